Source: an optimization exercise on an open RTL-to-GDS flow (aim: small area). Production flows keep margins and buffers that such runs may drop. At most, simulation tests tie the RTL to the original design; equivalence was not proved. Order is by start time. A run may have started before the one above it ended, and the first run may already hold edits. The series may have gaps, and a smaller design here may also do less where the tests do not look. Function not checked in run 1: the RTL went through the layout flow alone. No activity file was given, so power comes from the tool's default toggle rates. The flow treats the clock pin as an ideal source, which a real chip does not have.

===== flow/design.v =====
package avalon_st_pkg;
    localparam int unsigned BEAT_BYTES = 16;
    localparam int unsigned DATA_WIDTH = 8 * BEAT_BYTES;
    function automatic int unsigned empty_width(input int unsigned bytes);
        empty_width = (bytes > 1) ? $clog2(bytes) : 1;
    endfunction
    function automatic int unsigned ptr_width(input int unsigned depth);
        ptr_width = $clog2(depth) + 1;
    endfunction
    localparam int unsigned EMPTY_WIDTH = empty_width(BEAT_BYTES);
    typedef struct packed {
        logic [DATA_WIDTH-1:0]  data;
        logic                   sop;
        logic                   eop;
        logic [EMPTY_WIDTH-1:0] empty;
    } avalon_beat_t;
endpackage
module fifo_mem
#(
    parameter int unsigned DEPTH = 16,
    parameter int unsigned WIDTH = 134
) (
    input  logic                  clk,
    input  logic [DEPTH-1:0]      we,
    input  logic [WIDTH-1:0]      wdata,
    input  logic [DEPTH-1:0]      rsel,
    output logic [WIDTH-1:0]      rdata
);
    logic [WIDTH-1:0] mem [0:DEPTH-1];
    for (genvar i = 0; i < DEPTH; i++) begin : g_row
        always_ff @(posedge clk) begin
            if (we[i]) begin
                mem[i] <= wdata;
            end
        end
    end
    always_comb begin
        rdata = '0;
        for (int i = 0; i < DEPTH; i++) begin
            rdata = rdata | (mem[i] & {WIDTH{rsel[i]}});
        end
    end
endmodule
module avalon_st_fifo
#(
    parameter int unsigned DATA_WIDTH_IN_BYTES = 16,
    parameter int unsigned DEPTH               = 16,
    parameter int unsigned ALMOST_FULL_THRESH  = DEPTH - 4
) (
    input  logic                        clk,
    input  logic                        rst,
    input  logic [8*DATA_WIDTH_IN_BYTES-1:0]                          sink_data,
    input  logic                                                      sink_valid,
    input  logic                                                      sink_sop,
    input  logic                                                      sink_eop,
    input  logic [avalon_st_pkg::empty_width(DATA_WIDTH_IN_BYTES)-1:0] sink_empty,
    output logic                                                      sink_rdy,
    output logic [8*DATA_WIDTH_IN_BYTES-1:0]                          src_data,
    output logic                                                      src_valid,
    output logic                                                      src_sop,
    output logic                                                      src_eop,
    output logic [avalon_st_pkg::empty_width(DATA_WIDTH_IN_BYTES)-1:0] src_empty,
    input  logic                                                      src_rdy,
    output logic [avalon_st_pkg::ptr_width(DEPTH)-1:0] fill_level,
    output logic [avalon_st_pkg::ptr_width(DEPTH)-1:0] pkt_count,
    output logic                        almost_full
);
    localparam int unsigned PW = avalon_st_pkg::ptr_width(DEPTH);
    localparam int unsigned AW = PW - 1;
    localparam int unsigned EW = avalon_st_pkg::empty_width(DATA_WIDTH_IN_BYTES);
    localparam int unsigned BW = 8*DATA_WIDTH_IN_BYTES + EW + 2;
    logic [AW-1:0] wr_q;      
    logic [AW-1:0] hp_q;      
    logic          shown_q;   
    logic [PW-1:0] fill_q, fill_d;
    logic [PW-1:0] pkt_q;
    logic          rdy_q;
    logic          empty, push, pop, hd_inc;
    logic [DEPTH-1:0] we, rsel;
    logic [BW-1:0] wbeat, rbeat;
    assign empty  = (fill_q == '0);
    assign push   = sink_valid && rdy_q;
    assign pop    = !empty && src_rdy;
    assign fill_d = fill_q + PW'(push) - PW'(pop);
    assign hd_inc = (fill_d != '0) && (pop || empty);
    always_comb begin
        for (int i = 0; i < DEPTH; i++) begin
            we[i]   = push && (wr_q == AW'(i));
            rsel[i] = shown_q && (hp_q == AW'(i + 1));
        end
    end
    assign wbeat = {sink_data, sink_sop, sink_eop, sink_empty};
    fifo_mem #(
        .DEPTH (DEPTH),
        .WIDTH (BW)
    ) u_mem (
        .clk   (clk),
        .we    (we),
        .wdata (wbeat),
        .rsel  (rsel),
        .rdata (rbeat)
    );
    always_ff @(posedge clk or negedge rst) begin
        if (!rst) begin
            wr_q    <= '0;
            hp_q    <= '0;
            shown_q <= 1'b0;
            fill_q  <= '0;
            pkt_q   <= '0;
            rdy_q   <= 1'b0;
        end else begin
            wr_q    <= wr_q + AW'(push);
            hp_q    <= hp_q + AW'(hd_inc);
            shown_q <= shown_q || push;
            fill_q  <= fill_d;
            pkt_q   <= pkt_q + PW'(push && sink_eop) - PW'(pop && src_eop);
            rdy_q   <= (fill_d != PW'(DEPTH));
        end
    end
    assign {src_data, src_sop, src_eop, src_empty} = rbeat;
    assign sink_rdy    = rdy_q;
    assign src_valid   = !empty;
    assign fill_level  = fill_q;
    assign pkt_count   = pkt_q;
    assign almost_full = (fill_q >= PW'(ALMOST_FULL_THRESH));
endmodule

===== flow/run.sh =====
#!/bin/bash
# synth_recipe.tcl (not shown) runs the flow's synth.tcl, then flattens the netlist and writes it again
# the make line also repeats each setting of config.mk as NAME=value (left out here)
make -C /OpenROAD-flow-scripts/flow DESIGN_CONFIG=/design/flow/config.mk WORK_HOME=/design/flow/orfs CLKGATE_MAP_FILE= SYNTH_SCRIPT=/design/flow/synth_recipe.tcl finish

===== flow/config.mk =====
export PLATFORM = sky130hd
export DESIGN_NAME = avalon_st_fifo
export DESIGN_NICKNAME = avalon_st_fifo
export VERILOG_FILES = /design/flow/design.v
export SDC_FILE = /design/flow/constraint.sdc
export NUM_CORES = 4
export LEC_CHECK = 0
export CAP_MARGIN = 20
export CORE_MARGIN = 2
export CORE_UTILIZATION = 40
export SLEW_MARGIN = 20

===== flow/constraint.sdc =====
create_clock -name core_clock -period 7.0 [get_ports {clk}]
set_input_delay 1.4000 -clock core_clock [delete_from_list [all_inputs] [get_ports {clk}]]
set_output_delay 1.4000 -clock core_clock [all_outputs]
set_load 0.01 [all_outputs]

==> results of run 1 <==
[cells by family (layout without fill, tap and decap cells)]
group / count (synthesis) / after routing / share of synthesized area, %
AO/OA/AOI/OAI: 1079 / 1079 / 10.5
XOR/XNOR: 11 / 11 / 0.123
adder cells (fa/ha/maj): 19 / 19 / 0.324
buffers and inverters: 255 / 797 / 1.52
flip-flops: 2164 / 2164 / 83.1
multiplexers: 4 / 4 / 0.0673
other: 0 / 13 / 0
AND/OR/NAND/NOR: 716 / 716 / 4.28
[final cells by class]
cell class,instances,share of cell area [%]
Sequential cell,2164,71.1
Antenna cell,13,0.0357
Multi-Input combinational cell,1829,13.4
Clock inverter,123,1.22
Tap cell,2542,3.49
Timing Repair Buffer,380,4.48
Inverter,18,0.0741
Clock buffer,276,6.22
[routing by layer]
metal | share of wire, % | vias to the layer above
met1 | 39 | 22200
li1 | - | 18200
met3 | 7.5 | 354
met2 | 50 | 1931
met4 | 3.1 | 18
met5 | 0.048 | -
[power groups by stage]
stage                     Combinational [W]  Clock (W)  Sequential (W)
after detailed placement             0.0102          0          0.0164
after floorplan                     0.00450          0          0.0165
final                                0.0100     0.0111          0.0161
after CTS                            0.0102     0.0113          0.0161
after global routing                 0.0107     0.0118          0.0162
after global placement               0.0102          0          0.0163
[critical path, cell delays in order, from the launching register on]
cell             delay [ns]
dfrtp_1                0.55
nor3b_1                0.42
and2_4                 0.85
buf_4                  0.49
a22oi_1                0.15
nand2_1                0.11
or4_1                  0.31
clkdlybuf4s50_1        0.60
[worst min path at each step]
stage	from	endpoint	cells past startpoint
2_1_floorplan	hp_q[0]	hp_q[0]	1
3_3_place_gp	wr_q[0]	wr_q[0]	1
3_5_place_dp	wr_q[0]	wr_q[0]	1
4_1_cts	wr_q[0]	wr_q[0]	1
5_1_grt	rst	fill_q[4]	1
6_report	rst	fill_q[4]	1
[registers in the layout, summed over array words and instances, names as in the netlist]
signal and count:
pkt_q 5, rdy_q 1, wr_q 4, fill_q 5
hp_q 4, shown_q 1, u_mem.mem 2144
[per-stage QoR]
| stage | setup TNS (ns) | instances | worst slack, ns | total power (W) | hold WS (ns) |
|---|---|---|---|---|---|
| after floorplan | -1856.03 | 4248 | -1.13 | 0.0210 | 0.501 |
| after global placement | 0 | 6932 | 2.06 | 0.0265 | 0.560 |
| after detailed placement | 0 | 6933 | 2.00 | 0.0266 | 0.567 |
| after CTS | 0 | 7332 | 1.07 | 0.0376 | 0.583 |
| after global routing | 0 | 7344 | 1.06 | 0.0387 | 0.531 |
| final | 0 | 7345 | 1.20 | 0.0373 | 0.525 |
[cell usage in the layout, fill, tap and decap left out, types with 5 or more instances in the layout]
master	count
inv_6	7
clkinv_1	45
or3_1	16
clkbuf_16	218
nand2_1	504
clkbuf_1	58
dfrtp_1	20
buf_12	42
inv_1	18
clkinv_2	39
nor3_4	7
or4_1	117
a22oi_2	27
clkdlybuf4s50_1	283
diode_2	13
nor2_4	18
buf_4	54
clkinvlp_4	5
bufinv_16	15
nand4_1	18
nand2b_1	5
ha_1	17
a22oi_1	1039
xnor2_1	7
edfxtp_1	2144
nand3_1	5
==> summary.txt, run 1 <==
Design Area, Final -> 0.0912 mm^2
Vias in the first global route -> 42500
Top-area cell type share of the netlist area -> 82.5%
Clock Sinks -> 2164
Worst setup EP type -> output port
Fmax -> 172 MHz
Pint -> 0.0257 W
Register area share after synthesis -> 83.1%
Combinational share of power -> 26.9%
Crit. Startpoint -> hp_q[3]
Syn Nets -> 4405
Bufs on Longest Clock Path -> 3
Routability cong. -> 0.745
Clock transition at path regs -> 0.07 ns
Ys Warns -> 3
Layout area overhead -> 16.9%
IO Port Bufs -> 284
Placeable Area -> 0.194 mm^2
Antenna violation net count after detailed routing -> 0
Post-DP HPWL -> 107 mm
GRT Total Usage -> 22.1%
Max Cap Viol -> 0
Final-report hold violation count -> 0
TritonCTS clock tree -> built
Tmin final -> 5.80 ns
Row cnt -> 162
Pins Over Slew Limit -> 0
Die span in x -> 446 um
EDFF count, synth -> 2144
Asr flop ratio synth -> 0.924%
Placed Instance Area -> 0.0844 mm^2
Starting DRT DRC Count -> 4600
Post-CTS Hold Buffers -> 0
Worst-Skew Late Latency -> 0.85 ns
Least-Margin Pin Slew -> 1.11 ns
CTS resizes -> 0
Most Crowded Layer GR -> met2
Register area -> 0.0649 mm^2
Headroom to the max-slew limit -> 25.8%
Post-Syn Area -> 0.0780 mm^2
Initial core utilization -> 40.1%
First-pass GRT wire length -> 314 mm
Critical path startpoint category -> flip-flop
Sequential share of power -> 43.2%
Top cells by area, synth -> edfxtp_1 82%, a22oi_1 10%, nand2_1 2.4%
H-tree depth -> 4
Peak VDD IR -> 0.000286 V
Sw Ratio -> 31.1%
Initial antenna violation count -> 38
Data arrival, critical path -> 4.40 ns
CTS Buf Count -> 215
Met2 GRT Util -> 37.3%
Drt drc -> 0
CTS Root Buffer Type -> clkbuf_16
DR vias/cell -> 5.81
Num ports -> 285
Filler cell count -> 16200
Fraction of layout cells with a size suffix above 1 -> 9.54%
P_sw -> 0.0116 W
Yosys cell types -> 43
Grt met3 use -> 3.82%
Synth area leader -> edfxtp_1
Final setup vio count -> 0
DR pass1 iterations -> 5
R2r endpoint -> pkt_q[4]
Setup Skew -> 0.0233 ns
Syn avg cell area -> 18.4 um^2
Syn Inst Count -> 4248
PwrDens -> 409 mW/mm^2
Setup Buffers After CTS -> 0
Multi-input combinational cell area -> 0.0122 mm^2
Lkg Pwr -> 30.0 nW
Final core utilization -> 46.9%
Clock group share of total power -> 29.9%
Setup CP Type -> flip-flop to output port
Flop2flop setup slack -> 2.88 ns
Worst-case reg-to-reg path depth -> 13
Pin count of the biggest net entering global routing -> 110
Overflow after GRT -> 0
RSZ-0062 raised after global routing -> no
R2r startpoint -> hp_q[2]
Leading cell types by count after synthesis -> 2144 x edfxtp_1, 1039 x a22oi_1, 504 x nand2_1
Status -> complete, no violations
Main synth FF type -> edfxtp_1
Drt total wl -> 223 mm
Worst Path Required -> 5.60 ns
Final period utilization -> 82.9%
GR Util met1 -> 28.7%
Die H -> 446 um
CP max FO -> 50
Most frequent cell after synthesis -> edfxtp_1
Worst Hold Class -> primary input to async pin
Crit path capture -> src_empty[3]
Yosys reg bits -> 2164
Routed WL per cell -> 30.3 um
Die ar. -> 0.199 mm^2
NumNets Final -> 4765
Via count -> 42700
==> run 2, diff against run 1 <==
--- a/flow/design.v
+++ b/flow/design.v
@@ -22,6 +22,7 @@
 ) (
     input  logic                  clk,
     input  logic [DEPTH-1:0]      we,
+    input  logic [DEPTH-1:0]      hold,
     input  logic [WIDTH-1:0]      wdata,
     input  logic [DEPTH-1:0]      rsel,
     output logic [WIDTH-1:0]      rdata
@@ -29,9 +30,7 @@
     logic [WIDTH-1:0] mem [0:DEPTH-1];
     for (genvar i = 0; i < DEPTH; i++) begin : g_row
         always_ff @(posedge clk) begin
-            if (we[i]) begin
-                mem[i] <= wdata;
-            end
+            mem[i] <= (wdata & {WIDTH{we[i]}}) | (mem[i] & {WIDTH{hold[i]}});
         end
     end
     always_comb begin
@@ -70,13 +69,14 @@
     localparam int unsigned EW = avalon_st_pkg::empty_width(DATA_WIDTH_IN_BYTES);
     localparam int unsigned BW = 8*DATA_WIDTH_IN_BYTES + EW + 2;
     logic [AW-1:0] wr_q;      
+    logic [AW-1:0] wr2_q;     
     logic [AW-1:0] hp_q;      
     logic          shown_q;   
     logic [PW-1:0] fill_q, fill_d;
     logic [PW-1:0] pkt_q;
     logic          rdy_q;
     logic          empty, push, pop, hd_inc;
-    logic [DEPTH-1:0] we, rsel;
+    logic [DEPTH-1:0] we, hold, rsel;
     logic [BW-1:0] wbeat, rbeat;
     assign empty  = (fill_q == '0);
     assign push   = sink_valid && rdy_q;
@@ -86,6 +86,7 @@
     always_comb begin
         for (int i = 0; i < DEPTH; i++) begin
             we[i]   = push && (wr_q == AW'(i));
+            hold[i] = !(push && (wr2_q == AW'(i)));
             rsel[i] = shown_q && (hp_q == AW'(i + 1));
         end
     end
@@ -96,6 +97,7 @@
     ) u_mem (
         .clk   (clk),
         .we    (we),
+        .hold  (hold),
         .wdata (wbeat),
         .rsel  (rsel),
         .rdata (rbeat)
@@ -103,6 +105,7 @@
     always_ff @(posedge clk or negedge rst) begin
         if (!rst) begin
             wr_q    <= '0;
+            wr2_q   <= '0;
             hp_q    <= '0;
             shown_q <= 1'b0;
             fill_q  <= '0;
@@ -110,6 +113,7 @@
             rdy_q   <= 1'b0;
         end else begin
             wr_q    <= wr_q + AW'(push);
+            wr2_q   <= wr2_q + AW'(push);
             hp_q    <= hp_q + AW'(hd_inc);
             shown_q <= shown_q || push;
             fill_q  <= fill_d;
--- a/flow/config.mk
+++ b/flow/config.mk
@@ -7,5 +7,8 @@
 export LEC_CHECK = 0
 export CAP_MARGIN = 20
 export CORE_MARGIN = 2
-export CORE_UTILIZATION = 40
+export CORE_UTILIZATION = 60
+export CTS_BUF_LIST = sky130_fd_sc_hd__clkbuf_8
+export CTS_CLUSTER_DIAMETER = 60
+export CTS_CLUSTER_SIZE = 18
 export SLEW_MARGIN = 20
==> run 2 against run 1 <==
Net effect: still clean; synthesized cell count grew 68%; clock power shrank about 40%; critical path depth is the same; register-to-register slack lost 0.26 ns; cell count grew 16%; global-route usage grew 20 points; cell area shrank 7.8%; critical path type unchanged; critical endpoint is now src_data[5]; largest cell class unchanged; largest power group unchanged; highest routed layer unchanged.
==> summary.txt, run 2 <==
Overflow after GRT -> 0 (unchanged)
Clock Sinks -> 2168 (+0.18%)
CTS resizes -> 0 (unchanged)
Setup CP Type -> flip-flop to output port
Headroom to the max-slew limit -> 16.9% (-8.9 points)
Worst setup EP type -> output port
Top delay family on crit path -> simple AND/OR/NAND/NOR gates
Top cells by area, synth -> dfxtp_1 55%, a22o_1 24%, a22oi_1 10%
EDFF count, synth -> 0 (-100%)
Synth area leader -> dfxtp_1
Placeable Area -> 0.129 mm^2 (-33%)
Top-area cell type share of the netlist area -> 54.9% (-28 points)
Asr flop ratio synth -> 1.11% (+0.18 points)
RSZ-0062 raised after global routing -> no
First-pass GRT wire length -> 425 mm (+36%)
Biggest regs -> u_mem.mem: 2144 flops, fill_q: 5 flops, pkt_q: 5 flops
Yosys reg bits -> 2168 (+0.18%)
Ys Warns -> 3 (unchanged)
CP max FO -> 23 (-54%)
Post-Syn Area -> 0.0782 mm^2 (+0.26%)
Leading cell types by count after synthesis -> 2147 x a22o_1, 2144 x dfxtp_1, 1056 x a22oi_1
# placed instances -> 8318 (+20%)
Fraction of layout cells with a size suffix above 1 -> 5.52% (-4.0 points)
PwrDens -> 534 mW/mm^2 (+31%)
DR pass1 iterations -> 7 (+2)
Worst-case reg-to-reg path depth -> 13 (unchanged)
Most frequent cells in the layout -> 2147 x a22o_1, 2144 x dfxtp_1, 1056 x a22oi_1, 450 x nand2_1, 284 x clkdlybuf4s50_1
Final-report hold violation count -> 0 (unchanged)
Final period utilization -> 87.8% (+4.9 points)
Tmin final -> 6.14 ns (+0.342 ns)
Die H -> 365 um (-18%)
DR vias/cell -> 7.62 (+31%)
Pin count of the biggest net entering global routing -> 135 (+23%)
Status -> complete, no violations
Max incr delay on CP -> 0.94 ns (+0.09 ns)
Register area -> 0.0435 mm^2 (-33%)
Crit. Startpoint -> hp_q[3]
Worst hold start -> u_mem.mem[8][103]
Syn avg cell area -> 11.0 um^2 (-40%)
Worst-Skew Late Latency -> 0.97 ns (+0.12 ns)
Routed WL per cell -> 34.4 um (+13%)
Crit-path slowest cell -> nor2_4
IO Port Bufs -> 284 (unchanged)
Most flops, register -> u_mem.mem
CTS Root Buffer Type -> clkbuf_8
Die ar. -> 0.133 mm^2 (-33%)
Worst Hold Class -> flip-flop to flip-flop
Crit-path cells -> nand2b_1 > nor2_4 > buf_4 > a22oi_1 > nand2_1 > or3_1 > clkdlybuf4s50_1
Syn Nets -> 7289 (+65%)
Final setup vio count -> 0 (unchanged)
Post-CTS Hold Buffers -> 0 (unchanged)
Peak VDD IR -> 0.000385 V (+35%)
Max Cap Viol -> 0 (unchanged)
Main synth FF type -> dfxtp_1
Starting DRT DRC Count -> 10100 (+120%)
Crit path buffers/inverters -> 2 (unchanged)
Flop2flop setup slack -> 2.62 ns (-0.26 ns)
Max reg flops -> 2144 (unchanged)
Setup Skew -> 0.0303 ns (+0.00704 ns)
Fmax -> 163 MHz (-5.6%)
Fin cells -> 8550 (+16%)
Most frequent cell after synthesis -> a22o_1
Initial core utilization -> 60.4% (+20 points)
Via count -> 65200 (+53%)
Antenna violation net count after detailed routing -> 0 (unchanged)
GRT Total Usage -> 42.5% (+20 points)
Layout area overhead -> 7.53%
H-tree depth -> 4 (unchanged)
Setup TNS after final layout -> 0 ns (unchanged)
Data arrival, critical path -> 4.74 ns (+0.34 ns)
Routability cong. -> 0.797 (+7.0%)
R2r startpoint -> hp_q[0]
Crit. path cell count -> 7 (unchanged)
Least-Margin Pin Slew -> 1.25 ns (+0.136 ns)
Final core utilization -> 65.0% (+18 points)
Row cnt -> 132 (-19%)
Pins Over Slew Limit -> 0 (unchanged)
Drt drc -> 0 (unchanged)
Lkg Pwr -> 34.1 nW (+14%)
Initial antenna violation count -> 27 (-29%)
Bufs on Longest Clock Path -> 3 (unchanged)
Register area share after synthesis -> 55.6% (-28 points)
Critical path startpoint category -> flip-flop
Clock transition at path regs -> 0.11 ns (+0.04 ns)
Filler cell count -> 10400 (-36%)
TritonCTS clock tree -> built
Yosys cell types -> 51 (+19%)
Num ports -> 285 (unchanged)
CTS Buf Count -> 147 (-32%)
Commonest non-fill, non-tap cell in the layout -> a22o_1
Syn Inst Count -> 7130 (+68%)
NumNets Final -> 6885 (+44%)
Hold Path Depth -> 1
Die span in x -> 365 um (-18%)
Multi-input combinational cell area -> 0.0311 mm^2 (+160%)
Post-DP HPWL -> 137 mm (+28%)
Worst Path Required -> 5.60 ns (about the same)
Drt total wl -> 294 mm (+32%)
Vias in the first global route -> 61500 (+45%)
Setup Buffers After CTS -> 0 (unchanged)
[run 2: cells by family (layout without fill, tap and decap cells)]
| family | count (synthesis) | count (layout) | share of synthesized area (%) |
|---|---|---|---|
| XOR/XNOR | 13 | 13 | 0.146 |
| AO/OA/AOI/OAI | 3227 | 3227 | 34.4 |
| other | 0 | 15 | 0 |
| multiplexers | 3 | 3 | 0.0416 |
| adder cells (fa/ha/maj) | 21 | 21 | 0.355 |
| flip-flops | 2168 | 2168 | 55.6 |
| AND/OR/NAND/NOR | 720 | 720 | 4.41 |
| buffers and inverters | 978 | 641 | 5.03 |
[run 2: per-stage QoR]
step	setup WS, ns	hold slack (ns)	power [W]	cell area [um^2]
after global placement	1.93	0.461	0.0374	81200
after global routing	0.705	0.499	0.0467	84100
final	0.856	0.489	0.0449	84100
after CTS	0.789	0.491	0.0443	84100
after floorplan	3.33	0.442	0.0309	78200
after detailed placement	1.86	0.464	0.0378	81200
[run 2: area by class of cell]
cell class | instances | area share [%]
Antenna cell | 15 | 0.0446
Clock buffer | 169 | 2.76
Clock inverter | 47 | 0.613
Inverter | 18 | 0.0803
Multi-Input combinational cell | 3984 | 37.0
Sequential cell | 2168 | 51.7
Tap cell | 1742 | 2.59
Timing Repair Buffer | 407 | 5.15
[run 2: path summary, 6_finish.rpt]
check,to
min in group asynchronous,fill_q[2]
max in group asynchronous,wr2_q[0]
setup reg to reg,pkt_q[4]
hold / removal,u_mem.mem[8][103]
hold reg to reg,u_mem.mem[8][103]
setup / recovery,src_data[5]
[run 2: worst register-to-register path: cells and delay by family (launching register included)]
family	cells	cell delay [ns]
flip-flops	1	0.74
AND/OR/NAND/NOR	2	1.22
AO/OA/AOI/OAI	5	0.95
adder cells (fa/ha/maj)	3	0.79
buffers and inverters	2	0.49
XOR/XNOR	1	0.13
[run 2: power by group]
part           switching [W]  internal, W
Clock                0.00411      0.00258
Combinational        0.00852      0.00822
Sequential           0.00328       0.0182
Total                 0.0159       0.0290
[run 2: layer usage]
metal / GRT usage, % / share of wire [%] / vias up
li1: - / - / 26600
met5: 0 / 0.061 / -
met2: 65.8 / 45 / 4801
met1: 57.2 / 39 / 32800
met4: 18.9 / 4.3 / 26
met3: 9.01 / 12 / 901
==> run 3, diff against run 2 <==
==> flow/flow/run.sh (new file) <==
#!/bin/bash
# Standard layout with two changes: input/output ports are buffered with buf_1 cells, and
# clock tree synthesis builds the tree from clkbuf_8 cells without dummy balancing loads.
set -euo pipefail
export BUFFER_PORTS_ARGS="-buffer_cell sky130_fd_sc_hd__buf_1"
export CTS_ARGS="-sink_clustering_enable -repair_clock_nets -dont_use_dummy_load -buf_list sky130_fd_sc_hd__clkbuf_8 -sink_clustering_size 18 -sink_clustering_max_diameter 60"
bash standard.sh > make_finish.log 2>&1
==> flow/standard.sh (new file) <==
#!/bin/bash
# synth_recipe.tcl (not shown) runs the flow's synth.tcl, then flattens the netlist and writes it again
# the make line also repeats each setting of config.mk as NAME=value (left out here)
make -C /OpenROAD-flow-scripts/flow DESIGN_CONFIG=/design/flow/config.mk WORK_HOME=/design/flow/orfs CLKGATE_MAP_FILE= SYNTH_SCRIPT=/design/flow/synth_recipe.tcl "${@:-finish}"
--- a/flow/config.mk
+++ b/flow/config.mk
@@ -8,7 +8,4 @@
 export CAP_MARGIN = 20
 export CORE_MARGIN = 2
 export CORE_UTILIZATION = 60
-export CTS_BUF_LIST = sky130_fd_sc_hd__clkbuf_8
-export CTS_CLUSTER_DIAMETER = 60
-export CTS_CLUSTER_SIZE = 18
 export SLEW_MARGIN = 20
removed: flow/run.sh
==> run 3 against run 2 <==
Net effect: still clean on timing, DRC and antenna; area after synthesis unchanged; maximum frequency up 7.5%; wire length shrank 1.2%; sequential power hardly changed; core utilization down 2.0 points; cell area is 3.2% lower; clock power is 13% lower; die area unchanged; via count decreased by 0.94%; largest cell class unchanged; largest power group unchanged.
==> summary.txt, run 3 <==
Drt total wl -> 290 mm (-1.2%)
DR vias/cell -> 7.62 (about the same)
Drt drc -> 0 (unchanged)
Starting DRT DRC Count -> 9560 (-5.3%)
NumNets Final -> 6863 (-0.32%)
Tmin final -> 5.71 ns (-0.429 ns)
Fraction of layout cells with a size suffix above 1 -> 4.52% (-1.0 points)
Via count -> 64600 (-0.94%)
RSZ-0062 raised after global routing -> no
Simple-gate area share of the yosys netlist -> 4.41% (unchanged)
Post-synthesis xor/xnor area fraction -> 0.146% (unchanged)
Antenna violation net count after detailed routing -> 0 (unchanged)
Clock group share of total power -> 13.6% (-1.3 points)
Yosys reg bits -> 2168 (unchanged)
Max incr delay on CP -> 0.81 ns (-0.13 ns)
Asr flop ratio synth -> 1.11% (unchanged)
Biggest regs -> u_mem.mem: 2144 flops, fill_q: 5 flops, pkt_q: 5 flops
P_sw -> 0.0156 W (-1.9%)
Critical path startpoint category -> flip-flop
Syn Nets -> 7289 (unchanged)
Die H -> 365 um (unchanged)
Routed WL per cell -> 34.3 um (-0.25%)
R2r endpoint -> pkt_q[4]
Pins Over Slew Limit -> 0 (unchanged)
Worst Path Required -> 5.60 ns (about the same)
PwrDens -> 524 mW/mm^2 (-1.9%)
CP max FO -> 39 (+70%)
Crit-path slowest cell -> and2_4
Least-Margin Pin Slew -> 1.31 ns (+0.0589 ns)
Crit path buffers/inverters -> 2 (unchanged)
Synth area leader -> dfxtp_1
Placeable Area -> 0.129 mm^2 (unchanged)
Most flops, register -> u_mem.mem
Overflow after GRT -> 0 (unchanged)
Final WS setup -> 1.29 ns (+0.429 ns)
TritonCTS clock tree -> built
Ys Warns -> 3 (unchanged)
Status -> complete, no violations
Syn avg cell area -> 11.0 um^2 (unchanged)
Main synth FF type -> dfxtp_1
Sequential share of power -> 50.3% (+2.4 points)
Setup TNS after final layout -> 0 ns (unchanged)
Row cnt -> 132 (unchanged)
Adder-cell share of the synthesized area -> 0.355% (unchanged)
Syn Inst Count -> 7130 (unchanged)
Top delay family on crit path -> simple AND/OR/NAND/NOR gates
Commonest non-fill, non-tap cell in the layout -> a22o_1
Worst setup EP type -> output port
Bufs on Longest Clock Path -> 3 (unchanged)
Register area share after synthesis -> 55.6% (unchanged)
DR pass1 iterations -> 8 (+1)
EDFF count, synth -> 0 (unchanged)
Clock transition at path regs -> 0.10 ns (about the same)
Most frequent cell after synthesis -> a22o_1
Fmax -> 175 MHz (+7.5%)
Post-CTS Hold Buffers -> 0 (unchanged)
Top cells by area, synth -> dfxtp_1 55%, a22o_1 24%, a22oi_1 10%
Post-DP HPWL -> 129 mm (-5.4%)
Initial antenna violation count -> 32 (+19%)
Design Area, Final -> 0.0815 mm^2 (-3.2%)
Final-report hold violation count -> 0 (unchanged)
GRT Total Usage -> 42.0% (-0.46 points)
Flop2flop setup slack -> 2.82 ns (+0.20 ns)
Setup CP Type -> flip-flop to output port
Filler cell count -> 10800 (+3.3%)
Headroom to the max-slew limit -> 13.0% (-3.9 points)
Crit-path cells -> nor2b_1 > and2_4 > buf_4 > a22oi_1 > nand4_1 > or3_1 > buf_1
Routability cong. -> 0.790 (-0.89%)
Sw Ratio -> 36.6% (+1.2 points)
Post-Syn Area -> 0.0782 mm^2 (unchanged)
Final period utilization -> 81.6% (-6.1 points)
Max reg flops -> 2144 (unchanged)
Lkg Pwr -> 32.9 nW (-3.6%)
First-pass GRT wire length -> 421 mm (-1.1%)
Worst-Skew Late Latency -> 0.95 ns (-0.02 ns)
Yosys cell types -> 51 (unchanged)
Clock Sinks -> 2168 (unchanged)
Leading cell types by count after synthesis -> 2147 x a22o_1, 2144 x dfxtp_1, 1056 x a22oi_1
Vias in the first global route -> 60600 (-1.6%)
Layout area overhead -> 4.14%
Top-area cell type share of the netlist area -> 54.9% (unchanged)
Final setup vio count -> 0 (unchanged)
Pin count of the biggest net entering global routing -> 135 (unchanged)
Placed Instance Area -> 0.0794 mm^2 (-2.3%)
Largest family of logic cells by synthesized area -> compound AO/OA/AOI/OAI gates
Die span in x -> 365 um (unchanged)
Pint -> 0.0271 W (-6.7%)
CTS Root Buffer Type -> clkbuf_8
Setup Buffers After CTS -> 0 (unchanged)
IO Port Bufs -> 284 (unchanged)
CTS Buf Count -> 149 (+1.4%)
Combinational share of power -> 36.1% (-1.2 points)
Peak VDD IR -> 0.000329 V (-15%)
Worst Hold Class -> primary input to async pin
R2r startpoint -> hp_q[0]
Setup Skew -> 0.0956 ns (+0.0652 ns)
Data arrival, critical path -> 4.31 ns (-0.43 ns)
Most frequent cells in the layout -> 2147 x a22o_1, 2144 x dfxtp_1, 1056 x a22oi_1, 450 x nand2_1, 284 x buf_1
Post-synthesis mux area share -> 0.0416% (unchanged)
H-tree depth -> 4 (unchanged)
Worst-case reg-to-reg path depth -> 13 (unchanged)
CTS resizes -> 0 (unchanged)
Pre-CTS setup slack -> 2.26 ns (+0.405 ns)
Register area -> 0.0435 mm^2 (unchanged)
Max Cap Viol -> 0 (unchanged)
Initial core utilization -> 60.4% (unchanged)
Multi-input combinational cell area -> 0.0311 mm^2 (about the same)
Post-synthesis compound-gate area fraction -> 34.4% (unchanged)
Die ar. -> 0.133 mm^2 (unchanged)
Num ports -> 285 (unchanged)
==> run 3: cell types whose count changed in the layout (fill, tap and decap cells not counted), moves of 4 or more <==
cell	delta
buf_4	-29
clkbuf_8	-20
diode_2	+10
buf_1	+284
clkinv_2	-4
bufinv_16	-10
buf_12	+4
clkinvlp_4	-11
inv_1	-18
clkdlybuf4s50_1	-284
==> run 3: power groups by stage <==
stage / Clock [W] / Sequential, W / Combinational [W]
floorplan: 0 / 0.0207 / 0.0103
global placement: 0 / 0.0213 / 0.0147
detailed placement: 0 / 0.0215 / 0.0150
CTS: 0.00582 / 0.0213 / 0.0151
global route: 0.00626 / 0.0220 / 0.0162
finish: 0.00583 / 0.0215 / 0.0154
==> run 3: how the worst max path moves through the flow <==
stage	start	to	slack, ns	cells after the start
floorplan	sink_valid	hp_q[2]	3.33	13
global placement	hp_q[3]	src_data[42]	2.19	7
detailed placement	sink_valid	u_mem.mem[6][102]	2.26	6
CTS	hp_q[0]	src_data[58]	1.35	7
global route	hp_q[0]	src_data[58]	1.16	7
finish	hp_q[3]	src_data[63]	1.29	7
==> run 3: metal layers <==
metal / global-route usage [%] / vias up / share of wire [%]
li1: - / 26500 / -
met1: 56.8 / 32600 / 39
met2: 64.9 / 4644 / 44
met3: 9.02 / 813 / 12
met4: 18.4 / 24 / 4.3
met5: 0 / - / 0.053
==> run 3: area by class of cell <==
type / instances / area share (%)
flip-flops and latches: 2168 / 53.4
multi-input cells: 3984 / 38.2
repair buffers: 383 / 3.02
well taps: 1742 / 2.67
clock buffers: 149 / 2.52
inverters: 18 / 0.0829
diodes: 25 / 0.0768
==> run 3: kinds of logic (layout without fill, tap and decap cells) <==
family / Yosys count / in the layout
compound gates: 3227 / 3227
xor+xnor: 13 / 13
fa+ha+maj: 21 / 21
buf+inv: 978 / 550
flops: 2168 / 2168
mux: 3 / 3
other cells: 0 / 25
simple gates: 720 / 720
==> run 3: metrics by stage <==
| stage | hold WS [ns] | power [W] | std cells | utilization, % |
|---|---|---|---|---|
| 3_3_place_gp | 0.460 | 0.0360 | 8292 | 61.2 |
| 3_5_place_dp | 0.464 | 0.0365 | 8295 | 61.3 |
| 6_report | 0.471 | 0.0427 | 8469 | 62.9 |
| 5_1_grt | 0.476 | 0.0444 | 8460 | 62.9 |
| 2_1_floorplan | 0.442 | 0.0309 | 7130 | - |
| 4_1_cts | 0.431 | 0.0421 | 8444 | 62.9 |
==> run 4, diff against run 3 <==
==> flow/flow/run.sh (replaced) <==
#!/bin/bash
# The standard layout with three changes:
#  - synthesis maps the logic with flow/abc_map.script, an area-recovering ABC script, in
#    place of ORFS's ABC script; everything else in synthesis is the standard flow's own script, so the
#    registers, their names and cell types are the standard synthesis's;
#  - input/output ports are buffered with buf_1 cells;
#  - clock tree synthesis builds the tree from clkbuf_8 cells without dummy balancing loads.
# Each tool's output goes to ORFS's own per-step logs under orfs/logs; make's output to make_finish.log.
set -euo pipefail
W=$PWD
F=$W/flow

# ORFS synth.tcl, with the final abc call pointed at our script.
sed 's#^\(\s*\)log_cmd abc {\*}\$abc_args#\1set abc_args [lreplace $abc_args 1 1 '"$F"'/abc_map.script]\n\1log_cmd abc {*}$abc_args#' \
    "$FLOW_HOME/scripts/synth.tcl" > "$W/synth_orfs_abc.tcl"
[[ $(grep -c "abc_map.script" "$W/synth_orfs_abc.tcl") == 1 ]]
# The standard flow's synthesis script, sourcing that copy.
sed 's#\$::env(SCRIPTS_DIR)/synth.tcl#'"$W"'/synth_orfs_abc.tcl#' "$W/synth_recipe.tcl" > "$W/own_synth.tcl"
[[ $(grep -c "synth_orfs_abc.tcl" "$W/own_synth.tcl") == 1 ]]
# standard.sh, with our synthesis script.
sed 's#SYNTH_SCRIPT=[^ ]*#SYNTH_SCRIPT='"$W"'/own_synth.tcl#' "$W/standard.sh" > "$W/own_standard.sh"
[[ $(grep -c "own_synth.tcl" "$W/own_standard.sh") == 1 ]]

export BUFFER_PORTS_ARGS="-buffer_cell sky130_fd_sc_hd__buf_1"
export CTS_ARGS="-sink_clustering_enable -repair_clock_nets -dont_use_dummy_load -buf_list sky130_fd_sc_hd__clkbuf_8 -sink_clustering_size 18 -sink_clustering_max_diameter 60"
bash "$W/own_standard.sh" "$@" > "$W/make_finish.log" 2>&1
==> flow/flow/abc_map.script (new file) <==
&get -n
&st
&synch2
&nf -R 1000
&st
&dch
&nf -R 1000
&put
--- a/flow/config.mk
+++ b/flow/config.mk
@@ -5,7 +5,7 @@
 export SDC_FILE = /design/flow/constraint.sdc
 export NUM_CORES = 4
 export LEC_CHECK = 0
-export CAP_MARGIN = 20
+export CAP_MARGIN = 10
 export CORE_MARGIN = 2
 export CORE_UTILIZATION = 60
-export SLEW_MARGIN = 20
+export SLEW_MARGIN = 10
==> run 4 against run 3 <==
Net effect: still clean; clock skew grew 0.0094 ns; cell count shrank 8.0%; flip-flop and latch count is the same; register-to-register slack lost 0.24 ns; first-iteration DRC count grew 19%; clock power shrank 2%; critical path depth is the same; critical endpoint is now src_data[18]; largest cell class unchanged.
==> summary.txt, run 4 <==
GRT Total Usage -> 40.3% (-1.7 points)
Post-CTS Hold Buffers -> 0 (unchanged)
Setup CP Type -> flip-flop to output port
Initial antenna violation count -> 35 (+9.4%)
Yosys cell types -> 31 (-39%)
Syn Nets -> 5810 (-20%)
Setup Skew -> 0.105 ns (+0.00937 ns)
Antenna violation net count after detailed routing -> 0 (unchanged)
Drt drc -> 0 (unchanged)
RSZ-0062 raised after global routing -> no
Combinational share of power -> 35.3% (-0.8 points)
DR pass1 iterations -> 10 (+2)
Max Cap Viol -> 0 (unchanged)
Data arrival, critical path -> 4.36 ns (+0.05 ns)
Post-Syn Area -> 0.0728 mm^2 (-7.0%)
Crit-path slowest cell -> nor2_4
Most flops, register -> u_mem.mem
Top delay family on crit path -> simple AND/OR/NAND/NOR gates
Overflow after GRT -> 0 (unchanged)
EDFF count, synth -> 0 (unchanged)
Asr flop ratio synth -> 1.11% (unchanged)
Biggest regs -> u_mem.mem: 2144 flops, fill_q: 5 flops, pkt_q: 5 flops
Filler cell count -> 9351 (-13%)
Worst setup EP type -> output port
Initial core utilization -> 60.6% (+0.15 points)
Critical path startpoint category -> flip-flop
P_sw -> 0.0150 W (-4.1%)
Final-report hold violation count -> 0 (unchanged)
Clock group share of total power -> 13.6% (about the same)
Via count -> 61700 (-4.5%)
Routability cong. -> 0.770 (-2.6%)
Worst Hold Class -> primary input to async pin
Peak VDD IR -> 0.000538 V (+64%)
Main synth FF type -> dfxtp_1
Post-DP HPWL -> 118 mm (-9.0%)
Syn Inst Count -> 5651 (-21%)
Fraction of layout cells with a size suffix above 1 -> 4.51% (-0.010 points)
Layout area overhead -> 9.32%
Pin count of the biggest net entering global routing -> 135 (unchanged)
TritonCTS clock tree -> built
Pre-CTS setup slack -> 2.24 ns (-0.0273 ns)
Die H -> 352 um (-3.5%)
Setup TNS after final layout -> 0 ns (unchanged)
Top-area cell type share of the netlist area -> 59.0% (+4.1 points)
Clock Sinks -> 2168 (unchanged)
Synth area leader -> dfxtp_1
Lkg Pwr -> 29.8 nW (-9.5%)
Vias in the first global route -> 59800 (-1.2%)
H-tree depth -> 4 (unchanged)
Max incr delay on CP -> 0.94 ns (+0.13 ns)
Register area share after synthesis -> 59.8% (+4.2 points)
Row cnt -> 127 (-3.8%)
Setup Buffers After CTS -> 0 (unchanged)
Bufs on Longest Clock Path -> 3 (unchanged)
Top cells by area, synth -> dfxtp_1 59%, a22o_1 27%, a222oi_1 5.7%
NumNets Final -> 6324 (-7.9%)
Leading cell types by count after synthesis -> 2223 x a22o_1, 2144 x dfxtp_1, 413 x a222oi_1
Headroom to the max-slew limit -> 13.3% (+0.35 points)
Sequential share of power -> 51.1% (+0.8 points)
Multi-input combinational cell area -> 0.0296 mm^2 (-4.9%)
Die span in x -> 352 um (-3.5%)
First-pass GRT wire length -> 389 mm (-7.5%)
Ys Warns -> 3 (unchanged)
Worst-Skew Late Latency -> 0.96 ns (about the same)
Worst Path Required -> 5.60 ns (about the same)
Yosys reg bits -> 2168 (unchanged)
Clock transition at path regs -> 0.07 ns (-0.03 ns)
Syn avg cell area -> 12.9 um^2 (+17%)
Drt total wl -> 263 mm (-9.5%)
Sw Ratio -> 35.6% (-0.92 points)
CTS resizes -> 0 (unchanged)
Fmax -> 174 MHz (-0.77%)
CP max FO -> 25 (-36%)
Total power -> 0.0420 W (-1.7%)
PwrDens -> 528 mW/mm^2 (+0.71%)
Least-Margin Pin Slew -> 1.30 ns (-0.00520 ns)
Placeable Area -> 0.120 mm^2 (-7.2%)
Most frequent cells in the layout -> 2223 x a22o_1, 2144 x dfxtp_1, 413 x a222oi_1, 284 x buf_1, 233 x a22oi_1
WHS -> 0.485 ns (+0.0134 ns)
Crit path buffers/inverters -> 2 (unchanged)
Register area -> 0.0435 mm^2 (unchanged)
Starting DRT DRC Count -> 11400 (+19%)
Status -> complete, no violations
CTS Buf Count -> 145 (-2.7%)
CTS Root Buffer Type -> clkbuf_8
Max reg flops -> 2144 (unchanged)
Final period utilization -> 82.3% (+0.64 points)
Pins Over Slew Limit -> 0 (unchanged)
Commonest non-fill, non-tap cell in the layout -> a22o_1
IO Port Bufs -> 284 (unchanged)
Final core utilization -> 66.2% (+3.3 points)
Tmin final -> 5.76 ns (+0.0445 ns)
Final setup vio count -> 0 (unchanged)
Crit-path cells -> nand2b_1 > nor2_4 > buf_4 > a22oi_1 > and3_1 > nand4_1 > buf_1
Routed WL per cell -> 33.7 um (-1.7%)
Pint -> 0.0270 W (-0.24%)
DR vias/cell -> 7.91 (+3.8%)
Num ports -> 285 (unchanged)
Die ar. -> 0.124 mm^2 (-6.9%)
Most frequent cell after synthesis -> a22o_1
Final WS setup -> 1.24 ns (-0.0445 ns)
run 4: cell types whose count changed after synthesis, sizes merged, moves of 89 or more:
cell    before  now
a22oi     1056  233
buf        391    0
nand2      462  135
a222oi       1  413
clkbuf     569    0
or4         90    1
run 4: worst register-to-register path: cells and delay by family, from the launching register on:
family | cells | cell delay, ns
buf+inv | 2 | 0.51
xor+xnor | 1 | 0.13
fa+ha+maj | 3 | 0.77
compound gates | 3 | 0.59
simple gates | 4 | 1.67
flops | 1 | 0.69
run 4: area by class of cell:
| class | instances | area share (%) |
|---|---|---|
| antenna | 19 | 0.0598 |
| sequential | 2168 | 54.7 |
| tap | 1612 | 2.54 |
| timing repair buffer | 367 | 2.89 |
| clock buffer | 145 | 2.51 |
| inverter | 18 | 0.0849 |
| multi-input combinational | 3465 | 37.2 |
run 4: metal layers:
layer  wire [um]  track usage [%]  vias to the layer above
met5         228                0                        -
li1            -                -                    25400
met4        8790             15.9                       36
met1      104000             55.9                    31000
met2      116000             60.9                     4575
met3       33600             9.75                      682
run 4: power groups by stage:
stage	clock (W)	sequential (W)	combinational, W
detailed placement	0	0.0215	0.0145
floorplan	0	0.0207	0.00990
finish	0.00570	0.0215	0.0148
global placement	0	0.0213	0.0142
global route	0.00613	0.0220	0.0156
CTS	0.00570	0.0213	0.0145
run 4: worst paths after layout:
path                       cells after the start  slack (ns)              from               end
max                                            7        1.24           hp_q[3]      src_data[18]
min                                            2        0.48               rst          wr2_q[3]
max reg2reg                                   13        2.58           hp_q[3]          pkt_q[4]
min reg2reg                                    1        0.49  u_mem.mem[7][16]  u_mem.mem[7][16]
max in group asynchronous                      2        6.26               rst         fill_q[0]
min in group core_clock                        1        0.49  u_mem.mem[7][16]  u_mem.mem[7][16]
run 4: per-stage QoR:
stage               instance area, um^2  instances
floorplan                         72800       5651
global placement                  77500       7630
detailed placement                77500       7630
CTS                               79500       7775
global route                      79500       7788
finish                            79600       7794
run 4: cells by family (layout without fill, tap and decap cells):
logic type,Yosys count,in the layout,synth area share [%]
adder cells (fa/ha/maj),21,21,0.382
XOR/XNOR,13,13,0.156
AO/OA/AOI/OAI,2958,2958,35.9
multiplexers,1,1,0.0138
buffers and inverters,18,530,0.0928
flip-flops,2168,2168,59.8
AND/OR/NAND/NOR,472,472,3.67
other,0,19,0
==> run 5, diff against run 4 <==
--- a/flow/config.mk
+++ b/flow/config.mk
@@ -5,7 +5,7 @@
 export SDC_FILE = /design/flow/constraint.sdc
 export NUM_CORES = 4
 export LEC_CHECK = 0
-export CAP_MARGIN = 10
+export CAP_MARGIN = 20
 export CORE_MARGIN = 2
 export CORE_UTILIZATION = 60
-export SLEW_MARGIN = 10
+export SLEW_MARGIN = 20
==> run 5 against run 4 <==
Net effect: highest routed layer unchanged; total power is essentially flat; worst setup slack lost 0.058 ns; area after synthesis unchanged; non-clock buffer count grew 2; maximum frequency shrank 1.0%; wire length about the same; critical endpoint unchanged; critical path depth did not move; via count rose by 0.34%; flip-flop and latch count unchanged; combinational power about the same; still clean on timing, DRC and antenna; clock-buffer cell count unchanged.
==> summary.txt, run 5 <==
Pins Over Slew Limit -> 0 (unchanged)
RSZ-0062 raised after global routing -> no
Syn Inst Count -> 5651 (unchanged)
NumNets Final -> 6326 (+0.032%)
Via count -> 61900 (+0.34%)
Max reg flops -> 2144 (unchanged)
CTS resizes -> 0 (unchanged)
Max Cap Viol -> 0 (unchanged)
Final WS setup -> 1.18 ns (-0.0585 ns)
Synth area leader -> dfxtp_1
Final period utilization -> 83.1% (+0.84 points)
Main synth FF type -> dfxtp_1
Yosys reg bits -> 2168 (unchanged)
Layout area overhead -> 9.35% (about the same)
Crit-path slowest cell -> nor2_4
CTS Root Buffer Type -> clkbuf_8
Headroom to the max-slew limit -> 16.3% (+3.0 points)
Starting DRT DRC Count -> 11700 (+2.6%)
H-tree depth -> 4 (unchanged)
Bufs on Longest Clock Path -> 3 (unchanged)
Lkg Pwr -> 29.8 nW (about the same)
Simple-gate area share of the yosys netlist -> 3.67% (unchanged)
Biggest regs -> u_mem.mem: 2144 flops, fill_q: 5 flops, pkt_q: 5 flops
Worst-case reg-to-reg path depth -> 13 (unchanged)
Most frequent cells in the layout -> 2223 x a22o_1, 2144 x dfxtp_1, 413 x a222oi_1, 284 x buf_1, 233 x a22oi_1
Worst Hold Class -> primary input to async pin
Crit-path cells -> nand2b_1 > nor2_4 > buf_4 > a22oi_1 > and3_1 > nand4_1 > buf_1
Syn Nets -> 5810 (unchanged)
Register area share after synthesis -> 59.8% (unchanged)
Filler cell count -> 9287 (-0.68%)
Fmax -> 172 MHz (-1.0%)
Pin count of the biggest net entering global routing -> 135 (unchanged)
Drt total wl -> 263 mm (about the same)
Asr flop ratio synth -> 1.11% (unchanged)
DR vias/cell -> 7.94 (+0.33%)
Antenna violation net count after detailed routing -> 0 (unchanged)
Worst setup EP type -> output port
Routed WL per cell -> 33.7 um (about the same)
PwrDens -> 528 mW/mm^2 (about the same)
Die ar. -> 0.124 mm^2 (unchanged)
Setup CP Type -> flip-flop to output port
CP max FO -> 25 (unchanged)
R2r endpoint -> pkt_q[4]
Setup Buffers After CTS -> 0 (unchanged)
Critical path startpoint category -> flip-flop
Worst Path Required -> 5.60 ns (about the same)
Total power -> 0.0420 W (about the same)
Setup TNS after final layout -> 0 ns (unchanged)
Largest family of logic cells by synthesized area -> compound AO/OA/AOI/OAI gates
Row cnt -> 127 (unchanged)
Initial core utilization -> 60.6% (unchanged)
Top-area cell type share of the netlist area -> 59.0% (unchanged)
Post-CTS Hold Buffers -> 0 (unchanged)
Routability cong. -> 0.770 (unchanged)
Final-report hold violation count -> 0 (unchanged)
Peak VDD IR -> 0.000581 V (+8.0%)
Most frequent cell after synthesis -> a22o_1
Data arrival, critical path -> 4.42 ns (+0.06 ns)
Clock transition at path regs -> 0.07 ns (about the same)
Status -> complete, no violations
Multi-input combinational cell area -> 0.0296 mm^2 (unchanged)
R2r startpoint -> hp_q[3]
Vias in the first global route -> 59900 (+0.16%)
Post-synthesis mux area share -> 0.0138% (unchanged)
Commonest non-fill, non-tap cell in the layout -> a22o_1
Drt drc -> 0 (unchanged)
Yosys cell types -> 31 (unchanged)
Most flops, register -> u_mem.mem
Post-synthesis compound-gate area fraction -> 35.9% (unchanged)
TritonCTS clock tree -> built
Least-Margin Pin Slew -> 1.26 ns (-0.0452 ns)
GRT Total Usage -> 40.3% (about the same)
Top cells by area, synth -> dfxtp_1 59%, a22o_1 27%, a222oi_1 5.7%
CTS Buf Count -> 145 (unchanged)
Fraction of layout cells with a size suffix above 1 -> 4.54% (+0.031 points)
Pre-CTS setup slack -> 2.24 ns (+0.00414 ns)
Leading cell types by count after synthesis -> 2223 x a22o_1, 2144 x dfxtp_1, 413 x a222oi_1
Placeable Area -> 0.120 mm^2 (unchanged)
Post-DP HPWL -> 118 mm (about the same)
Register area -> 0.0435 mm^2 (unchanged)
Num ports -> 285 (unchanged)
Flop2flop setup slack -> 2.59 ns (about the same)
Die H -> 352 um (unchanged)
Worst-Skew Late Latency -> 0.95 ns (about the same)
Max incr delay on CP -> 0.97 ns (+0.03 ns)
DR pass1 iterations -> 9 (-1)
Tmin final -> 5.82 ns (+0.0585 ns)
Syn avg cell area -> 12.9 um^2 (unchanged)
Die span in x -> 352 um (unchanged)
Ys Warns -> 3 (unchanged)
Adder-cell share of the synthesized area -> 0.382% (unchanged)
Post-synthesis xor/xnor area fraction -> 0.156% (unchanged)
Overflow after GRT -> 0 (unchanged)
Clock Sinks -> 2168 (unchanged)
Setup Skew -> 0.0716 ns (-0.0334 ns)
Initial antenna violation count -> 31 (-11%)
EDFF count, synth -> 0 (unchanged)
IO Port Bufs -> 284 (unchanged)
First-pass GRT wire length -> 389 mm (about the same)
Final setup vio count -> 0 (unchanged)
Post-Syn Area -> 0.0728 mm^2 (unchanged)
## run 5: kinds of logic after synthesis
group / Yosys count
DFF: 2168
and+or+nand+nor: 472
adders and majority gates: 21
buffers and inverters: 18
AOI/OAI and AO/OA: 2958
muxes: 1
xor gates and xnor gates: 13
## run 5: worst max-delay path by stage
stage / cells after the start / startpoint / slack [ns] / endpoint
after detailed placement: 7 / hp_q[3] / 2.24 / src_data[18]
after floorplan: 5 / hp_q[3] / 0.12 / src_data[105]
final: 7 / hp_q[3] / 1.18 / src_data[18]
after CTS: 7 / hp_q[3] / 1.26 / src_data[18]
after global routing: 7 / hp_q[3] / 1.11 / src_sop
after global placement: 7 / hp_q[3] / 2.32 / src_data[18]
## run 5: layout make-up
type                            count  share of cell area, %
Antenna cell                       18                 0.0566
Multi-Input combinational cell   3465                   37.2
Inverter                           18                 0.0849
Timing Repair Buffer              369                   2.92
Sequential cell                  2168                   54.7
Clock buffer                      145                   2.51
Tap cell                         1612                   2.53
## run 5: power breakdown
group / internal (W) / switching, W / total, W
clock: 0.00187 / 0.00382 / 0.00569
sequential: 0.0182 / 0.00323 / 0.0215
combinational: 0.00692 / 0.00792 / 0.0148
total: 0.0270 / 0.0150 / 0.0420
## run 5: worst max-delay path, delay by kind of cell (launching register included)
family                 cells  cell delay (ns)
flip-flops                 1             0.68
AO/OA/AOI/OAI              1             0.17
buffers and inverters      2             0.78
AND/OR/NAND/NOR            4             1.82
## run 5: metrics by stage
stage	cells	util (%)	cell area [um^2]	hold WS (ns)
4_1_cts	7776	66.2	79500	0.415
6_report	7795	66.2	79600	0.460
5_1_grt	7788	66.2	79600	0.485
3_5_place_dp	7631	64.5	77500	0.463
2_1_floorplan	5651	-	72800	0.448
3_3_place_gp	7630	64.5	77500	0.460
## run 5: metal layers
| metal | share of wire (%) | wire length [um] | track usage, % |
|---|---|---|---|
| met1 | 40 | 104000 | 56.3 |
| met3 | 13 | 33400 | 9.69 |
| met5 | 0.086 | 226 | 0 |
| met4 | 3.2 | 8410 | 14.9 |
| met2 | 44 | 116000 | 60.8 |
==> run 6, diff against run 5 <==
--- a/flow/flow/run.sh
+++ b/flow/flow/run.sh
@@ -4,7 +4,7 @@
 #    place of ORFS's ABC script; everything else in synthesis is the standard flow's own script, so the
 #    registers, their names and cell types are the standard synthesis's;
 #  - input/output ports are buffered with buf_1 cells;
-#  - clock tree synthesis builds the tree from clkbuf_8 cells without dummy balancing loads.
+#  - clock tree synthesis builds the tree from clkbuf_16 cells without dummy balancing loads.
 # Each tool's output goes to ORFS's own per-step logs under orfs/logs; make's output to make_finish.log.
 set -euo pipefail
 W=$PWD
@@ -22,5 +22,5 @@
 [[ $(grep -c "own_synth.tcl" "$W/own_standard.sh") == 1 ]]
 
 export BUFFER_PORTS_ARGS="-buffer_cell sky130_fd_sc_hd__buf_1"
-export CTS_ARGS="-sink_clustering_enable -repair_clock_nets -dont_use_dummy_load -buf_list sky130_fd_sc_hd__clkbuf_8 -sink_clustering_size 18 -sink_clustering_max_diameter 60"
+export CTS_ARGS="-sink_clustering_enable -repair_clock_nets -dont_use_dummy_load -buf_list sky130_fd_sc_hd__clkbuf_16 -sink_clustering_size 32 -sink_clustering_max_diameter 80"
 bash "$W/own_standard.sh" "$@" > "$W/make_finish.log" 2>&1
==> run 6 against run 5 <==
Net effect: wire length is 0.63% lower; clock-buffer cell count down 60; area after synthesis is the same; die area is the same; synthesized cell count stayed put; critical path type unchanged; largest cell class unchanged.
==> summary.txt, run 6 <==
Status -> complete, no violations
Worst Hold Class -> flip-flop to flip-flop
CTS Buf Count -> 85 (-41%)
Yosys reg bits -> 2168 (unchanged)
Combinational share of power -> 35.1% (-0.2 points)
Synth area leader -> dfxtp_1
Pint -> 0.0273 W (+1.2%)
Die H -> 352 um (unchanged)
Via count -> 61400 (-0.81%)
Ys Warns -> 3 (unchanged)
Bufs on Longest Clock Path -> 3 (unchanged)
Antenna violation net count after detailed routing -> 0 (unchanged)
RSZ-0062 raised after global routing -> no
Setup Skew -> 0.0625 ns (-0.00912 ns)
Clock group share of total power -> 14.1% (+0.5 points)
Pin count of the biggest net entering global routing -> 135 (unchanged)
Yosys cell types -> 31 (unchanged)
Sw Ratio -> 35.2% (-0.41 points)
P_sw -> 0.0149 W (-0.63%)
Syn Inst Count -> 5651 (unchanged)
Routability cong. -> 0.770 (unchanged)
Most frequent cells in the layout -> 2223 x a22o_1, 2144 x dfxtp_1, 413 x a222oi_1, 284 x buf_1, 233 x a22oi_1
Headroom to the max-slew limit -> 16.9% (+0.53 points)
Most flops, register -> u_mem.mem
Post-Syn Area -> 0.0728 mm^2 (unchanged)
Asr flop ratio synth -> 1.11% (unchanged)
Pins Over Slew Limit -> 0 (unchanged)
Initial core utilization -> 60.6% (unchanged)
Top cells by area, synth -> dfxtp_1 59%, a22o_1 27%, a222oi_1 5.7%
Critical path startpoint category -> flip-flop
Leading cell types by count after synthesis -> 2223 x a22o_1, 2144 x dfxtp_1, 413 x a222oi_1
IO Port Bufs -> 284 (unchanged)
CP max FO -> 25 (unchanged)
Drt total wl -> 261 mm (-0.63%)
Register area share after synthesis -> 59.8% (unchanged)
Worst-Skew Late Latency -> 0.74 ns (-0.21 ns)
CTS Root Buffer Type -> clkbuf_16
Overflow after GRT -> 0 (unchanged)
Setup CP Type -> flip-flop to output port
Lkg Pwr -> 29.8 nW (about the same)
Design Area, Final -> 0.0797 mm^2 (+0.16%)
TritonCTS clock tree -> built
Top-area cell type share of the netlist area -> 59.0% (unchanged)
Starting DRT DRC Count -> 11700 (+0.13%)
Worst setup EP type -> output port
Least-Margin Pin Slew -> 1.25 ns (-0.00802 ns)
Max reg flops -> 2144 (unchanged)
Final core utilization -> 66.4% (+0.11 points)
Drt drc -> 0 (unchanged)
Clock Sinks -> 2168 (unchanged)
Final setup vio count -> 0 (unchanged)
Row cnt -> 127 (unchanged)
Placeable Area -> 0.120 mm^2 (unchanged)
Sequential share of power -> 50.8% (-0.3 points)
GRT Total Usage -> 40.0% (-0.26 points)
Data arrival, critical path -> 4.16 ns (-0.26 ns)
Fmax -> 180 MHz (+4.6%)
Tmin final -> 5.56 ns (-0.257 ns)
Die ar. -> 0.124 mm^2 (unchanged)
PwrDens -> 530 mW/mm^2 (+0.38%)
Most frequent cell after synthesis -> a22o_1
Syn Nets -> 5810 (unchanged)
NumNets Final -> 6266 (-0.95%)
Clock transition at path regs -> 0.08 ns (about the same)
Fraction of layout cells with a size suffix above 1 -> 3.60% (-0.94 points)
DR pass1 iterations -> 10 (+1)
Setup TNS after final layout -> 0 ns (unchanged)
Num ports -> 285 (unchanged)
Final-report hold violation count -> 0 (unchanged)
CTS resizes -> 0 (unchanged)
H-tree depth -> 3 (-1)
Initial antenna violation count -> 32 (+3.2%)
Routed WL per cell -> 33.8 um (+0.15%)
Max Cap Viol -> 0 (unchanged)
EDFF count, synth -> 0 (unchanged)
First-pass GRT wire length -> 387 mm (-0.37%)
Layout area overhead -> 9.53%
Syn avg cell area -> 12.9 um^2 (unchanged)
Post-DP HPWL -> 118 mm (unchanged)
Main synth FF type -> dfxtp_1
Biggest regs -> u_mem.mem: 2144 flops, fill_q: 5 flops, pkt_q: 5 flops
Peak VDD IR -> 0.000504 V (-13%)
Placed Instance Area -> 0.0775 mm^2 (unchanged)
Vias in the first global route -> 59300 (-1.0%)
Worst Path Required -> 5.60 ns (about the same)
Final period utilization -> 79.4% (-3.7 points)
Setup Buffers After CTS -> 0 (unchanged)
Die span in x -> 352 um (unchanged)
Commonest non-fill, non-tap cell in the layout -> a22o_1
DR vias/cell -> 7.94 (about the same)
Post-CTS Hold Buffers -> 0 (unchanged)
run 6: cell families after synthesis:
family / Yosys count / synth area share, %
AOI/OAI and AO/OA: 2958 / 35.9
DFF: 2168 / 59.8
and+or+nand+nor: 472 / 3.67
adders and majority gates: 21 / 0.382
buffers and inverters: 18 / 0.0928
xor gates and xnor gates: 13 / 0.156
muxes: 1 / 0.0138
run 6: path summary, 6_finish.rpt:
kind | slack (ns) | cells past startpoint | end | from
max | 1.44 | 7 | src_data[18] | hp_q[3]
min | 0.48 | 1 | u_mem.mem[10][34] | u_mem.mem[10][34]
max reg2reg | 2.67 | 13 | pkt_q[4] | hp_q[3]
min reg2reg | 0.48 | 1 | u_mem.mem[10][34] | u_mem.mem[10][34]
max in group asynchronous | 6.08 | 2 | pkt_q[2] | rst
min in group asynchronous | 0.62 | 2 | pkt_q[1] | rst
run 6: area by class of cell:
class / count / area [um^2]
Sequential cell: 2168 / 43500
Fill cell: 9257 / 40400
Multi-Input combinational cell: 3465 / 29600
Timing Repair Buffer: 369 / 2330
Clock buffer: 85 / 2130
Tap cell: 1612 / 2020
Inverter: 18 / 67.6
Antenna cell: 17 / 42.5
run 6: worst max-delay path: stages, from the launching register on:
cell and delay, ns:
dfrtp_1 0.67, nand2b_1 0.35, nor2_4 0.96, buf_4 0.58, a22oi_1 0.17, and3_1 0.25
nand4_1 0.25, buf_1 0.19
run 6: power groups by stage:
stage | logic (W) | registers (W) | clock network (W)
CTS | 0.0146 | 0.0213 | 0.00595
global placement | 0.0142 | 0.0213 | 0
detailed placement | 0.0145 | 0.0214 | 0
global route | 0.0157 | 0.0220 | 0.00635
finish | 0.0148 | 0.0215 | 0.00593
floorplan | 0.00990 | 0.0207 | 0
run 6: stage by stage:
stage	hold slack [ns]	power (W)	std cells	setup WS [ns]
2_1_floorplan	0.448	0.0306	5651	0.115
3_3_place_gp	0.460	0.0355	7630	2.32
3_5_place_dp	0.463	0.0360	7631	2.24
4_1_cts	0.484	0.0418	7716	1.53
5_1_grt	0.494	0.0440	7728	1.36
6_report	0.484	0.0422	7734	1.44
run 6: routing by layer:
metal  part of all wire, %  track usage, %  routed length (um)
met1                    40            56.1              104000
met3                    13            9.38               33000
met4                   3.6            14.5                9300
met2                    44            60.5              115000
met5                 0.087               0                 226
==> run 7, diff against run 6 <==
--- a/flow/flow/run.sh
+++ b/flow/flow/run.sh
@@ -4,7 +4,7 @@
 #    place of ORFS's ABC script; everything else in synthesis is the standard flow's own script, so the
 #    registers, their names and cell types are the standard synthesis's;
 #  - input/output ports are buffered with buf_1 cells;
-#  - clock tree synthesis builds the tree from clkbuf_16 cells without dummy balancing loads.
+#  - clock tree synthesis builds the tree from clkbuf_8 cells without dummy balancing loads.
 # Each tool's output goes to ORFS's own per-step logs under orfs/logs; make's output to make_finish.log.
 set -euo pipefail
 W=$PWD
@@ -22,5 +22,5 @@
 [[ $(grep -c "own_synth.tcl" "$W/own_standard.sh") == 1 ]]
 
 export BUFFER_PORTS_ARGS="-buffer_cell sky130_fd_sc_hd__buf_1"
-export CTS_ARGS="-sink_clustering_enable -repair_clock_nets -dont_use_dummy_load -buf_list sky130_fd_sc_hd__clkbuf_16 -sink_clustering_size 32 -sink_clustering_max_diameter 80"
+export CTS_ARGS="-sink_clustering_enable -repair_clock_nets -dont_use_dummy_load -buf_list sky130_fd_sc_hd__clkbuf_8 -sink_clustering_size 18 -sink_clustering_max_diameter 60"
 bash "$W/own_standard.sh" "$@" > "$W/make_finish.log" 2>&1
--- a/flow/config.mk
+++ b/flow/config.mk
@@ -5,7 +5,7 @@
 export SDC_FILE = /design/flow/constraint.sdc
 export NUM_CORES = 4
 export LEC_CHECK = 0
-export CAP_MARGIN = 20
+export CAP_MARGIN = 10
 export CORE_MARGIN = 2
-export CORE_UTILIZATION = 60
-export SLEW_MARGIN = 20
+export CORE_UTILIZATION = 70
+export SLEW_MARGIN = 10
==> run 7 against run 6 <==
Net effect: still clean; clock power is 5.6% lower; clock skew rose by 0.017 ns; area after synthesis did not move; core utilization rose by 10 points; hold slack gained 0.0030 ns; synthesized cell count unchanged; flip-flop and latch count is the same; combinational power barely moved; register-to-register slack got worse by 0.48 ns; critical path depth decreased by 1; sequential share of layout area rose by 0.34 points; cell count is 2.1% lower; critical endpoint is now src_data[111]; largest power group unchanged.
==> summary.txt, run 7 <==
Die span in x -> 326 um (-7.3%)
Leading cell types by count after synthesis -> 2223 x a22o_1, 2144 x dfxtp_1, 413 x a222oi_1
Fmax -> 171 MHz (-4.9%)
Lkg Pwr -> 29.7 nW (-0.10%)
Antenna violation net count after detailed routing -> 0 (unchanged)
Worst-Skew Late Latency -> 0.90 ns (+0.16 ns)
Die ar. -> 0.107 mm^2 (-14%)
GRT Total Usage -> 46.6% (+6.6 points)
Drt drc -> 0 (unchanged)
Commonest non-fill, non-tap cell in the layout -> a22o_1
Hold Path Depth -> 1 (unchanged)
Setup TNS after final layout -> 0 ns (unchanged)
Setup Skew -> 0.0796 ns (+0.0171 ns)
First-pass GRT wire length -> 385 mm (-0.55%)
Headroom to the max-slew limit -> 13.1% (-3.7 points)
Yosys reg bits -> 2168 (unchanged)
Initial core utilization -> 70.4% (+9.8 points)
Routability cong. -> 0.787 (+2.3%)
Row cnt -> 118 (-7.1%)
Pre-CTS setup slack -> 2.08 ns (-0.160 ns)
CP max FO -> 36 (+44%)
Post-DP HPWL -> 119 mm (+0.93%)
Worst Path Required -> 5.60 ns (about the same)
Max reg flops -> 2144 (unchanged)
Via count -> 63600 (+3.5%)
Post-Syn Area -> 0.0728 mm^2 (unchanged)
RSZ-0062 raised after global routing -> no
Syn Inst Count -> 5651 (unchanged)
CTS Root Buffer Type -> clkbuf_8
H-tree depth -> 4 (+1)
Top-area cell type share of the netlist area -> 59.0% (unchanged)
Num ports -> 285 (unchanged)
Peak VDD IR -> 0.000750 V (+49%)
CTS resizes -> 0 (unchanged)
Bufs on Longest Clock Path -> 3 (unchanged)
Placeable Area -> 0.103 mm^2 (-14%)
Crit-path slowest cell -> nor2_4
Final setup vio count -> 0 (unchanged)
EDFF count, synth -> 0 (unchanged)
Overflow after GRT -> 0 (unchanged)
Most flops, register -> u_mem.mem
Setup Buffers After CTS -> 0 (unchanged)
Syn avg cell area -> 12.9 um^2 (unchanged)
Worst Hold Class -> flip-flop to flip-flop
Final period utilization -> 83.5% (+4.1 points)
Setup CP Type -> flip-flop to output port
Crit. path cell count -> 6 (-1)
Pin count of the biggest net entering global routing -> 135 (unchanged)
Status -> complete, no violations
NumNets Final -> 6331 (+1.0%)
Vias in the first global route -> 61000 (+2.9%)
Ys Warns -> 3 (unchanged)
Clock transition at path regs -> 0.08 ns (about the same)
PwrDens -> 531 mW/mm^2 (+0.31%)
Routed WL per cell -> 34.4 um (+1.8%)
Drt total wl -> 260 mm (-0.27%)
Max incr delay on CP -> 1.03 ns (+0.07 ns)
Layout area overhead -> 8.86%
DR vias/cell -> 8.39 (+5.7%)
Syn Nets -> 5810 (unchanged)
Critical path startpoint category -> flip-flop
Clock Sinks -> 2168 (unchanged)
Max Cap Viol -> 0 (unchanged)
Most frequent cell after synthesis -> a22o_1
Crit path buffers/inverters -> 2 (unchanged)
Worst setup EP type -> output port
Biggest regs -> u_mem.mem: 2144 flops, fill_q: 5 flops, pkt_q: 5 flops
Yosys cell types -> 31 (unchanged)
Data arrival, critical path -> 4.45 ns (+0.29 ns)
Crit-path cells -> nand2b_1 > nor2_4 > buf_4 > a222oi_1 > nand3_1 > buf_1
Top cells by area, synth -> dfxtp_1 59%, a22o_1 27%, a222oi_1 5.7%
Fin cells -> 7574 (-2.1%)
Worst-case reg-to-reg path depth -> 14 (+1)
Final-report hold violation count -> 0 (unchanged)
Synth area leader -> dfxtp_1
Fraction of layout cells with a size suffix above 1 -> 4.59% (+0.98 points)
Initial antenna violation count -> 32 (unchanged)
CTS Buf Count -> 143 (+68%)
Die H -> 326 um (-7.3%)
Least-Margin Pin Slew -> 1.30 ns (+0.0560 ns)
TritonCTS clock tree -> built
Post-CTS Hold Buffers -> 0 (unchanged)
Asr flop ratio synth -> 1.11% (unchanged)
Most frequent cells in the layout -> 2223 x a22o_1, 2144 x dfxtp_1, 413 x a222oi_1, 284 x buf_1, 233 x a22oi_1
Top delay family on crit path -> simple AND/OR/NAND/NOR gates
Final WS setup -> 1.15 ns (-0.284 ns)
IO Port Bufs -> 284 (unchanged)
# placed instances -> 7407 (-2.9%)
Pins Over Slew Limit -> 0 (unchanged)
Main synth FF type -> dfxtp_1
Register area share after synthesis -> 59.8% (unchanged)
DR pass1 iterations -> 11 (+1)
Starting DRT DRC Count -> 13500 (+15%)
Tmin final -> 5.85 ns (+0.284 ns)
run 7: cell types whose count changed in the layout (fill, tap and decap cells not counted):
cell,previous run,this run
buf_4,34,50
clkbuf_8,0,143
nor3b_2,2,0
buf_2,1,0
buf_12,50,42
nor3b_1,0,2
clkbuf_16,85,0
diode_2,17,24
run 7: worst register-to-register path: stages (launching register included):
cell	delay, ns
dfrtp_1	0.69
nand2b_1	0.36
nor2_4	0.76
buf_4	0.78
a22oi_1	0.22
and4_1	0.26
nand4_1	0.15
and2_0	0.18
ha_1	0.13
clkinv_1	0.07
ha_1	0.23
fa_1	0.44
a21o_1	0.20
a21oi_1	0.16
xnor2_1	0.13
run 7: layout make-up:
type	instances	area [um^2]
flip-flops and latches	2168	43500
well taps	1380	1730
fillers	6945	24100
diodes	24	60.1
multi-input cells	3465	29600
clock buffers	143	1970
inverters	18	67.6
repair buffers	376	2280
run 7: logic make-up after synthesis:
kind of cell               share of synthesized area [%]
AOI/OAI and AO/OA                                   35.9
xor gates and xnor gates                           0.156
adders and majority gates                          0.382
buffers and inverters                             0.0928
DFF                                                 59.8
muxes                                             0.0138
and+or+nand+nor                                     3.67
run 7: path summary, 6_finish.rpt:
| check | from | to | slack [ns] |
|---|---|---|---|
| min in group asynchronous | rst | pkt_q[0] | 0.53 |
| worst min-delay path | u_mem.mem[9][123] | u_mem.mem[9][123] | 0.49 |
| worst max register to register | hp_q[3] | pkt_q[4] | 2.19 |
| worst min register to register | u_mem.mem[9][123] | u_mem.mem[9][123] | 0.49 |
| max in group asynchronous | rst | wr2_q[1] | 6.21 |
| worst max-delay path | hp_q[2] | src_data[111] | 1.15 |
run 7: through the flow:
step	total power (W)	hold slack (ns)	cell area [um^2]	util (%)
after detailed placement	0.0360	0.463	77200	74.7
final	0.0421	0.487	79200	76.7
after CTS	0.0414	0.486	79200	76.6
after floorplan	0.0306	0.448	72800	-
after global routing	0.0436	0.494	79200	76.6
after global placement	0.0353	0.460	77200	74.7
run 7: per-layer routing:
metal	up-vias	wire length, um	GRT usage, %
li1	25400	-	-
met1	31100	94900	63.2
met2	5914	112000	68.5
met3	1066	40900	13.4
met4	22	13000	23.0
met5	-	162	0
run 7: power by group:
group / switching [W] / leakage [nW] / total [W] / internal, W
combinational: 0.00801 / 10.5 / 0.0149 / 0.00692
clock: 0.00375 / 1.03 / 0.00560 / 0.00185
sequential: 0.00333 / 18.2 / 0.0216 / 0.0182
==> run 8, diff against run 7 <==
--- a/flow/config.mk
+++ b/flow/config.mk
@@ -7,5 +7,5 @@
 export LEC_CHECK = 0
 export CAP_MARGIN = 10
 export CORE_MARGIN = 2
-export CORE_UTILIZATION = 70
+export CORE_UTILIZATION = 78
 export SLEW_MARGIN = 10
==> run 8 against run 7 <==
Net effect: core utilization is 8.5 points higher; die area shrank 10%; largest cell class unchanged; cell area down 0.19%; hold slack got worse by 0.028 ns; critical path depth is 1 higher; clock power down 0.9%; area after synthesis did not move; critical endpoint is now src_data[34]; maximum frequency shrank 0.29%.
==> summary.txt, run 8 <==
CTS resizes -> 0 (unchanged)
Placeable Area -> 0.0929 mm^2 (-10%)
Crit-path slowest cell -> nor2_4
CTS Buf Count -> 141 (-1.4%)
DR vias/cell -> 8.72 (+4.0%)
GRT Total Usage -> 50.9% (+4.3 points)
Fmax -> 171 MHz (-0.29%)
IO Port Bufs -> 284 (unchanged)
Worst setup EP type -> output port
Top cells by area, synth -> dfxtp_1 59%, a22o_1 27%, a222oi_1 5.7%
Crit path capture -> src_data[34]
Status -> complete, no violations
Worst-case reg-to-reg path depth -> 14 (unchanged)
R2r endpoint -> pkt_q[4]
Top-area cell type share of the netlist area -> 59.0% (unchanged)
R2r startpoint -> hp_q[2]
Layout area overhead -> 8.66%
Die span in x -> 309 um (-5.2%)
Commonest non-fill, non-tap cell in the layout -> a22o_1
Overflow after GRT -> 0 (unchanged)
Synth area leader -> dfxtp_1
Via count -> 65000 (+2.3%)
Row cnt -> 112 (-5.1%)
Worst Hold Class -> primary input to async pin
Routability cong. -> 0.810 (+2.8%)
Crit. Startpoint -> hp_q[3]
Crit-path cells -> nand2b_1 > nor2_4 > buf_4 > a22o_1 > a221oi_1 > nand4_1 > buf_1
Placed Instance Area -> 0.0770 mm^2 (-0.23%)
Pin count of the biggest net entering global routing -> 135 (unchanged)
Pins Over Slew Limit -> 0 (unchanged)
TritonCTS clock tree -> built
First-pass GRT wire length -> 377 mm (-2.2%)
Yosys cell types -> 31 (unchanged)
PwrDens -> 534 mW/mm^2 (+0.59%)
Setup Buffers After CTS -> 0 (unchanged)
Filler cell count -> 5142 (-26%)
Setup CP Type -> flip-flop to output port
DR pass1 iterations -> 9 (-2)
Yosys reg bits -> 2168 (unchanged)
Crit. path cell count -> 7 (+1)
Asr flop ratio synth -> 1.11% (unchanged)
Worst-Skew Late Latency -> 0.92 ns (+0.02 ns)
Most flops, register -> u_mem.mem
Vias in the first global route -> 63000 (+3.2%)
Ys Warns -> 3 (unchanged)
Drt drc -> 0 (unchanged)
Final period utilization -> 83.7% (+0.24 points)
Initial antenna violation count -> 38 (+19%)
Main synth FF type -> dfxtp_1
Syn Inst Count -> 5651 (unchanged)
Max incr delay on CP -> 1.11 ns (+0.08 ns)
Worst Path Required -> 5.60 ns (about the same)
Max reg flops -> 2144 (unchanged)
Syn Nets -> 5810 (unchanged)
Num ports -> 285 (unchanged)
Clock Sinks -> 2168 (unchanged)
Multi-input combinational cell area -> 0.0296 mm^2 (about the same)
Final-report hold violation count -> 0 (unchanged)
Initial core utilization -> 78.3% (+7.9 points)
Post-DP HPWL -> 119 mm (-0.18%)
Routed WL per cell -> 34.2 um (-0.55%)
Clock transition at path regs -> 0.11 ns (+0.03 ns)
Peak VDD IR -> 0.000629 V (-16%)
Final core utilization -> 85.1% (+8.5 points)
Lkg Pwr -> 29.7 nW (about the same)
Design Area, Final -> 0.0791 mm^2 (-0.19%)
Flop2flop setup slack -> 2.16 ns (-0.03 ns)
Least-Margin Pin Slew -> 1.35 ns (+0.0466 ns)
Setup TNS after final layout -> 0 ns (unchanged)
Die H -> 309 um (-5.2%)
Most frequent cells in the layout -> 2223 x a22o_1, 2144 x dfxtp_1, 413 x a222oi_1, 284 x buf_1, 233 x a22oi_1
Post-CTS Hold Buffers -> 0 (unchanged)
EDFF count, synth -> 0 (unchanged)
H-tree depth -> 4 (unchanged)
Leading cell types by count after synthesis -> 2223 x a22o_1, 2144 x dfxtp_1, 413 x a222oi_1
Setup Skew -> 0.0761 ns (-0.00353 ns)
Most frequent cell after synthesis -> a22o_1
Drt total wl -> 255 mm (-2.2%)
Headroom to the max-slew limit -> 9.80% (-3.3 points)
Register area -> 0.0435 mm^2 (unchanged)
CP max FO -> 29 (-19%)
Register area share after synthesis -> 59.8% (unchanged)
CTS Root Buffer Type -> clkbuf_8
Critical path startpoint category -> flip-flop
NumNets Final -> 6327 (-0.063%)
Final setup vio count -> 0 (unchanged)
Die ar. -> 0.0958 mm^2 (-10%)
Crit path buffers/inverters -> 2 (unchanged)
Antenna violation net count after detailed routing -> 0 (unchanged)
Top delay family on crit path -> simple AND/OR/NAND/NOR gates
Starting DRT DRC Count -> 15900 (+18%)
Data arrival, critical path -> 4.46 ns (about the same)
Biggest regs -> u_mem.mem: 2144 flops, fill_q: 5 flops, pkt_q: 5 flops
Syn avg cell area -> 12.9 um^2 (unchanged)
Tmin final -> 5.86 ns (+0.0168 ns)
Max Cap Viol -> 0 (unchanged)
Fraction of layout cells with a size suffix above 1 -> 4.54% (-0.046 points)
Post-Syn Area -> 0.0728 mm^2 (unchanged)
Bufs on Longest Clock Path -> 3 (unchanged)
RSZ-0062 raised after global routing -> no
[run 8: logic make-up after synthesis]
kind of cell / count (synthesis) / synth area share, %
and+or+nand+nor: 472 / 3.67
muxes: 1 / 0.0138
AOI/OAI and AO/OA: 2958 / 35.9
buffers and inverters: 18 / 0.0928
xor gates and xnor gates: 13 / 0.156
DFF: 2168 / 59.8
adders and majority gates: 21 / 0.382
[run 8: per-stage QoR]
stage          std cells  power [W]  hold slack, ns  setup WS [ns]
5_1_grt             7441     0.0436           0.494           1.16
3_3_place_gp        7277     0.0351           0.460           2.14
6_report            7451     0.0423           0.459           1.14
4_1_cts             7418     0.0413           0.459           1.37
3_5_place_dp        7277     0.0359           0.463           2.06
2_1_floorplan       5651     0.0306           0.448          0.115
[run 8: routing by layer]
metal  track usage [%]  vias to the layer above  part of all wire (%)
li1                  -                    25400                     -
met1              65.4                    31200                    34
met2              74.3                     6809                    42
met3              16.9                     1536                    17
met4              31.8                       24                   6.5
met5                 0                        -                 0.063
[run 8: power breakdown]
group          internal, W  total [W]  leakage, nW  switching [W]
clock network      0.00182    0.00555         1.01        0.00373
logic              0.00694     0.0150         10.5        0.00805
registers           0.0182     0.0217         18.2        0.00348
total               0.0270     0.0423         29.7         0.0153
[run 8: worst min path at each step]
stage | from | end | slack (ns) | cells past startpoint
after floorplan | u_mem.mem[10][0] | u_mem.mem[10][0] | 0.45 | 1
after global placement | u_mem.mem[6][103] | u_mem.mem[6][103] | 0.46 | 1
after detailed placement | u_mem.mem[3][16] | u_mem.mem[3][16] | 0.46 | 1
after CTS | rst | hp_q[1] | 0.46 | 2
after global routing | u_mem.mem[3][61] | u_mem.mem[3][61] | 0.49 | 1
final | rst | hp_q[1] | 0.46 | 2
[run 8: area by class of cell]
| cell class | count | share of cell area [%] |
|---|---|---|
| sequential | 2168 | 55.0 |
| multi-input combinational | 3465 | 37.4 |
| timing repair buffer | 374 | 2.91 |
| clock buffer | 141 | 2.45 |
| tap | 1254 | 1.98 |
| antenna | 31 | 0.0981 |
| inverter | 18 | 0.0854 |

[re-timing with driven ports]
In the flow no input, the clock included, has a driving cell. The finished layouts below were timed again as built, in two steps.
Step 1: set_driving_cell puts a clkbuf_16 on clk and a buf_2 on each other input, an assumption about the parent block.
Step 2 adds t to the input delays and takes it off the output delays; t is the mean of the earliest and latest rising clock arrival at the registers after step 1. Input paths then give back, and output paths get back, about the clock's delay inside the block.
a / b / c = ideal / step 1 / step 2; a / b = the first two.
run | shift t [ns] | slack for setup (ns) | hold WS [ns] | cell pins on the clock port's net
run 1 | 0.920 | 1.198 / 1.120 / 2.040 | 0.525 / 0.466 / 0.580 | 1
run 2 | 1.028 | 0.856 / 0.774 / 1.803 | 0.489 / 0.489 / 0.489 | 1
run 3 | 0.985 | 1.285 / 1.207 / 2.192 | 0.471 / 0.467 / 0.483 | 1
run 4 | 0.994 | 1.241 / 1.154 / 2.147 | 0.485 / 0.420 / 0.485 | 1
run 5 | 1.002 | 1.182 / 1.095 / 2.097 | 0.460 / 0.397 / 0.487 | 1
run 6 | 0.788 | 1.439 / 1.360 / 2.148 | 0.484 / 0.484 / 0.484 | 1
run 7 | 0.941 | 1.155 / 1.076 / 1.954 | 0.487 / 0.482 / 0.487 | 1
run 8 | 0.960 | 1.138 / 1.061 / 2.020 | 0.459 / 0.408 / 0.485 | 1
After both steps setup and hold are still met in every run listed.
